What follows belongs to an exercise in optimizing a design on an open flow for small area; a production flow would make more cautious choices. Where RTL was checked, it was by simulation tests only, not by an equivalence proof against the original. Runs are listed by start time; runs that overlapped did not see each other's results, and the first one shown may already differ from the original design. The series may have gaps, and a smaller design here may also do less where the tests do not look. Only the layout flow was run in run 1; the RTL was not checked for function there. Power is estimated from default activity; no workload was simulated.

==> design/flow/design.v <==
module rename_map #(
  parameter int NUM_AREGS = 32,
  parameter int NUM_PREGS = 128,
  parameter int CTRL_W    = 32,
  localparam int AW = $clog2(NUM_AREGS),
  localparam int PW = $clog2(NUM_PREGS)
) (
  input  logic                   i_clk,
  input  logic                   i_rst,
  input  logic [1:0]             i_valid,
  input  logic [1:0][AW-1:0]     i_src0,
  input  logic [1:0][AW-1:0]     i_src1,
  input  logic [1:0][AW-1:0]     i_dst,
  input  logic [1:0]             i_regwrite,
  input  logic [1:0][CTRL_W-1:0] i_ctrl,
  output logic                   o_ready,
  input  logic                   i_ready,
  output logic [1:0]             o_valid,
  output logic [1:0][PW-1:0]     o_psrc0,
  output logic [1:0][PW-1:0]     o_psrc1,
  output logic [1:0][PW-1:0]     o_pdst,
  output logic [1:0][PW-1:0]     o_old_pdst,
  output logic [1:0][CTRL_W-1:0] o_ctrl,
  input  logic [1:0]             i_free_valid,
  input  logic [1:0][PW-1:0]     i_free_preg,
  output logic [PW:0]            o_free_count,
  output logic                   o_err
);
  logic [PW-1:0] rat [NUM_AREGS];
  logic [PW-1:0] free_list [NUM_PREGS];
  logic [PW-1:0] head, tail;
  logic [PW:0]   count;
  logic [1:0]          alloc;
  logic [PW:0]         need;
  logic                accept;
  logic [PW-1:0]       new0, new1;
  logic [1:0][PW-1:0]  psrc0_n, psrc1_n, pdst_n, old_n;
  logic [1:0]          push_req;
  logic                push0, push1, drop;
  logic [PW:0]         base, base1, count_n;
  logic [PW-1:0]       tail1;
  always_comb begin
    for (int k = 0; k < 2; k++)
      alloc[k] = i_valid[k] && i_regwrite[k] && (i_dst[k] != '0);
    need    = (PW+1)'(alloc[0]) + (PW+1)'(alloc[1]);
    o_ready = ((o_valid == 2'b00) || i_ready) && (count >= need);
    accept  = (|i_valid) && o_ready;
    new0 = free_list[head];
    new1 = alloc[0] ? free_list[head + PW'(1)] : free_list[head];
    for (int k = 0; k < 2; k++) begin
      psrc0_n[k] = (i_src0[k] == '0) ? '0 : rat[i_src0[k]];
      psrc1_n[k] = (i_src1[k] == '0) ? '0 : rat[i_src1[k]];
    end
    if (alloc[0] && (i_src0[1] == i_dst[0])) psrc0_n[1] = new0;
    if (alloc[0] && (i_src1[1] == i_dst[0])) psrc1_n[1] = new0;
    pdst_n[0] = alloc[0] ? new0 : '0;
    pdst_n[1] = alloc[1] ? new1 : '0;
    old_n[0]  = alloc[0] ? rat[i_dst[0]] : '0;
    old_n[1]  = '0;
    if (alloc[1])
      old_n[1] = (alloc[0] && (i_dst[1] == i_dst[0])) ? new0 : rat[i_dst[1]];
    for (int k = 0; k < 2; k++)
      push_req[k] = i_free_valid[k] && (i_free_preg[k] != '0);
    base    = count - (accept ? need : '0);
    push0   = push_req[0] && (base < (PW+1)'(NUM_PREGS-1));
    base1   = base + (PW+1)'(push0);
    push1   = push_req[1] && (base1 < (PW+1)'(NUM_PREGS-1));
    drop    = (push_req[0] && !push0) || (push_req[1] && !push1);
    count_n = base1 + (PW+1)'(push1);
    tail1   = tail + PW'(push0);
  end
  always_ff @(posedge i_clk) begin
    if (i_rst) begin
      for (int a = 0; a < NUM_AREGS; a++)
        rat[a] <= PW'(a);
    end else if (accept) begin
      if (alloc[0]) rat[i_dst[0]] <= new0;
      if (alloc[1]) rat[i_dst[1]] <= new1;
    end
  end
  always_ff @(posedge i_clk) begin
    if (i_rst) begin
      for (int i = 0; i < NUM_PREGS; i++)
        free_list[i] <= (i < NUM_PREGS - NUM_AREGS) ? PW'(i + NUM_AREGS) : '0;
    end else begin
      if (push0) free_list[tail]  <= i_free_preg[0];
      if (push1) free_list[tail1] <= i_free_preg[1];
    end
  end
  always_ff @(posedge i_clk) begin
    if (i_rst) begin
      head  <= '0;
      tail  <= PW'(NUM_PREGS - NUM_AREGS);
      count <= (PW+1)'(NUM_PREGS - NUM_AREGS);
      o_err <= 1'b0;
    end else begin
      if (accept) head <= head + need[PW-1:0];
      tail  <= tail + PW'(push0) + PW'(push1);
      count <= count_n;
      if (drop) o_err <= 1'b1;
    end
  end
  always_ff @(posedge i_clk) begin
    if (i_rst) begin
      o_valid    <= '0;
      o_psrc0    <= '0;
      o_psrc1    <= '0;
      o_pdst     <= '0;
      o_old_pdst <= '0;
      o_ctrl     <= '0;
    end else if (accept) begin
      o_valid    <= i_valid;
      o_psrc0    <= psrc0_n;
      o_psrc1    <= psrc1_n;
      o_pdst     <= pdst_n;
      o_old_pdst <= old_n;
      o_ctrl     <= i_ctrl;
    end else if (i_ready) begin
      o_valid <= '0;
    end
  end
  assign o_free_count = count;
endmodule
==> design/flow/run.sh <==
#!/bin/bash
# synth_recipe.tcl (not shown) runs the flow's synth.tcl, then flattens the netlist and writes it again
# the make line also repeats each setting of config.mk as NAME=value (left out here)
make -C /OpenROAD-flow-scripts/flow DESIGN_CONFIG=/design/flow/config.mk WORK_HOME=/design/flow/orfs CLKGATE_MAP_FILE= SYNTH_SCRIPT=/design/flow/synth_recipe.tcl finish
==> design/flow/config.mk <==
export PLATFORM = sky130hd
export DESIGN_NAME = rename_map
export DESIGN_NICKNAME = rename_map
export VERILOG_FILES = /design/flow/design.v
export SDC_FILE = /design/flow/constraint.sdc
export NUM_CORES = 4
export LEC_CHECK = 0
export CAP_MARGIN = 20
export CORE_MARGIN = 2
export CORE_UTILIZATION = 40
export SLEW_MARGIN = 20
==> design/flow/constraint.sdc <==
create_clock -name core_clock -period 8.5 [get_ports {i_clk}]
set_input_delay 1.7000 -clock core_clock [delete_from_list [all_inputs] [get_ports {i_clk}]]
set_output_delay 1.7000 -clock core_clock [all_outputs]
set_load 0.01 [all_outputs]
==> results of run 1 <==
path summary, 6_finish.rpt:
kind	slack, ns	depth (start not counted)	end
worst max register to register	2.20	24	free_list[127][6]
worst min register to register	0.45	1	o_old_pdst[11]
worst max-delay path	0.42	30	free_list[127][6]
worst min-delay path	0.45	1	o_old_pdst[11]
final cells by class:
type                       instances  area share, %
tap                             2805           3.50
clock inverter                    85          0.877
multi-input combinational       5236           45.0
clock buffer                     195           4.04
inverter                          29          0.118
timing repair buffer            1092           9.88
sequential                      1272           36.6
antenna                           15         0.0374
stage by stage:
stage	hold slack [ns]	util (%)
3_3_place_gp	0.433	45.5
5_1_grt	0.463	47.9
2_1_floorplan	0.479	-
3_5_place_dp	0.439	45.5
6_report	0.451	47.9
4_1_cts	0.453	47.9
critical path: cells and delay by family:
kind / cells / cell delay [ns]
and+or+nand+nor: 14 / 2.75
AOI/OAI and AO/OA: 5 / 1.20
xor gates and xnor gates: 1 / 0.18
buffers and inverters: 6 / 1.88
adders and majority gates: 4 / 0.94
power by group through the flow:
| stage | clock, W | combinational [W] | sequential [W] |
|---|---|---|---|
| after detailed placement | 0 | 0.00405 | 0.00735 |
| after global routing | 0.00683 | 0.00428 | 0.00725 |
| after global placement | 0 | 0.00403 | 0.00733 |
| after CTS | 0.00660 | 0.00407 | 0.00722 |
| final | 0.00662 | 0.00424 | 0.00723 |
| after floorplan | 0 | 0.00227 | 0.00724 |
sequential cells by signal (all words and copies together), names as in the netlist, 2 cells and up, named ones only:
signal      count
o_old_pdst     14
free_list     896
head            7
rat           224
o_valid         2
tail            7
o_ctrl         64
o_psrc1        14
count           8
o_psrc0        14
o_pdst         14
cell usage in the layout (no fill, tap or decap), types with 31 or more instances in the layout:
cell type / count
o211ai_1: 154
a221oi_1: 75
a22oi_1: 145
o21ai_0: 132
nor2b_1: 35
mux2i_1: 268
o22ai_1: 146
nand4_1: 33
mux2_2: 209
edfxtp_1: 1120
mux4_2: 735
nand2b_1: 31
clkbuf_1: 35
nor3_1: 290
clkbuf_16: 153
buf_4: 764
nand3_1: 257
a31oi_1: 376
dfxtp_1: 146
o31ai_1: 335
nor2_1: 659
clkdlybuf4s50_1: 223
nand2_1: 687
buf_12: 94
a21oi_1: 168
kinds of logic after synthesis:
logic type               after synthesis  share of synthesized area, %
buffers and inverters                845                          3.98
multiplexers                        1212                          25.6
AND/OR/NAND/NOR                     2199                          11.7
AO/OA/AOI/OAI                       1745                          14.2
other                                  1                       0.00445
flip-flops                          1272                          43.6
adder cells (fa/ha/maj)               19                         0.300
XOR/XNOR                              54                         0.571
timing repair:
| action | CTS | global route |
|---|---|---|
| setup buffers | 0 | 2 |
| resized for setup | 0 | 1 |
| setup endpoints to repair | 0 | 139 |
routing by layer:
| layer | part of all wire, % | vias up | track usage, % | routed length, um |
|---|---|---|---|---|
| met4 | 6.9 | 12 | 19.4 | 27500 |
| met1 | 34 | 38100 | 46.1 | 137000 |
| met2 | 41 | 7516 | 51.1 | 164000 |
| li1 | - | 30400 | - | - |
| met3 | 18 | 1556 | 16.3 | 71300 |
| met5 | 0.026 | - | 0 | 103 |
==> results.yml, run 1 <==
power_and_ir_drop:
  p_leak_nw: 31.4
  switching_share_pct: 32.2
  internal_power_w: 0.0123
  total_power_w: 0.0181
  power.density_mw_per_mm2: 180
  pwr-share-seq_pct: 40.0
  clockPowerShare_pct: 36.6
  p_sw_w: 0.00582
  combPwrFrac_pct: 23.4
  max-vdd-ir-drop_mv: 0.245
sta:
  fmax_ghz: 0.124
  rsz0062_at_grt: "false"
  finalCritPeriodShare_pct: 95.0
  setup_viol: 0
  worstMarginPinSlew_ns: 1.30
  slew_violations: 0
  slew_headroom_pct: 13.0
  hold_viol: 0
  clock_skew_ns: 0.0653
  fin_crit_ns: 8.08
  setup_ws_ns: 0.422
  fin_tns_setup_ns: 0
global_route:
  grt_max_degree: 110
  grt_use_total_pct: 36.1
  grt_pass1_wl_mm: 558
  antenna_found_initial: 19
  grt-ovfl-total: 0
  grt_pass1_vias: 73100
synth:
  synth_edf_count: 1120
  ys_seq_area_share_pct: 43.6
  ys_seq_elements: 1272
  synth_top_area_cell: "edfxtp_1"
  synth-main-ff-cell: "edfxtp_1"
  syn-instance-count: 7347
  synth_area_leaders: "edfxtp_1 40%, mux4_2 20%, dfxtp_1 3.6%, mux2i_1 3.2%, nand2_1 3.1%"
  yosysUniqueCellTypes: 88
  yosysWarnings: 1
  yosysMostFrequentCell: "edfxtp_1"
  async_flop_share_pct: 0
  syn_area_mm2: 0.0842
  synth_commonest_cells: "1120 x edfxtp_1, 735 x mux4_2, 692 x nand2_1"
  syn_area_per_cell_um2: 11.5
  netlist.area_leader.share_pct: 39.9
clock_network:
  clk_pin_slew_ns: 0.06
  cts_root_buf: "clkbuf_16"
  clock_latency_ns: 0.88
  cts_max_path_buffers: 3
  cts_buffers: 151
  htreeDepth: 4
  cts_tree: "built"
  cts.sinks: 1272
  holdBufCountCts: 0
run_status:
  status: "complete, no violations"
floorplanning:
  die_width_um: 463
  core_area_mm2: 0.209
  start_util_pct: 40.2
  die_h_um: 463
  pin_count: 249
  rows: 168
  die_area_mm2: 0.214
drt:
  first_pass_iters: 9
  wirelength_mm: 400
  viasPerCell: 7.23
  vias: 77600
  ant_nets: 0
  drc: 0
  wl_per_cell_um: 37.3
  drt_iter0_drc: 13900
layout:
  fin_area_mm2: 0.100
  seq_area_mm2: 0.0367
  drive_gt1_share_pct: 28.1
  fill_cells: 18700
  multi_input_area_mm2: 0.0451
  syn2layout_area_growth_pct: 19.2
  fin_cells: 10700
  nets: 7918
place:
  portBuffers: 248
  pre_cts_ws_ns: -0.575
  dpl_cell_area_mm2: 0.0953
  dp.cells: 10400
  hpwlAfterDp_mm: 277
  place_congestion: 1.04
min_path:
  hold_class: "flop to flop"
  holdCritStartpoint: "o_old_pdst[11]"
critical_path:
  crit_top_cell: "buf_4"
  critPathKind: "input pin to flop"
  critical_path.max_fanout: 28
  cp.required_ns: 9.14
  cpMaxStageDelayCell: "or4_1"
  cp-end-kind: "flop"
  worst_setup_path_start_kind: "input pin"
  cp-startpoint: "i_dst[7]"
  worstPathArrival_ns: 8.72
  cpPeakStageDelay_ns: 0.53
  reg2reg_from: "count[1]"
job:
  maxCapViolations: 0
==> run 2, diff against run 1 <==
==> design/flow/design.v (replaced) <==
module rename_map #(
  parameter int NUM_AREGS = 32,
  parameter int NUM_PREGS = 128,
  parameter int CTRL_W    = 32,
  localparam int AW = $clog2(NUM_AREGS),
  localparam int PW = $clog2(NUM_PREGS)
) (
  input  logic                   i_clk,
  input  logic                   i_rst,
  input  logic [1:0]             i_valid,
  input  logic [1:0][AW-1:0]     i_src0,
  input  logic [1:0][AW-1:0]     i_src1,
  input  logic [1:0][AW-1:0]     i_dst,
  input  logic [1:0]             i_regwrite,
  input  logic [1:0][CTRL_W-1:0] i_ctrl,
  output logic                   o_ready,
  input  logic                   i_ready,
  output logic [1:0]             o_valid,
  output logic [1:0][PW-1:0]     o_psrc0,
  output logic [1:0][PW-1:0]     o_psrc1,
  output logic [1:0][PW-1:0]     o_pdst,
  output logic [1:0][PW-1:0]     o_old_pdst,
  output logic [1:0][CTRL_W-1:0] o_ctrl,
  input  logic [1:0]             i_free_valid,
  input  logic [1:0][PW-1:0]     i_free_preg,
  output logic [PW:0]            o_free_count,
  output logic                   o_err
);
  localparam int NB = NUM_PREGS / 2;           
  localparam int BW = PW - 1;                  
  localparam int NINIT = NUM_PREGS - NUM_AREGS;
  logic [PW-1:0] rat [1:NUM_AREGS-1];
  logic [PW-1:0] bank_e [NB];
  logic [PW-1:0] bank_o [NB];
  logic [PW-1:0] head;
  logic [PW-1:0] count;
  logic          init_q;
  logic [1:0]          alloc;
  logic [1:0]          need;
  logic                accept;
  logic [PW-1:0]       tail;
  logic [BW-1:0]       ridx_e, widx_e;
  logic [PW-1:0]       rd_e, rd_o, new0, next0, new1;
  logic [1:0][PW-1:0]  psrc0_n, psrc1_n, pdst_n, old_n;
  logic [1:0]          push_req;
  logic                push0, push1, drop, any_push, both_push;
  logic [PW-1:0]       base, base1, count_n, head_n;
  logic [PW-1:0]       wd_first;
  logic [PW-1:0]       wd_e, wd_o;
  logic                we_e, we_o;
  function automatic logic [PW-1:0] rat_rd(input logic [AW-1:0] a);
    rat_rd = '0;
    for (int i = 1; i < NUM_AREGS; i++)
      if (a == AW'(i)) rat_rd = rat[i];
  endfunction
  always_comb begin
    for (int k = 0; k < 2; k++)
      alloc[k] = i_valid[k] && i_regwrite[k] && (i_dst[k] != '0);
    need    = {alloc[0] & alloc[1], alloc[0] ^ alloc[1]};
    o_ready = ((o_valid == 2'b00) || i_ready) && (count >= PW'(need));
    accept  = (|i_valid) && o_ready;
    ridx_e = head[PW-1:1] + BW'(head[0]);
    rd_e   = bank_e[ridx_e];
    rd_o   = bank_o[head[PW-1:1]];
    if (init_q && !({ridx_e, 1'b0} >= PW'(NINIT))) rd_e = {ridx_e, 1'b0} + PW'(NUM_AREGS);
    if (init_q && !({head[PW-1:1], 1'b1} >= PW'(NINIT))) rd_o = {head[PW-1:1], 1'b1} + PW'(NUM_AREGS);
    new0  = head[0] ? rd_o : rd_e;
    next0 = head[0] ? rd_e : rd_o;
    new1  = alloc[0] ? next0 : new0;
    for (int k = 0; k < 2; k++) begin
      psrc0_n[k] = rat_rd(i_src0[k]);
      psrc1_n[k] = rat_rd(i_src1[k]);
    end
    if (alloc[0] && (i_src0[1] == i_dst[0])) psrc0_n[1] = new0;
    if (alloc[0] && (i_src1[1] == i_dst[0])) psrc1_n[1] = new0;
    pdst_n[0] = alloc[0] ? new0 : '0;
    pdst_n[1] = alloc[1] ? new1 : '0;
    old_n[0]  = alloc[0] ? rat_rd(i_dst[0]) : '0;
    old_n[1]  = '0;
    if (alloc[1])
      old_n[1] = (alloc[0] && (i_dst[1] == i_dst[0])) ? new0 : rat_rd(i_dst[1]);
    for (int k = 0; k < 2; k++)
      push_req[k] = i_free_valid[k] && (i_free_preg[k] != '0);
    base    = count - (accept ? PW'(need) : '0);
    push0   = push_req[0] && (base != PW'(NUM_PREGS-1));
    base1   = base + PW'(push0);
    push1   = push_req[1] && (base1 != PW'(NUM_PREGS-1));
    drop    = (push_req[0] && !push0) || (push_req[1] && !push1);
    count_n = base1 + PW'(push1);
    head_n  = head + (accept ? PW'(need) : '0);
    tail      = head + count;
    any_push  = push0 | push1;
    both_push = push0 & push1;
    wd_first  = push0 ? i_free_preg[0] : i_free_preg[1];
    widx_e    = tail[PW-1:1] + BW'(tail[0]);
    we_e      = tail[0] ? both_push : any_push;
    we_o      = tail[0] ? any_push : both_push;
    wd_e      = tail[0] ? i_free_preg[1] : wd_first;
    wd_o      = tail[0] ? wd_first : i_free_preg[1];
  end
  always_ff @(posedge i_clk) begin
    if (i_rst) begin
      for (int a = 1; a < NUM_AREGS; a++)
        rat[a] <= PW'(a);
    end else if (accept) begin
      for (int a = 1; a < NUM_AREGS; a++) begin
        if (alloc[1] && i_dst[1] == AW'(a))      rat[a] <= new1;
        else if (alloc[0] && i_dst[0] == AW'(a)) rat[a] <= new0;
      end
    end
  end
  always_ff @(posedge i_clk) begin
    if (we_e) bank_e[widx_e] <= wd_e;
    if (we_o) bank_o[tail[PW-1:1]] <= wd_o;
  end
  always_ff @(posedge i_clk) begin
    if (i_rst) begin
      head   <= '0;
      count  <= PW'(NINIT);
      init_q <= 1'b1;
      o_err  <= 1'b0;
    end else begin
      head  <= head_n;
      count <= count_n;
      if (head_n >= PW'(NINIT)) init_q <= 1'b0;
      if (drop) o_err <= 1'b1;
    end
  end
  always_ff @(posedge i_clk) begin
    if (i_rst)
      o_valid <= '0;
    else if (accept)
      o_valid <= i_valid;
    else if (i_ready)
      o_valid <= '0;
  end
  always_ff @(posedge i_clk) begin
    if (accept) begin
      o_psrc0    <= psrc0_n;
      o_psrc1    <= psrc1_n;
      o_pdst     <= pdst_n;
      o_old_pdst <= old_n;
      o_ctrl     <= i_ctrl;
    end
  end
  assign o_free_count = {1'b0, count};
endmodule
--- a/design/flow/config.mk
+++ b/design/flow/config.mk
@@ -5,7 +5,8 @@
 export SDC_FILE = /design/flow/constraint.sdc
 export NUM_CORES = 4
 export LEC_CHECK = 0
+export ABC_AREA = 1
 export CAP_MARGIN = 20
 export CORE_MARGIN = 2
-export CORE_UTILIZATION = 40
+export CORE_UTILIZATION = 65
 export SLEW_MARGIN = 20
==> run 2 against run 1 <==
Against the previous run:
- synthesized cell count down 1.6%
- the run now fails in global routing (5_1_grt)
- area after synthesis decreased by 25%
==> results.yml, run 2 <==
place:
  pre_cts_ws_ns: -0.769
  dp.cells: 8628
  portBuffers: 247
  place_congestion: 1.12
  hpwlAfterDp_mm: 181
clock_network:
  cts_post_setup_buffers_inserted: 0
  cts_root_buf: "clkbuf_16"
  htreeDepth: 3
  cts_max_path_buffers: 3
  cts.sinks: 1251
  cts_buffers: 118
synth:
  synth-main-ff-cell: "edfxtp_1"
  yosys.area_share.xor_xnor_pct: 0.454
  yosysUniqueCellTypes: 62
  ys_seq_elements: 1251
  yosysMostFrequentCell: "nand2_1"
  synth-compound-area-share_pct: 16.2
  yosys.area_share.simple_pct: 20.5
  synth_edf_count: 1016
  synth_area_leaders: "edfxtp_1 48%, nand2_1 9.4%, dfxtp_1 7.4%, nor2_1 6.0%, o21ai_0 5.9%"
  syn-instance-count: 7229
  yosysWarnings: 2
  synth_comb_area_leader: "simple AND/OR/NAND/NOR gates"
  syn_area_mm2: 0.0634
  async_flop_share_pct: 0
  synthAdderAreaFrac_pct: 0.549
  synth.mux.area_fraction_pct: 0.0948
  synth_top_area_cell: "edfxtp_1"
  netlist.area_leader.share_pct: 48.2
  syn_area_per_cell_um2: 8.76
  ys_seq_area_share_pct: 55.6
  synth_commonest_cells: "1589 x nand2_1, 1016 x edfxtp_1, 1006 x nor2_1"
run_status:
  lastStage: "global routing (5_1_grt)"
  tool.error: "[ERROR GRT-0232] Routing congestion too high. Check the congestion heatmap in the GUI."
  status: "stopped before the end"
floorplanning:
  start_util_pct: 65.5
  die_h_um: 316
  rows: 114
  die_width_um: 316
  pin_count: 249
sta:
  worstEpCategory: "register data pin"
  worstEndpointGrtRepair: "count[5]$_SDFF_PP1_/D"
global_route:
  antenna_found_initial: 41
  grt_use_total_pct: 75.8
  grt-ovfl-total: 100
  grt_max_degree: 147
## run 2: how the worst max path moves through the flow
stage / startpoint / endpoint / slack [ns] / cells past startpoint
floorplan: i_dst[3] / bank_e[0][6] / -0.40 / 27
global placement: i_dst[4] / bank_e[25][0] / -0.59 / 42
detailed placement: i_dst[4] / bank_e[50][0] / -0.77 / 42
CTS: i_dst[0] / bank_e[11][3] / 0.03 / 43
## run 2: power groups by stage
stage | clock network, W | registers (W) | logic [W]
after global placement | 0 | 0.00761 | 0.00304
after detailed placement | 0 | 0.00763 | 0.00313
after floorplan | 0 | 0.00769 | 0.00150
after CTS | 0.00541 | 0.00751 | 0.00332
## run 2: stage by stage
| step | power, W | cell area [um2] | utilization [%] |
|---|---|---|---|
| after floorplan | 0.00919 | 63400 | - |
| after global placement | 0.0106 | 67600 | 69.9 |
| after detailed placement | 0.0108 | 67600 | 69.9 |
| after CTS | 0.0162 | 71700 | 74.2 |
## run 2: logic make-up after synthesis
logic type / after synthesis
and+or+nand+nor: 3175
xor gates and xnor gates: 29
adders and majority gates: 26
DFF: 1251
other: 1
AOI/OAI and AO/OA: 1753
muxes: 6
buffers and inverters: 988
## run 2: per-layer routing
metal | overflow | GRT usage (%)
met1 | 5 | 79.1
met2 | 38 | 89.8
met3 | 12 | 61.3
met4 | 43 | 69.8
met5 | 2 | 37.6
## run 2: what timing repair did
action / in CTS
pin swaps: 0
resized for setup: 91
cloned: 0
setup endpoints to repair: 677
hold buffers: 0
==> run 3, diff against run 2 <==
==> design/flow/design.v (replaced) <==
module rm_g_ao222 (input logic a0, b0, a1, b1, a2, b2, output logic y);
  assign y = ~((a0 & b0) | (a1 & b1) | (a2 & b2));
endmodule
module rm_g_nand2 (input logic a, b, output logic y);
  assign y = ~(a & b);
endmodule
module rm_g_nand3 (input logic a, b, c, output logic y);
  assign y = ~(a & b & c);
endmodule
module rm_g_nand4 (input logic a, b, c, d, output logic y);
  assign y = ~(a & b & c & d);
endmodule
module rm_g_nor2 (input logic a, b, output logic y);
  assign y = ~(a | b);
endmodule
module rm_g_or3 (input logic a, b, c, output logic y);
  assign y = a | b | c;
endmodule
module rm_g_inv (input logic a, output logic y);
  assign y = ~a;
endmodule
module rm_g_mux2i (input logic a0, a1, s, output logic y);
  assign y = ~(s ? a1 : a0);
endmodule
module rm_dec5 (input logic [4:0] a, output logic [31:0] y);
  logic [4:0] an;
  logic [3:0] lo_n;    
  logic [7:0] hi_n;    
  for (genvar i = 0; i < 5; i++) begin : gi
    rm_g_inv u (.a(a[i]), .y(an[i]));
  end
  for (genvar i = 0; i < 4; i++) begin : gl
    rm_g_nand2 u (.a(((i >> 0) & 1) ? a[0] : an[0]), .b(((i >> 1) & 1) ? a[1] : an[1]), .y(lo_n[i]));
  end
  for (genvar i = 0; i < 8; i++) begin : gh
    rm_g_nand3 u (.a(((i >> 0) & 1) ? a[2] : an[2]), .b(((i >> 1) & 1) ? a[3] : an[3]), .c(((i >> 2) & 1) ? a[4] : an[4]),
                  .y(hi_n[i]));
  end
  for (genvar i = 0; i < 32; i++) begin : go
    rm_g_nor2 u (.a(lo_n[i % 4]), .b(hi_n[i / 4]), .y(y[i]));
  end
endmodule
module rm_dec6 (input logic [5:0] a, input logic en, output logic [63:0] y);
  logic [5:0] an;
  logic [7:0] lo_n;    
  logic [7:0] hi_n;    
  for (genvar i = 0; i < 6; i++) begin : gi
    rm_g_inv u (.a(a[i]), .y(an[i]));
  end
  for (genvar i = 0; i < 8; i++) begin : gl
    rm_g_nand4 u (.a(((i >> 0) & 1) ? a[0] : an[0]), .b(((i >> 1) & 1) ? a[1] : an[1]), .c(((i >> 2) & 1) ? a[2] : an[2]),
                  .d(en), .y(lo_n[i]));
  end
  for (genvar i = 0; i < 8; i++) begin : gh
    rm_g_nand3 u (.a(((i >> 0) & 1) ? a[3] : an[3]), .b(((i >> 1) & 1) ? a[4] : an[4]), .c(((i >> 2) & 1) ? a[5] : an[5]),
                  .y(hi_n[i]));
  end
  for (genvar i = 0; i < 64; i++) begin : go
    rm_g_nor2 u (.a(lo_n[i % 8]), .b(hi_n[i / 8]), .y(y[i]));
  end
endmodule
module rm_rd31 (input logic [31:1] s, input logic [31:1] d, output logic y);
  logic [10:0] t;
  for (genvar j = 0; j < 10; j++) begin : ga
    rm_g_ao222 u (.a0(s[3*j+1]), .b0(d[3*j+1]), .a1(s[3*j+2]), .b1(d[3*j+2]),
                  .a2(s[3*j+3]), .b2(d[3*j+3]), .y(t[j]));
  end
  rm_g_nand2 ul (.a(s[31]), .b(d[31]), .y(t[10]));
  logic [2:0] u;
  rm_g_nand4 c0 (.a(t[0]), .b(t[1]), .c(t[2]), .d(t[3]), .y(u[0]));
  rm_g_nand4 c1 (.a(t[4]), .b(t[5]), .c(t[6]), .d(t[7]), .y(u[1]));
  rm_g_nand3 c2 (.a(t[8]), .b(t[9]), .c(t[10]), .y(u[2]));
  rm_g_or3   c3 (.a(u[0]), .b(u[1]), .c(u[2]), .y(y));
endmodule
module rm_rd64 (input logic [63:0] s, input logic [63:0] d, output logic y);
  logic [21:0] t;
  for (genvar j = 0; j < 21; j++) begin : ga
    rm_g_ao222 u (.a0(s[3*j]), .b0(d[3*j]), .a1(s[3*j+1]), .b1(d[3*j+1]),
                  .a2(s[3*j+2]), .b2(d[3*j+2]), .y(t[j]));
  end
  rm_g_nand2 ul (.a(s[63]), .b(d[63]), .y(t[21]));
  logic [5:0] u;
  for (genvar j = 0; j < 5; j++) begin : gc
    rm_g_nand4 c (.a(t[4*j]), .b(t[4*j+1]), .c(t[4*j+2]), .d(t[4*j+3]), .y(u[j]));
  end
  rm_g_nand2 c5 (.a(t[20]), .b(t[21]), .y(u[5]));
  logic [2:0] v;
  rm_g_nor2 n0 (.a(u[0]), .b(u[1]), .y(v[0]));
  rm_g_nor2 n1 (.a(u[2]), .b(u[3]), .y(v[1]));
  rm_g_nor2 n2 (.a(u[4]), .b(u[5]), .y(v[2]));
  rm_g_nand3 n3 (.a(v[0]), .b(v[1]), .c(v[2]), .y(y));
endmodule
module rename_map #(
  parameter int NUM_AREGS = 32,
  parameter int NUM_PREGS = 128,
  parameter int CTRL_W    = 32,
  localparam int AW = $clog2(NUM_AREGS),
  localparam int PW = $clog2(NUM_PREGS)
) (
  input  logic                   i_clk,
  input  logic                   i_rst,
  input  logic [1:0]             i_valid,
  input  logic [1:0][AW-1:0]     i_src0,
  input  logic [1:0][AW-1:0]     i_src1,
  input  logic [1:0][AW-1:0]     i_dst,
  input  logic [1:0]             i_regwrite,
  input  logic [1:0][CTRL_W-1:0] i_ctrl,
  output logic                   o_ready,
  input  logic                   i_ready,
  output logic [1:0]             o_valid,
  output logic [1:0][PW-1:0]     o_psrc0,
  output logic [1:0][PW-1:0]     o_psrc1,
  output logic [1:0][PW-1:0]     o_pdst,
  output logic [1:0][PW-1:0]     o_old_pdst,
  output logic [1:0][CTRL_W-1:0] o_ctrl,
  input  logic [1:0]             i_free_valid,
  input  logic [1:0][PW-1:0]     i_free_preg,
  output logic [PW:0]            o_free_count,
  output logic                   o_err
);
  localparam int NB    = 64;                   
  localparam int NINIT = 96;                   
  logic [PW-1:0] rat    [1:31];
  logic [PW-1:0] bank_e [NB];
  logic [PW-1:0] bank_o [NB];
  logic [PW-1:0] head;
  logic [PW-1:0] count;
  logic          init_q;
  logic [1:0] alloc;
  logic [1:0] need;
  logic       accept, acc0, acc1;
  always_comb begin
    for (int k = 0; k < 2; k++)
      alloc[k] = i_valid[k] && i_regwrite[k] && (i_dst[k] != '0);
    need    = {alloc[0] & alloc[1], alloc[0] ^ alloc[1]};
    o_ready = ((o_valid == 2'b00) || i_ready) && (count >= PW'(need));
    accept  = (|i_valid) && o_ready;
    acc0    = accept && alloc[0];
    acc1    = accept && alloc[1];
  end
  logic [5:0]    ridx_e, ridx_o;
  logic [63:0]   rsel_e, rsel_o;
  logic [PW-1:0] rd_e, rd_o, rv_e, rv_o, new0, next0, new1;
  assign ridx_e = head[PW-1:1] + 6'(head[0]);
  assign ridx_o = head[PW-1:1];
  rm_dec6 u_rdec_e (.a(ridx_e), .en(1'b1), .y(rsel_e));
  rm_dec6 u_rdec_o (.a(ridx_o), .en(1'b1), .y(rsel_o));
  for (genvar b = 0; b < PW; b++) begin : g_flrd
    logic [63:0] de, dO;
    for (genvar i = 0; i < NB; i++) begin : gi
      assign de[i] = bank_e[i][b];
      assign dO[i] = bank_o[i][b];
    end
    rm_rd64 u_e (.s(rsel_e), .d(de), .y(rd_e[b]));
    rm_rd64 u_o (.s(rsel_o), .d(dO), .y(rd_o[b]));
  end
  always_comb begin
    rv_e  = (init_q && !({ridx_e, 1'b0} >= PW'(NINIT))) ? ({ridx_e, 1'b0} + PW'(NUM_AREGS)) : rd_e;
    rv_o  = (init_q && !({ridx_o, 1'b1} >= PW'(NINIT))) ? ({ridx_o, 1'b1} + PW'(NUM_AREGS)) : rd_o;
    new0  = head[0] ? rv_o : rv_e;
    next0 = head[0] ? rv_e : rv_o;
    new1  = alloc[0] ? next0 : new0;
  end
  logic [31:0] sel_s0 [2];
  logic [31:0] sel_s1 [2];
  logic [31:0] sel_d  [2];
  logic [PW-1:0] rs0 [2];
  logic [PW-1:0] rs1 [2];
  logic [PW-1:0] rdd [2];
  for (genvar k = 0; k < 2; k++) begin : g_rdec
    rm_dec5 u_s0 (.a(i_src0[k]), .y(sel_s0[k]));
    rm_dec5 u_s1 (.a(i_src1[k]), .y(sel_s1[k]));
    rm_dec5 u_d  (.a(i_dst[k]),  .y(sel_d[k]));
  end
  for (genvar b = 0; b < PW; b++) begin : g_ratrd
    logic [31:1] d;
    for (genvar a = 1; a < 32; a++) begin : ga
      assign d[a] = rat[a][b];
    end
    for (genvar k = 0; k < 2; k++) begin : gk
      rm_rd31 u_s0 (.s(sel_s0[k][31:1]), .d(d), .y(rs0[k][b]));
      rm_rd31 u_s1 (.s(sel_s1[k][31:1]), .d(d), .y(rs1[k][b]));
      rm_rd31 u_d  (.s(sel_d[k][31:1]),  .d(d), .y(rdd[k][b]));
    end
  end
  logic [1:0][PW-1:0] psrc0_n, psrc1_n, pdst_n, old_n;
  always_comb begin
    psrc0_n[0] = rs0[0];
    psrc1_n[0] = rs1[0];
    psrc0_n[1] = (alloc[0] && (i_src0[1] == i_dst[0])) ? new0 : rs0[1];
    psrc1_n[1] = (alloc[0] && (i_src1[1] == i_dst[0])) ? new0 : rs1[1];
    pdst_n[0] = alloc[0] ? new0 : '0;
    pdst_n[1] = alloc[1] ? new1 : '0;
    old_n[0]  = alloc[0] ? rdd[0] : '0;
    old_n[1]  = '0;
    if (alloc[1])
      old_n[1] = (alloc[0] && (i_dst[1] == i_dst[0])) ? new0 : rdd[1];
  end
  logic          rst_n;
  logic [PW-1:0] n0_n, n1_n;       
  logic [31:1]   w0_n, w1_n, rat_de;
  logic [PW-1:0] rat_d [1:31];
  assign rst_n = ~i_rst;
  always_comb begin
    n0_n = ~new0;
    n1_n = ~new1;
    n0_n[6:5] = ~(new0[6:5] & {2{rst_n}});
    n1_n[6:5] = ~(new1[6:5] & {2{rst_n}});
  end
  for (genvar a = 1; a < 32; a++) begin : g_ratwr
    rm_g_nand2 u_w0 (.a(acc0), .b(sel_d[0][a]), .y(w0_n[a]));
    rm_g_nand2 u_w1 (.a(acc1), .b(sel_d[1][a]), .y(w1_n[a]));
    rm_g_nand3 u_de (.a(rst_n), .b(w0_n[a]), .c(w1_n[a]), .y(rat_de[a]));
    for (genvar b = 0; b < PW; b++) begin : gb
      if (b >= 5) begin : g_hi
        rm_g_mux2i u_m (.a0(n1_n[b]), .a1(n0_n[b]), .s(w1_n[a]), .y(rat_d[a][b]));
      end else begin : g_lo
        logic m_n;
        rm_g_mux2i u_m (.a0(new1[b]), .a1(new0[b]), .s(w1_n[a]), .y(m_n));
        if ((a >> b) & 1) begin : g_one
          rm_g_nand2 u_r (.a(rst_n), .b(m_n), .y(rat_d[a][b]));
        end else begin : g_zero
          rm_g_nor2 u_r (.a(i_rst), .b(m_n), .y(rat_d[a][b]));
        end
      end
    end
  end
  always_ff @(posedge i_clk) begin
    for (int a = 1; a < 32; a++)
      if (rat_de[a]) rat[a] <= rat_d[a];
  end
  logic [1:0]    push_req;
  logic          push0, push1, drop, any_push, both_push;
  logic [PW-1:0] base, base1, count_n, head_n, tail, wd_first, wd_e, wd_o;
  logic [5:0]    widx_e, widx_o;
  logic          we_e, we_o;
  logic [63:0]   wsel_e, wsel_o;
  always_comb begin
    for (int k = 0; k < 2; k++)
      push_req[k] = i_free_valid[k] && (i_free_preg[k] != '0);
    base    = count - (accept ? PW'(need) : '0);
    push0   = push_req[0] && (base != PW'(NUM_PREGS-1));
    base1   = base + PW'(push0);
    push1   = push_req[1] && (base1 != PW'(NUM_PREGS-1));
    drop    = (push_req[0] && !push0) || (push_req[1] && !push1);
    count_n = base1 + PW'(push1);
    head_n  = head + (accept ? PW'(need) : '0);
    tail      = head + count;
    any_push  = push0 | push1;
    both_push = push0 & push1;
    wd_first  = push0 ? i_free_preg[0] : i_free_preg[1];
    widx_e    = tail[PW-1:1] + 6'(tail[0]);
    widx_o    = tail[PW-1:1];
    we_e      = tail[0] ? both_push : any_push;
    we_o      = tail[0] ? any_push : both_push;
    wd_e      = tail[0] ? i_free_preg[1] : wd_first;
    wd_o      = tail[0] ? wd_first : i_free_preg[1];
  end
  rm_dec6 u_wdec_e (.a(widx_e), .en(we_e), .y(wsel_e));
  rm_dec6 u_wdec_o (.a(widx_o), .en(we_o), .y(wsel_o));
  always_ff @(posedge i_clk) begin
    for (int i = 0; i < NB; i++) begin
      if (wsel_e[i]) bank_e[i] <= wd_e;
      if (wsel_o[i]) bank_o[i] <= wd_o;
    end
  end
  always_ff @(posedge i_clk) begin
    if (i_rst) begin
      head   <= '0;
      count  <= PW'(NINIT);
      init_q <= 1'b1;
      o_err  <= 1'b0;
    end else begin
      head  <= head_n;
      count <= count_n;
      if (head_n >= PW'(NINIT)) init_q <= 1'b0;
      if (drop) o_err <= 1'b1;
    end
  end
  always_ff @(posedge i_clk) begin
    if (i_rst)
      o_valid <= '0;
    else if (accept)
      o_valid <= i_valid;
    else if (i_ready)
      o_valid <= '0;
  end
  always_ff @(posedge i_clk) begin
    if (accept) begin
      o_psrc0    <= psrc0_n;
      o_psrc1    <= psrc1_n;
      o_pdst     <= pdst_n;
      o_old_pdst <= old_n;
      o_ctrl     <= i_ctrl;
    end
  end
  assign o_free_count = {1'b0, count};
endmodule
--- a/design/flow/config.mk
+++ b/design/flow/config.mk
@@ -5,8 +5,8 @@
 export SDC_FILE = /design/flow/constraint.sdc
 export NUM_CORES = 4
 export LEC_CHECK = 0
-export ABC_AREA = 1
 export CAP_MARGIN = 20
 export CORE_MARGIN = 2
-export CORE_UTILIZATION = 65
+export CORE_UTILIZATION = 45
 export SLEW_MARGIN = 20
+export SYNTH_HIERARCHICAL = 1
==> run 3 against run 2 <==
Against the previous run:
- area after synthesis shrank 14%
- synthesized cell count shrank 48%
- now clean on timing, DRC and antenna
==> results.yml, run 3 <==
run_status:
  status: "complete, no violations"
critical_path:
  reg2reg_from: "head[1]"
  reg2reg_depth: 16
  cp-startpoint: "i_dst[6]"
  cp-end-kind: "flop"
  cp.required_ns: 8.92
  critical_path.max_fanout: 8
  cpMaxStageDelayCell: "fa_2"
  cp.depth: 33
  path_buf_inv: 8
  worstPathArrival_ns: 8.65
  crit_top_cell: "buf_4"
  crit_family: "simple AND/OR/NAND/NOR gates"
  worst_setup_path_start_kind: "input pin"
  critPathKind: "input pin to flop"
  cpPeakStageDelay_ns: 0.55
layout:
  multi_input_area_mm2: 0.0174
  syn2layout_area_growth_pct: 18.9
  fill_cells: 9855
  nets: 4396
  layout_common_cells: "1233 x edfxtp_1, 714 x a222oi_1, 538 x nor2_1"
  seq_area_mm2: 0.0374
  drive_gt1_share_pct: 10.0
  layout_commonest_cell: "edfxtp_1"
  top_regs: "bank_e: 448 flops, bank_o: 448 flops, rat: 217 flops"
  finish.utilization_pct: 54.1
clock_network:
  cts.sinks: 1251
  clock_latency_ns: 0.76
  cts_buffers: 130
  clk_pin_slew_ns: 0.06
  cts_max_path_buffers: 3
  htreeDepth: 4
  holdBufCountCts: 0
  cts_tree: "built"
  cts_root_buf: "clkbuf_16"
min_path:
  hold_class: "flop to flop"
  hold_depth: 2
  holdCritStartpoint: "init_q"
sta:
  fmax_ghz: 0.122
  worstMarginPinSlew_ns: 1.12
  slew_headroom_pct: 24.8
  setup_viol: 0
  slew_violations: 0
  finalCritPeriodShare_pct: 96.8
  fin_crit_ns: 8.23
  hold_viol: 0
  clock_skew_ns: 0.0371
  rsz0062_at_grt: "true"
power_and_ir_drop:
  power.density_mw_per_mm2: 236
  p_leak_nw: 22.2
  total_power_w: 0.0153
  max-vdd-ir-drop_mv: 0.191
drt:
  wl_per_cell_um: 34.5
  ant_nets: 0
  vias: 42600
  wirelength_mm: 206
  drt-met1-wl_mm: 81.1
  top_layer_used: "met5"
  drc: 0
  viasPerCell: 7.14
  wl_met2_mm: 89.8
  first_pass_iters: 19
  wl_met3_mm: 26.0
  drt_iter0_drc: 10900
global_route:
  grt_use_total_pct: 32.0
  antenna_found_initial: 12
  grt_pass1_vias: 39400
  grt_max_degree: 71
  grt_pass1_wl_mm: 289
  grt-ovfl-total: 0
synth:
  syn_area_per_cell_um2: 14.6
  yosysWarnings: 20
  syn-instance-count: 3754
  syn_area_mm2: 0.0547
floorplanning:
  core_area_mm2: 0.120
  pin_count: 249
  die_h_um: 353
  die_width_um: 353
  rows: 127
  start_util_pct: 45.4
  die_area_mm2: 0.124
place:
  hpwlAfterDp_mm: 142
  portBuffers: 247
  place_congestion: 1.10
job:
  maxCapViolations: 0
-- run 3: layer usage --
metal  GRT usage, %  vias up
met4           12.5       10
li1               -    17500
met5          0.423        -
met3           8.89      519
met2           47.6     3558
met1           44.5    21000
-- run 3: power by group --
group | internal (W) | total [W] | switching, W | leakage [nW]
registers | 0.00728 | 0.00752 | 0.000244 | 11.6
logic | 0.000651 | 0.00205 | 0.00140 | 8.53
clock network | 0.00331 | 0.00574 | 0.00243 | 2.12
-- run 3: through the flow --
step	instance area [um2]	setup TNS, ns	hold WS [ns]	setup WS (ns)	instances
global route	65000	-1.04	0.546	-0.0379	5971
global placement	60500	-529.89	0.498	-0.764	5732
floorplan	54900	-1229.71	0.464	-1.41	3769
finish	65000	0	0.516	0.272	5973
detailed placement	60500	-554.84	0.502	-0.774	5732
CTS	64900	0	0.517	0.00000266	5968
-- run 3: final timing paths --
check | end | slack, ns
setup / recovery | bank_e[16][6] | 0.27
hold / removal | init_q | 0.52
setup reg to reg | rat[23][6] | 1.72
hold reg to reg | init_q | 0.52
-- run 3: area by class of cell --
class	instances	share of cell area (%)
sequential	1251	57.5
multi-input combinational	2433	26.8
timing repair buffer	367	5.51
clock buffer	153	5.30
tap	1612	3.10
clock inverter	83	1.39
inverter	70	0.418
antenna	4	0.0154
-- run 3: worst min-delay path: cells and delay by family (launching register included) --
family	cells	cell delay, ns
simple gates	1	0.09
flops	1	0.33
compound gates	1	0.05
-- run 3: what timing repair did --
| item | 4_1_cts | 5_1_grt |
|---|---|---|
| setup buffers | 0 | 1 |
| resized for setup | 2 | 37 |
| endpoints found under the hold margin | 0 | 0 |
| endpoints found under the setup margin | 14 | 898 |
| gates cloned | 0 | 0 |
| pin swaps | 0 | 2 |
==> run 4, diff against run 3 <==
--- a/design/flow/config.mk
+++ b/design/flow/config.mk
@@ -6,7 +6,13 @@
 export NUM_CORES = 4
 export LEC_CHECK = 0
 export CAP_MARGIN = 20
+export CELL_PAD_IN_SITES_DETAIL_PLACEMENT = 1
+export CELL_PAD_IN_SITES_GLOBAL_PLACEMENT = 1
 export CORE_MARGIN = 2
 export CORE_UTILIZATION = 45
+export CTS_BUF_LIST = sky130_fd_sc_hd__clkbuf_16
+export CTS_CLUSTER_DIAMETER = 100
+export CTS_CLUSTER_SIZE = 26
+export PLACE_DENSITY = 0.52
 export SLEW_MARGIN = 20
 export SYNTH_HIERARCHICAL = 1
==> run 4 against run 3 <==
Against the previous run:
- non-clock buffer count grew 13
- combinational power increased by 3%
- clock-buffer cell count down 95
- power decreased by 16%
- utilization down 2.1 points
- register-to-register slack better by 0.25 ns
- cell count is 2.5% lower
- sequential power barely moved
- critical path depth unchanged
- first-iteration DRC count fell by 23%
- die area did not move
- hold slack gained 0.0074 ns
- critical path type unchanged
- highest routed layer unchanged
==> results.yml, run 4 <==
power_and_ir_drop:
  total_power_w: 0.0129
  power.density_mw_per_mm2: 206
  p_leak_nw: 21.0
  max-vdd-ir-drop_mv: 0.216
place:
  dp.cells: 5746
  hpwlAfterDp_mm: 153
  portBuffers: 247
  dpl_cell_area_mm2: 0.0606
  place_congestion: 1.09
sta:
  worstMarginPinSlew_ns: 1.22
  fin_crit_ns: 8.13
  fmax_ghz: 0.123
  rsz0062_at_grt: "false"
  setup_viol: 0
  clock_skew_ns: 0.0362
  finalCritPeriodShare_pct: 95.7
  slew_headroom_pct: 18.1
  slew_violations: 0
  hold_viol: 0
  fin_tns_setup_ns: 0
global_route:
  antenna_found_initial: 10
  grt_pass1_wl_mm: 307
  grt_pass1_vias: 40300
  grt_max_degree: 71
  grt_use_total_pct: 34.1
  grt-ovfl-total: 0
clock_network:
  holdBufCountCts: 0
  cts_root_buf: "clkbuf_16"
  clk_pin_slew_ns: 0.10
  cts_buffers: 57
  cts-resized-gates: 0
  clock_latency_ns: 0.74
  cts_max_path_buffers: 3
  cts_tree: "built"
  htreeDepth: 2
  cts.sinks: 1251
  cts_post_setup_buffers_inserted: 0
drt:
  viasPerCell: 7.22
  vias: 42100
  wl_per_cell_um: 37.6
  first_pass_iters: 14
  ant_nets: 0
  drt_iter0_drc: 8448
  drc: 0
  wirelength_mm: 219
layout:
  syn2layout_area_growth_pct: 14.3
  finish.utilization_pct: 52.0
  drive_gt1_share_pct: 8.95
  nets: 4336
  fin_area_mm2: 0.0625
  layout_common_cells: "1233 x edfxtp_1, 714 x a222oi_1, 482 x nor2_1"
  layout_commonest_cell: "edfxtp_1"
  fill_cells: 11700
  seq_area_mm2: 0.0374
  fin_cells: 5826
  top_regs: "bank_e: 448 flops, bank_o: 448 flops, rat: 217 flops"
  multi_input_area_mm2: 0.0176
critical_path:
  cp-end-kind: "flop"
  reg2reg_depth: 16
  crit_end: "bank_e[28][4]"
  cp.required_ns: 8.95
  reg2reg_from: "head[1]"
  worst_setup_path_start_kind: "input pin"
  critPathKind: "input pin to flop"
  cp-startpoint: "i_dst[9]"
  cpMaxStageDelayCell: "fa_2"
  worstPathArrival_ns: 8.59
  critical_path.max_fanout: 8
  r2r_end: "rat[11][6]"
  crit_top_cell: "buf_4"
  ff2ff_setup_slack_ns: 1.97
  cpPeakStageDelay_ns: 0.55
synth:
  syn_area_mm2: 0.0547
  syn_area_per_cell_um2: 14.6
  yosysWarnings: 20
  syn-instance-count: 3754
job:
  maxCapViolations: 0
run_status:
  status: "complete, no violations"
floorplanning:
  start_util_pct: 45.4
  pin_count: 249
  die_area_mm2: 0.124
  rows: 127
  core_area_mm2: 0.120
  die_width_um: 353
  die_h_um: 353
min_path:
  hold_class: "flop to flop"
[run 4: worst min-delay path by stage]
| stage | from | to | depth (start not counted) |
|---|---|---|---|
| global route | o_err | o_err | 2 |
| floorplan | init_q | init_q | 2 |
| global placement | init_q | init_q | 2 |
| CTS | init_q | init_q | 2 |
| detailed placement | init_q | init_q | 2 |
| finish | init_q | init_q | 2 |
[run 4: cell type report]
| class | instances | area share, % |
|---|---|---|
| Antenna cell | 2 | 0.00801 |
| Clock buffer | 58 | 2.32 |
| Clock inverter | 20 | 0.334 |
| Inverter | 70 | 0.434 |
| Multi-Input combinational cell | 2433 | 28.1 |
| Sequential cell | 1251 | 59.8 |
| Tap cell | 1612 | 3.23 |
| Timing Repair Buffer | 380 | 5.75 |
[run 4: report_power, final]
group          switching (W)  internal [W]
sequential          0.000265       0.00727
combinational        0.00147      0.000654
clock                0.00194       0.00127
[run 4: stage by stage]
| step | hold WS [ns] | worst slack, ns |
|---|---|---|
| 6_report | 0.524 | 0.366 |
| 5_1_grt | 0.541 | 0.0286 |
| 4_1_cts | 0.527 | 0.111 |
| 3_5_place_dp | 0.508 | -0.611 |
| 3_3_place_gp | 0.503 | -0.419 |
| 2_1_floorplan | 0.464 | -1.41 |
[run 4: routing by layer]
layer	routed length, um	track usage [%]	vias up
met5	27	0	-
met4	10100	13.9	4
met3	22200	5.87	450
met2	99600	53.2	2881
met1	87200	47.5	21500
li1	-	-	17300
[run 4: worst max-delay path, delay by kind of cell]
family / cells / cell delay (ns)
AO/OA/AOI/OAI: 8 / 1.18
AND/OR/NAND/NOR: 10 / 2.20
adder cells (fa/ha/maj): 7 / 2.16
buffers and inverters: 8 / 1.30
==> run 5, diff against run 4 <==
--- a/design/flow/design.v
+++ b/design/flow/design.v
@@ -128,15 +128,22 @@
   logic          init_q;
   logic [1:0] alloc;
   logic [1:0] need;
-  logic       accept, acc0, acc1;
+  logic       accept, acc0, acc1, take_any, take_one;
+  logic       cnt_ge1, cnt_ge2, cnt_126, cnt_127;
   always_comb begin
     for (int k = 0; k < 2; k++)
       alloc[k] = i_valid[k] && i_regwrite[k] && (i_dst[k] != '0);
     need    = {alloc[0] & alloc[1], alloc[0] ^ alloc[1]};
-    o_ready = ((o_valid == 2'b00) || i_ready) && (count >= PW'(need));
+    cnt_ge1 = (count != '0);
+    cnt_ge2 = (count[PW-1:1] != '0);
+    cnt_126 = (count == PW'(NUM_PREGS-2));
+    cnt_127 = (count == PW'(NUM_PREGS-1));
+    o_ready = ((o_valid == 2'b00) || i_ready) && (need[1] ? cnt_ge2 : (need[0] ? cnt_ge1 : 1'b1));
     accept  = (|i_valid) && o_ready;
     acc0    = accept && alloc[0];
     acc1    = accept && alloc[1];
+    take_any = acc0 | acc1;              
+    take_one = acc0 ^ acc1;              
   end
   logic [5:0]    ridx_e, ridx_o;
   logic [63:0]   rsel_e, rsel_o;
@@ -197,31 +204,31 @@
       old_n[1] = (alloc[0] && (i_dst[1] == i_dst[0])) ? new0 : rdd[1];
   end
   logic          rst_n;
-  logic [PW-1:0] n0_n, n1_n;       
+  logic [PW-1:0] n0_lo_n, n1_lo_n;    
+  logic [PW-1:0] n0_hi_n, n1_hi_n;    
   logic [31:1]   w0_n, w1_n, rat_de;
   logic [PW-1:0] rat_d [1:31];
   assign rst_n = ~i_rst;
-  always_comb begin
-    n0_n = ~new0;
-    n1_n = ~new1;
-    n0_n[6:5] = ~(new0[6:5] & {2{rst_n}});
-    n1_n[6:5] = ~(new1[6:5] & {2{rst_n}});
+  for (genvar b = 0; b < PW; b++) begin : g_bus
+    rm_g_nand2 u_l0 (.a(new0[b]), .b(rst_n), .y(n0_lo_n[b]));
+    rm_g_nand2 u_l1 (.a(new1[b]), .b(rst_n), .y(n1_lo_n[b]));
+    if (b < 5) begin : g_h
+      rm_g_nor2 u_h0 (.a(new0[b]), .b(i_rst), .y(n0_hi_n[b]));
+      rm_g_nor2 u_h1 (.a(new1[b]), .b(i_rst), .y(n1_hi_n[b]));
+    end else begin : g_nh
+      assign n0_hi_n[b] = 1'b0;
+      assign n1_hi_n[b] = 1'b0;
+    end
   end
   for (genvar a = 1; a < 32; a++) begin : g_ratwr
     rm_g_nand2 u_w0 (.a(acc0), .b(sel_d[0][a]), .y(w0_n[a]));
     rm_g_nand2 u_w1 (.a(acc1), .b(sel_d[1][a]), .y(w1_n[a]));
     rm_g_nand3 u_de (.a(rst_n), .b(w0_n[a]), .c(w1_n[a]), .y(rat_de[a]));
     for (genvar b = 0; b < PW; b++) begin : gb
-      if (b >= 5) begin : g_hi
-        rm_g_mux2i u_m (.a0(n1_n[b]), .a1(n0_n[b]), .s(w1_n[a]), .y(rat_d[a][b]));
-      end else begin : g_lo
-        logic m_n;
-        rm_g_mux2i u_m (.a0(new1[b]), .a1(new0[b]), .s(w1_n[a]), .y(m_n));
-        if ((a >> b) & 1) begin : g_one
-          rm_g_nand2 u_r (.a(rst_n), .b(m_n), .y(rat_d[a][b]));
-        end else begin : g_zero
-          rm_g_nor2 u_r (.a(i_rst), .b(m_n), .y(rat_d[a][b]));
-        end
+      if ((a >> b) & 1) begin : g_one
+        rm_g_mux2i u_m (.a0(n1_hi_n[b]), .a1(n0_hi_n[b]), .s(w1_n[a]), .y(rat_d[a][b]));
+      end else begin : g_zero
+        rm_g_mux2i u_m (.a0(n1_lo_n[b]), .a1(n0_lo_n[b]), .s(w1_n[a]), .y(rat_d[a][b]));
       end
     end
   end
@@ -231,20 +238,22 @@
   end
   logic [1:0]    push_req;
   logic          push0, push1, drop, any_push, both_push;
-  logic [PW-1:0] base, base1, count_n, head_n, tail, wd_first, wd_e, wd_o;
+  logic [PW-1:0] base, count_n, head_n, tail, wd_first, wd_e, wd_o;
   logic [5:0]    widx_e, widx_o;
   logic          we_e, we_o;
   logic [63:0]   wsel_e, wsel_o;
+  logic base_127, base_126;
   always_comb begin
     for (int k = 0; k < 2; k++)
       push_req[k] = i_free_valid[k] && (i_free_preg[k] != '0);
-    base    = count - (accept ? PW'(need) : '0);
-    push0   = push_req[0] && (base != PW'(NUM_PREGS-1));
-    base1   = base + PW'(push0);
-    push1   = push_req[1] && (base1 != PW'(NUM_PREGS-1));
-    drop    = (push_req[0] && !push0) || (push_req[1] && !push1);
-    count_n = base1 + PW'(push1);
-    head_n  = head + (accept ? PW'(need) : '0);
+    base_127 = cnt_127 && !take_any;
+    base_126 = (cnt_126 && !take_any) || (cnt_127 && take_one);
+    push0    = push_req[0] && !base_127;
+    push1    = push_req[1] && !(push0 ? base_126 : base_127);
+    drop     = (push_req[0] && !push0) || (push_req[1] && !push1);
+    base     = count - (accept ? PW'(need) : '0);
+    count_n  = base + PW'(push0) + PW'(push1);
+    head_n   = head + (accept ? PW'(need) : '0);
     tail      = head + count;
     any_push  = push0 | push1;
     both_push = push0 & push1;
==> design/flow/flow/run.sh (new file) <==
#!/bin/bash
# Layout flow: the standard ORFS flow (standard.sh, unchanged synthesis and steps), with
# two arguments changed through ORFS's own variables:
#  - BUFFER_PORTS_ARGS: the port buffers that global placement inserts on every input and
#    output use sky130_fd_sc_hd__buf_1 instead of the resizer's default choice
#    (clkdlybuf4s50_1); repair_design still resizes any that need more drive;
set -euo pipefail
export BUFFER_PORTS_ARGS="-buffer_cell sky130_fd_sc_hd__buf_1"
export CTS_ARGS="-sink_clustering_enable -repair_clock_nets -buf_list sky130_fd_sc_hd__clkbuf_16 -sink_clustering_size 26 -sink_clustering_max_diameter 100 -dont_use_dummy_load"
bash standard.sh finish > flow.log 2>&1
==> design/flow/standard.sh (new file) <==
#!/bin/bash
# synth_recipe.tcl (not shown) runs the flow's synth.tcl, then flattens the netlist and writes it again
# the make line also repeats each setting of config.mk as NAME=value (left out here)
make -C /OpenROAD-flow-scripts/flow DESIGN_CONFIG=/design/flow/config.mk WORK_HOME=/design/flow/orfs CLKGATE_MAP_FILE= SYNTH_SCRIPT=/design/flow/synth_recipe.tcl "${@:-finish}"
--- a/design/flow/config.mk
+++ b/design/flow/config.mk
@@ -10,9 +10,6 @@
 export CELL_PAD_IN_SITES_GLOBAL_PLACEMENT = 1
 export CORE_MARGIN = 2
 export CORE_UTILIZATION = 45
-export CTS_BUF_LIST = sky130_fd_sc_hd__clkbuf_16
-export CTS_CLUSTER_DIAMETER = 100
-export CTS_CLUSTER_SIZE = 26
 export PLACE_DENSITY = 0.52
 export SLEW_MARGIN = 20
 export SYNTH_HIERARCHICAL = 1
removed: design/flow/run.sh
==> run 5 against run 4 <==
Against the previous run:
- still clean
- die area shrank 0.96%
- routed wire length increased by 5.7%
- clock-buffer cell count is 2 lower
- first-iteration DRC count up 20%
- clock power down 7.2%
- via count up 0.17%
- clock skew is 0.029 ns higher
- largest power group unchanged
==> results.yml, run 5 <==
layout:
  top_regs: "bank_e: 448 flops, bank_o: 448 flops, rat: 217 flops"
  drive_gt1_share_pct: 4.34
  syn2layout_area_growth_pct: 9.02
  layout_common_cells: "1233 x edfxtp_1, 714 x a222oi_1, 510 x nor2_1"
  fin_cells: 5599
  nets: 4137
  layout_commonest_cell: "edfxtp_1"
critical_path:
  cpMaxStageDelayCell: "nor2_1"
  cp-end-kind: "flop"
  cp.required_ns: 8.84
  crit_top_cell: "buf_4"
  worstPathArrival_ns: 7.46
  cp_cell_sequence: "buf_1 > or4_1 > o211ai_1 > buf_4 > clkinv_1 > buf_4 > ha_1 > nor4bb_1 > a31oi_1 > o22a_1 > o21a_4 > nand2_1 > ha_1 > a21oi_1 > o21ai_0 > a221oi_1 > buf_4 > nand4_1 > nor2_1"
  path_buf_inv: 5
  critPathKind: "input pin to flop"
  crit_family: "simple AND/OR/NAND/NOR gates"
  cpPeakStageDelay_ns: 0.87
  critical_path.max_fanout: 10
  worst_setup_path_start_kind: "input pin"
clock_network:
  cts_buffers: 56
  cts_max_path_buffers: 3
  cts.sinks: 1251
  htreeDepth: 2
  clock_latency_ns: 0.71
  clk_pin_slew_ns: 0.11
  holdBufCountCts: 0
  cts_post_setup_buffers_inserted: 0
  cts_root_buf: "clkbuf_16"
  cts-resized-gates: 0
  cts_tree: "built"
power_and_ir_drop:
  internal_power_w: 0.00887
  power.density_mw_per_mm2: 211
  p_sw_w: 0.00359
  p_leak_nw: 19.5
  switching_share_pct: 28.8
  clockPowerShare_pct: 23.8
  max-vdd-ir-drop_mv: 0.241
  pwr-share-seq_pct: 60.9
  combPwrFrac_pct: 15.3
global_route:
  met3_usage_pct: 10.2
  grt_pass1_vias: 40000
  grt_pass1_wl_mm: 317
  grt_use_met2_pct: 54.0
  grt_most_used_layer: "met2"
  grt_max_degree: 65
  antenna_found_initial: 11
  grt_use_total_pct: 36.6
  gr-usage-met1_pct: 50.5
  grt-ovfl-total: 0
synth:
  syn_area_mm2: 0.0541
  syn-instance-count: 3617
  yosysWarnings: 20
  syn_area_per_cell_um2: 15.0
drt:
  drc: 0
  ant_nets: 0
  drt_iter0_drc: 10100
  wirelength_mm: 232
  wl_per_cell_um: 41.4
  first_pass_iters: 22
  viasPerCell: 7.53
  vias: 42100
place:
  hpwlAfterDp_mm: 165
  portBuffers: 247
  dp.cells: 5541
  place_congestion: 1.11
floorplanning:
  die_area_mm2: 0.123
  pin_count: 249
  rows: 127
  die_h_um: 351
  core_area_mm2: 0.120
  die_width_um: 351
  start_util_pct: 45.2
job:
  maxCapViolations: 0
sta:
  fmax_ghz: 0.140
  clock_skew_ns: 0.0652
  rsz0062_at_grt: "false"
  setup_viol: 0
  fin_crit_ns: 7.12
  worstMarginPinSlew_ns: 1.24
  hold_viol: 0
  slew_violations: 0
  finalCritPeriodShare_pct: 83.8
  fin_tns_setup_ns: 0
  slew_headroom_pct: 17.6
run_status:
  status: "complete, no violations"
min_path:
  hold_class: "flop to flop"
## run 5: final timing paths
path / slack [ns] / to / start / depth (start not counted)
hold reg to reg: 0.54 / init_q / init_q / 2
hold / removal: 0.54 / init_q / init_q / 2
setup / recovery: 1.38 / bank_e[6][1] / i_dst[7] / 19
setup reg to reg: 1.58 / rat[9][6] / head[1] / 14
## run 5: layout make-up
| class | instances | area, um2 |
|---|---|---|
| fill | 11800 | 60600 |
| sequential | 1251 | 37400 |
| multi-input combinational | 2297 | 16600 |
| tap | 1612 | 2020 |
| clock buffer | 56 | 1400 |
| timing repair buffer | 306 | 1370 |
| inverter | 75 | 284 |
| antenna | 2 | 5.00 |
## run 5: worst register-to-register path: stages (launching register included)
cell and delay (ns):
dfxtp_1 0.64, ha_1 0.31, ha_1 0.21, nand3_1 0.11, xnor2_1 0.80, nand3_1 0.71
nor2_1 0.59, a222oi_1 0.32, nand4_1 0.19, nor2_1 0.14, nand3_1 0.23, mux2i_1 0.17
mux2i_1 0.85, nand2_2 0.92, mux2i_1 0.53
## run 5: power groups by stage
stage | Sequential [W] | Combinational [W] | Clock (W)
after floorplan | 0.00761 | 0.000828 | 0
after global placement | 0.00770 | 0.00182 | 0
after detailed placement | 0.00770 | 0.00185 | 0
after CTS | 0.00756 | 0.00186 | 0.00302
after global routing | 0.00760 | 0.00198 | 0.00317
final | 0.00759 | 0.00190 | 0.00297
## run 5: metal layers
layer / share of wire (%) / up-vias
met2: 43 / 3430
met3: 13 / 622
met5: 0.082 / -
met1: 39 / 21400
met4: 5.3 / 16
li1: - / 16700
## run 5: per-stage QoR
| stage | util (%) | setup slack, ns | instance area [um2] | hold slack [ns] | power (W) |
|---|---|---|---|---|---|
| global placement | 48.1 | 0.880 | 57600 | 0.513 | 0.00952 |
| finish | 49.3 | 1.38 | 59000 | 0.541 | 0.0125 |
| floorplan | - | 0.567 | 54200 | 0.462 | 0.00843 |
| detailed placement | 48.1 | 0.854 | 57600 | 0.514 | 0.00956 |
| CTS | 49.3 | 1.53 | 59000 | 0.534 | 0.0124 |
| global route | 49.3 | 1.22 | 59000 | 0.590 | 0.0127 |
==> run 6, diff against run 5 <==
--- a/design/flow/design.v
+++ b/design/flow/design.v
@@ -1,6 +1,12 @@
 module rm_g_ao222 (input logic a0, b0, a1, b1, a2, b2, output logic y);
   assign y = ~((a0 & b0) | (a1 & b1) | (a2 & b2));
 endmodule
+module rm_g_ao22 (input logic a0, b0, a1, b1, output logic y);
+  assign y = ~((a0 & b0) | (a1 & b1));
+endmodule
+module rm_g_a21o (input logic a, b, c, output logic y);
+  assign y = (a & b) | c;
+endmodule
 module rm_g_nand2 (input logic a, b, output logic y);
   assign y = ~(a & b);
 endmodule
@@ -120,7 +126,8 @@
 );
   localparam int NB    = 64;                   
   localparam int NINIT = 96;                   
-  logic [PW-1:0] rat    [1:31];
+  logic [PW-1:0] rat_x  [1:31];        
+  logic [PW-1:0] rat    [1:31];        
   logic [PW-1:0] bank_e [NB];
   logic [PW-1:0] bank_o [NB];
   logic [PW-1:0] head;
@@ -190,51 +197,89 @@
       rm_rd31 u_d  (.s(sel_d[k][31:1]),  .d(d), .y(rdd[k][b]));
     end
   end
-  logic [1:0][PW-1:0] psrc0_n, psrc1_n, pdst_n, old_n;
+  logic       hold_o;
+  logic       byp0, byp1, same_d;
+  logic [2:0] sel_ps0, sel_ps1, sel_pd1, sel_od1;   
+  logic [1:0] sel_pd0, sel_od0;                     
   always_comb begin
-    psrc0_n[0] = rs0[0];
-    psrc1_n[0] = rs1[0];
-    psrc0_n[1] = (alloc[0] && (i_src0[1] == i_dst[0])) ? new0 : rs0[1];
-    psrc1_n[1] = (alloc[0] && (i_src1[1] == i_dst[0])) ? new0 : rs1[1];
-    pdst_n[0] = alloc[0] ? new0 : '0;
-    pdst_n[1] = alloc[1] ? new1 : '0;
-    old_n[0]  = alloc[0] ? rdd[0] : '0;
-    old_n[1]  = '0;
-    if (alloc[1])
-      old_n[1] = (alloc[0] && (i_dst[1] == i_dst[0])) ? new0 : rdd[1];
+    hold_o  = !accept;
+    byp0    = alloc[0] && (i_src0[1] == i_dst[0]);
+    byp1    = alloc[0] && (i_src1[1] == i_dst[0]);
+    same_d  = alloc[0] && (i_dst[1] == i_dst[0]);
+    sel_ps0 = {hold_o, accept && byp0, accept && !byp0};      
+    sel_ps1 = {hold_o, accept && byp1, accept && !byp1};
+    sel_pd0 = {hold_o, acc0};                                  
+    sel_od0 = {hold_o, acc0};                                  
+    sel_pd1 = {hold_o, acc1 && alloc[0], acc1 && !alloc[0]};   
+    sel_od1 = {hold_o, acc1 && same_d, acc1 && !same_d};       
+  end
+  logic [PW-1:0] ps0_x, ps1_x, pd0_x, pd1_x, od0_x, od1_x;     
+  logic [PW-1:0] ps0_d, ps1_d, pd0_d, pd1_d, od0_d, od1_d;
+  logic [PW-1:0] ps0_v, ps1_v, pd0_v, pd1_v, od0_v, od1_v;
+  for (genvar b = 0; b < PW; b++) begin : g_of
+    rm_g_inv    i_ps0 (.a(ps0_x[b]), .y(ps0_v[b]));
+    rm_g_inv    i_ps1 (.a(ps1_x[b]), .y(ps1_v[b]));
+    rm_g_inv    i_pd0 (.a(pd0_x[b]), .y(pd0_v[b]));
+    rm_g_inv    i_pd1 (.a(pd1_x[b]), .y(pd1_v[b]));
+    rm_g_inv    i_od0 (.a(od0_x[b]), .y(od0_v[b]));
+    rm_g_inv    i_od1 (.a(od1_x[b]), .y(od1_v[b]));
+    rm_g_ao222  m_ps0 (.a0(sel_ps0[2]), .b0(ps0_v[b]), .a1(sel_ps0[1]), .b1(new0[b]),
+                       .a2(sel_ps0[0]), .b2(rs0[1][b]), .y(ps0_d[b]));
+    rm_g_ao222  m_ps1 (.a0(sel_ps1[2]), .b0(ps1_v[b]), .a1(sel_ps1[1]), .b1(new0[b]),
+                       .a2(sel_ps1[0]), .b2(rs1[1][b]), .y(ps1_d[b]));
+    rm_g_ao22   m_pd0 (.a0(sel_pd0[1]), .b0(pd0_v[b]), .a1(sel_pd0[0]), .b1(new0[b]),
+                       .y(pd0_d[b]));
+    rm_g_ao222  m_pd1 (.a0(sel_pd1[2]), .b0(pd1_v[b]), .a1(sel_pd1[1]), .b1(next0[b]),
+                       .a2(sel_pd1[0]), .b2(new0[b]), .y(pd1_d[b]));
+    rm_g_ao22   m_od0 (.a0(sel_od0[1]), .b0(od0_v[b]), .a1(sel_od0[0]), .b1(rdd[0][b]),
+                       .y(od0_d[b]));
+    rm_g_ao222  m_od1 (.a0(sel_od1[2]), .b0(od1_v[b]), .a1(sel_od1[1]), .b1(new0[b]),
+                       .a2(sel_od1[0]), .b2(rdd[1][b]), .y(od1_d[b]));
+  end
+  always_ff @(posedge i_clk) begin
+    ps0_x <= ps0_d;
+    ps1_x <= ps1_d;
+    pd0_x <= pd0_d;
+    pd1_x <= pd1_d;
+    od0_x <= od0_d;
+    od1_x <= od1_d;
   end
+  always_ff @(posedge i_clk) begin
+    if (accept) begin
+      o_psrc0[0] <= rs0[0];
+      o_psrc1[0] <= rs1[0];
+      o_ctrl     <= i_ctrl;
+    end
+  end
+  assign o_psrc0[1]    = ps0_v;
+  assign o_psrc1[1]    = ps1_v;
+  assign o_pdst[0]     = pd0_v;
+  assign o_pdst[1]     = pd1_v;
+  assign o_old_pdst[0] = od0_v;
+  assign o_old_pdst[1] = od1_v;
   logic          rst_n;
-  logic [PW-1:0] n0_lo_n, n1_lo_n;    
-  logic [PW-1:0] n0_hi_n, n1_hi_n;    
-  logic [31:1]   w0_n, w1_n, rat_de;
+  logic [PW-1:0] n1_lo, n1_hi;        
+  logic [31:1]   w1, w0_n, w0s, hold_r;
   logic [PW-1:0] rat_d [1:31];
   assign rst_n = ~i_rst;
   for (genvar b = 0; b < PW; b++) begin : g_bus
-    rm_g_nand2 u_l0 (.a(new0[b]), .b(rst_n), .y(n0_lo_n[b]));
-    rm_g_nand2 u_l1 (.a(new1[b]), .b(rst_n), .y(n1_lo_n[b]));
-    if (b < 5) begin : g_h
-      rm_g_nor2 u_h0 (.a(new0[b]), .b(i_rst), .y(n0_hi_n[b]));
-      rm_g_nor2 u_h1 (.a(new1[b]), .b(i_rst), .y(n1_hi_n[b]));
-    end else begin : g_nh
-      assign n0_hi_n[b] = 1'b0;
-      assign n1_hi_n[b] = 1'b0;
-    end
+    assign n1_lo[b] = new1[b] & rst_n;
+    assign n1_hi[b] = new1[b] | i_rst;
   end
   for (genvar a = 1; a < 32; a++) begin : g_ratwr
+    rm_g_a21o  u_w1 (.a(acc1), .b(sel_d[1][a]), .c(i_rst), .y(w1[a]));
     rm_g_nand2 u_w0 (.a(acc0), .b(sel_d[0][a]), .y(w0_n[a]));
-    rm_g_nand2 u_w1 (.a(acc1), .b(sel_d[1][a]), .y(w1_n[a]));
-    rm_g_nand3 u_de (.a(rst_n), .b(w0_n[a]), .c(w1_n[a]), .y(rat_de[a]));
+    rm_g_nor2  u_ws (.a(w0_n[a]), .b(w1[a]), .y(w0s[a]));
+    rm_g_nor2  u_h  (.a(w0s[a]), .b(w1[a]), .y(hold_r[a]));
     for (genvar b = 0; b < PW; b++) begin : gb
-      if ((a >> b) & 1) begin : g_one
-        rm_g_mux2i u_m (.a0(n1_hi_n[b]), .a1(n0_hi_n[b]), .s(w1_n[a]), .y(rat_d[a][b]));
-      end else begin : g_zero
-        rm_g_mux2i u_m (.a0(n1_lo_n[b]), .a1(n0_lo_n[b]), .s(w1_n[a]), .y(rat_d[a][b]));
-      end
+      rm_g_inv   u_i (.a(rat_x[a][b]), .y(rat[a][b]));
+      rm_g_ao222 u_m (.a0(hold_r[a]), .b0(rat[a][b]), .a1(w0s[a]), .b1(new0[b]),
+                      .a2(w1[a]), .b2(((a >> b) & 1) ? n1_hi[b] : n1_lo[b]), .y(rat_d[a][b]));
     end
   end
   always_ff @(posedge i_clk) begin
     for (int a = 1; a < 32; a++)
-      if (rat_de[a]) rat[a] <= rat_d[a];
+      rat_x[a] <= rat_d[a];
   end
   logic [1:0]    push_req;
   logic          push0, push1, drop, any_push, both_push;
@@ -294,14 +339,5 @@
     else if (i_ready)
       o_valid <= '0;
   end
-  always_ff @(posedge i_clk) begin
-    if (accept) begin
-      o_psrc0    <= psrc0_n;
-      o_psrc1    <= psrc1_n;
-      o_pdst     <= pdst_n;
-      o_old_pdst <= old_n;
-      o_ctrl     <= i_ctrl;
-    end
-  end
   assign o_free_count = {1'b0, count};
 endmodule
==> run 6 against run 5 <==
Against the previous run:
- cell count up 3.4%
- non-clock buffer count down 7
- setup slack worse by 0.48 ns
- register-to-register slack better by 0.88 ns
- sequential share of layout area down 3.0 points
- combinational power up 15%
- critical path depth down 4
- clock skew up 0.039 ns
- highest routed layer unchanged
- critical path type unchanged
- clock power up 2%
==> results.yml, run 6 <==
layout:
  finish.utilization_pct: 49.6
  layout_commonest_cell: "edfxtp_1"
  syn2layout_area_growth_pct: 9.15
  drive_gt1_share_pct: 3.97
  top_regs: "bank_e: 448 flops, bank_o: 448 flops, rat_x: 217 flops"
  nets: 4413
  layout_common_cells: "974 x edfxtp_1, 959 x a222oi_1, 577 x nor2_1"
sta:
  slew_violations: 0
  whs_ns: 0.491
  hold_viol: 0
  finalCritPeriodShare_pct: 89.5
  setup_viol: 0
  fmax_ghz: 0.131
  worstMarginPinSlew_ns: 1.23
  clock_skew_ns: 0.104
  rsz0062_at_grt: "false"
  slew_headroom_pct: 17.5
  fin_crit_ns: 7.61
  fin_tns_setup_ns: 0
drt:
  wirelength_mm: 210
  vias: 42600
  drt_iter0_drc: 9657
  viasPerCell: 7.36
  drc: 0
  wl_per_cell_um: 36.3
  ant_nets: 0
  first_pass_iters: 15
clock_network:
  holdBufCountCts: 0
  cts_max_path_buffers: 3
  cts_buffers: 57
  cts_tree: "built"
  htreeDepth: 2
  cts_root_buf: "clkbuf_16"
  clk_pin_slew_ns: 0.10
  cts-resized-gates: 0
  cts_post_setup_buffers_inserted: 0
  clock_latency_ns: 0.74
  cts.sinks: 1251
floorplanning:
  die_width_um: 347
  core_area_mm2: 0.116
  die_area_mm2: 0.120
  rows: 125
  pin_count: 249
  die_h_um: 347
  start_util_pct: 45.4
critical_path:
  cp.required_ns: 8.87
  worst_setup_path_start_kind: "input pin"
  critical_path.max_fanout: 22
  worstPathArrival_ns: 7.98
  cp-end-kind: "flop"
  critPathKind: "input pin to flop"
place:
  place_congestion: 1.05
  portBuffers: 247
  hpwlAfterDp_mm: 150
power_and_ir_drop:
  power.density_mw_per_mm2: 216
  total_power_w: 0.0125
  p_leak_nw: 19.4
  max-vdd-ir-drop_mv: 0.176
synth:
  syn-instance-count: 3900
  yosysWarnings: 25
  syn_area_per_cell_um2: 13.5
  syn_area_mm2: 0.0528
global_route:
  grt_pass1_wl_mm: 299
  antenna_found_initial: 7
  grt_use_total_pct: 33.9
  grt_max_degree: 65
  grt-ovfl-total: 0
  grt_pass1_vias: 40700
job:
  maxCapViolations: 0
min_path:
  hold_class: "flop to flop"
run_status:
  status: "complete, no violations"
run 6: critical path: stages:
cell and delay (ns):
buf_1 0.24, or4_4 0.60, o211ai_4 0.30, inv_4 0.12, ha_1 0.32, nor4b_1 0.14, a31oi_1 0.31, o211a_4 0.49
nand2_1 0.35, ha_1 0.38, mux2i_1 0.25, o21ai_0 0.17, a21oi_1 0.66, nand4_1 1.01, nor2_1 0.91
run 6: final cells by class:
class                   instances  area [um2]
repair buffers                299        1320
flip-flops and latches       1251       34800
diodes                          2        5.00
inverters                     335        1260
multi-input cells            2319       17000
well taps                    1524        1910
fillers                     11800       58700
clock buffers                  57        1430
run 6: layer usage:
metal	routed length, um	vias to the layer above	global-route usage, %
li1	-	17800	-
met1	85800	21800	47.5
met2	92900	2654	51.6
met3	21900	412	6.83
met4	9670	6	13.8
met5	39	-	0
run 6: where the power goes:
| part | switching [W] | leakage [nW] | internal (W) |
|---|---|---|---|
| clock network | 0.00183 | 0.702 | 0.00119 |
| registers | 0.000124 | 11.1 | 0.00713 |
| logic | 0.00173 | 7.55 | 0.000451 |
| total | 0.00369 | 19.4 | 0.00877 |
run 6: final timing paths:
| path | from | end | slack, ns | cells past startpoint |
|---|---|---|---|---|
| setup / recovery | i_dst[2] | bank_e[40][2] | 0.89 | 15 |
| hold / removal | pd0_x[0] | pd0_x[0] | 0.49 | 2 |
| setup reg to reg | head[1] | rat_x[27][1] | 2.46 | 16 |
| hold reg to reg | pd0_x[0] | pd0_x[0] | 0.49 | 2 |
run 6: metrics by stage:
stage | instances | instance area, um2 | setup WS (ns)
after floorplan | 3915 | 52900 | 0.603
after global placement | 5728 | 56200 | 0.602
after detailed placement | 5728 | 56200 | 0.367
after CTS | 5785 | 57700 | 1.12
after global routing | 5785 | 57700 | 0.791
final | 5787 | 57700 | 0.895
==> run 7, diff against run 6 <==
--- a/design/flow/design.v
+++ b/design/flow/design.v
@@ -1,8 +1,8 @@
 module rm_g_ao222 (input logic a0, b0, a1, b1, a2, b2, output logic y);
   assign y = ~((a0 & b0) | (a1 & b1) | (a2 & b2));
 endmodule
-module rm_g_ao22 (input logic a0, b0, a1, b1, output logic y);
-  assign y = ~((a0 & b0) | (a1 & b1));
+module rm_g_a22o (input logic a0, b0, a1, b1, output logic y);
+  assign y = (a0 & b0) | (a1 & b1);
 endmodule
 module rm_g_a21o (input logic a, b, c, output logic y);
   assign y = (a & b) | c;
@@ -213,25 +213,23 @@
     sel_pd1 = {hold_o, acc1 && alloc[0], acc1 && !alloc[0]};   
     sel_od1 = {hold_o, acc1 && same_d, acc1 && !same_d};       
   end
-  logic [PW-1:0] ps0_x, ps1_x, pd0_x, pd1_x, od0_x, od1_x;     
+  logic [PW-1:0] ps0_x, ps1_x, pd1_x, od1_x;                 
   logic [PW-1:0] ps0_d, ps1_d, pd0_d, pd1_d, od0_d, od1_d;
   logic [PW-1:0] ps0_v, ps1_v, pd0_v, pd1_v, od0_v, od1_v;
   for (genvar b = 0; b < PW; b++) begin : g_of
     rm_g_inv    i_ps0 (.a(ps0_x[b]), .y(ps0_v[b]));
     rm_g_inv    i_ps1 (.a(ps1_x[b]), .y(ps1_v[b]));
-    rm_g_inv    i_pd0 (.a(pd0_x[b]), .y(pd0_v[b]));
     rm_g_inv    i_pd1 (.a(pd1_x[b]), .y(pd1_v[b]));
-    rm_g_inv    i_od0 (.a(od0_x[b]), .y(od0_v[b]));
     rm_g_inv    i_od1 (.a(od1_x[b]), .y(od1_v[b]));
     rm_g_ao222  m_ps0 (.a0(sel_ps0[2]), .b0(ps0_v[b]), .a1(sel_ps0[1]), .b1(new0[b]),
                        .a2(sel_ps0[0]), .b2(rs0[1][b]), .y(ps0_d[b]));
     rm_g_ao222  m_ps1 (.a0(sel_ps1[2]), .b0(ps1_v[b]), .a1(sel_ps1[1]), .b1(new0[b]),
                        .a2(sel_ps1[0]), .b2(rs1[1][b]), .y(ps1_d[b]));
-    rm_g_ao22   m_pd0 (.a0(sel_pd0[1]), .b0(pd0_v[b]), .a1(sel_pd0[0]), .b1(new0[b]),
+    rm_g_a22o   m_pd0 (.a0(sel_pd0[1]), .b0(pd0_v[b]), .a1(sel_pd0[0]), .b1(new0[b]),
                        .y(pd0_d[b]));
     rm_g_ao222  m_pd1 (.a0(sel_pd1[2]), .b0(pd1_v[b]), .a1(sel_pd1[1]), .b1(next0[b]),
                        .a2(sel_pd1[0]), .b2(new0[b]), .y(pd1_d[b]));
-    rm_g_ao22   m_od0 (.a0(sel_od0[1]), .b0(od0_v[b]), .a1(sel_od0[0]), .b1(rdd[0][b]),
+    rm_g_a22o   m_od0 (.a0(sel_od0[1]), .b0(od0_v[b]), .a1(sel_od0[0]), .b1(rdd[0][b]),
                        .y(od0_d[b]));
     rm_g_ao222  m_od1 (.a0(sel_od1[2]), .b0(od1_v[b]), .a1(sel_od1[1]), .b1(new0[b]),
                        .a2(sel_od1[0]), .b2(rdd[1][b]), .y(od1_d[b]));
@@ -239,18 +237,28 @@
   always_ff @(posedge i_clk) begin
     ps0_x <= ps0_d;
     ps1_x <= ps1_d;
-    pd0_x <= pd0_d;
+    pd0_v <= pd0_d;
     pd1_x <= pd1_d;
-    od0_x <= od0_d;
+    od0_v <= od0_d;
     od1_x <= od1_d;
   end
-  always_ff @(posedge i_clk) begin
-    if (accept) begin
-      o_psrc0[0] <= rs0[0];
-      o_psrc1[0] <= rs1[0];
-      o_ctrl     <= i_ctrl;
+  logic [PW-1:0]          ps00_d, ps10_d;
+  logic [1:0][CTRL_W-1:0] ctrl_d;
+  for (genvar b = 0; b < PW; b++) begin : g_o0
+    rm_g_a22o m0 (.a0(accept), .b0(rs0[0][b]), .a1(hold_o), .b1(o_psrc0[0][b]), .y(ps00_d[b]));
+    rm_g_a22o m1 (.a0(accept), .b0(rs1[0][b]), .a1(hold_o), .b1(o_psrc1[0][b]), .y(ps10_d[b]));
+  end
+  for (genvar k = 0; k < 2; k++) begin : g_ck
+    for (genvar b = 0; b < CTRL_W; b++) begin : gb
+      rm_g_a22o m (.a0(accept), .b0(i_ctrl[k][b]), .a1(hold_o), .b1(o_ctrl[k][b]),
+                   .y(ctrl_d[k][b]));
     end
   end
+  always_ff @(posedge i_clk) begin
+    o_psrc0[0] <= ps00_d;
+    o_psrc1[0] <= ps10_d;
+    o_ctrl     <= ctrl_d;
+  end
   assign o_psrc0[1]    = ps0_v;
   assign o_psrc1[1]    = ps1_v;
   assign o_pdst[0]     = pd0_v;
@@ -312,10 +320,23 @@
   end
   rm_dec6 u_wdec_e (.a(widx_e), .en(we_e), .y(wsel_e));
   rm_dec6 u_wdec_o (.a(widx_o), .en(we_o), .y(wsel_o));
+  logic [63:0]   wkeep_e, wkeep_o;
+  logic [PW-1:0] bank_e_d [NB];
+  logic [PW-1:0] bank_o_d [NB];
+  for (genvar i = 0; i < NB; i++) begin : g_flwr
+    rm_g_inv ike (.a(wsel_e[i]), .y(wkeep_e[i]));
+    rm_g_inv iko (.a(wsel_o[i]), .y(wkeep_o[i]));
+    for (genvar b = 0; b < PW; b++) begin : gb
+      rm_g_a22o me (.a0(wsel_e[i]), .b0(wd_e[b]), .a1(wkeep_e[i]), .b1(bank_e[i][b]),
+                    .y(bank_e_d[i][b]));
+      rm_g_a22o mo (.a0(wsel_o[i]), .b0(wd_o[b]), .a1(wkeep_o[i]), .b1(bank_o[i][b]),
+                    .y(bank_o_d[i][b]));
+    end
+  end
   always_ff @(posedge i_clk) begin
     for (int i = 0; i < NB; i++) begin
-      if (wsel_e[i]) bank_e[i] <= wd_e;
-      if (wsel_o[i]) bank_o[i] <= wd_o;
+      bank_e[i] <= bank_e_d[i];
+      bank_o[i] <= bank_o_d[i];
     end
   end
   always_ff @(posedge i_clk) begin
==> run 7 against run 6 <==
Against the previous run:
- fmax grew 5.3%
- hold slack lost 0.015 ns
- critical endpoint is now bank_o[41][5]
- clock-buffer cell count rose by 1
- clock power rose by 3%
- sequential share of layout area is 16 points lower
- flip-flop and latch count did not move
- register-to-register slack lost 0.14 ns
- highest routed layer unchanged
- cell count is 19% higher
- largest cell class is now multi-input combinational cells
- non-clock buffer count down 6
- routed wire length up 13%
- critical path depth grew 3
- global-route usage rose by 4.6 points
==> results.yml, run 7 <==
sta:
  whs_ns: 0.475
  slew_violations: 0
  hold_viol: 0
  worstMarginPinSlew_ns: 1.18
  setup_viol: 0
  slew_headroom_pct: 21.5
  clock_skew_ns: 0.132
  fin_tns_setup_ns: 0
  rsz0062_at_grt: "false"
  fin_crit_ns: 7.22
  finalCritPeriodShare_pct: 84.9
  fmax_ghz: 0.139
floorplanning:
  die_h_um: 344
  die_area_mm2: 0.118
  die_width_um: 344
  core_area_mm2: 0.115
  start_util_pct: 45.4
  pin_count: 249
  rows: 124
critical_path:
  worstPathArrival_ns: 7.85
  reg2reg_from: "head[1]"
  reg2reg_depth: 13
  ff2ff_setup_slack_ns: 2.32
  cp.required_ns: 9.13
  critPathKind: "input pin to flop"
  cpPeakStageDelay_ns: 0.92
  critical_path.max_fanout: 24
  r2r_end: "rat_x[10][6]"
  worst_setup_path_start_kind: "input pin"
  cp-end-kind: "flop"
  cpMaxStageDelayCell: "nor2_1"
  cp_cell_sequence: "buf_1 > or3_1 > o311a_1 > ha_1 > and4b_1 > a31oi_1 > o211a_4 > nand2_1 > ha_1 > mux2i_1 > nor2_1 > a21oi_1 > and2b_1 > maj3_1 > nand4_1 > nor2_1 > inv_1 > a22o_1"
clock_network:
  cts.sinks: 1251
  cts_post_setup_buffers_inserted: 0
  cts_tree: "built"
  cts_root_buf: "clkbuf_16"
  cts-resized-gates: 0
  htreeDepth: 2
  cts_buffers: 58
  holdBufCountCts: 0
  clk_pin_slew_ns: 0.10
  clock_latency_ns: 0.75
  cts_max_path_buffers: 3
synth:
  syn_area_mm2: 0.0520
  syn_area_per_cell_um2: 10.4
  syn-instance-count: 4995
  yosysWarnings: 27
global_route:
  grt_max_degree: 65
  grt_pass1_vias: 48700
  antenna_found_initial: 16
  grt-ovfl-total: 0
  grt_pass1_wl_mm: 343
  grt_use_total_pct: 38.4
drt:
  vias: 52000
  drc: 0
  first_pass_iters: 20
  ant_nets: 0
  wl_per_cell_um: 34.7
  viasPerCell: 7.57
  drt_iter0_drc: 10200
  wirelength_mm: 238
power_and_ir_drop:
  max-vdd-ir-drop_mv: 0.205
  total_power_w: 0.0151
  p_leak_nw: 22.1
  power.density_mw_per_mm2: 265
layout:
  seq_area_mm2: 0.0250
  syn2layout_area_growth_pct: 9.36
  multi_input_area_mm2: 0.0255
  drive_gt1_share_pct: 2.65
  layout_commonest_cell: "dfxtp_1"
  nets: 5501
  fill_cells: 12600
  top_regs: "bank_e: 448 flops, bank_o: 448 flops, rat_x: 217 flops"
  layout_common_cells: "1251 x dfxtp_1, 988 x a22o_1, 959 x a222oi_1"
min_path:
  hold_depth: 1
  worstHoldEndpoint: "o_ctrl[55]"
  hold_class: "flop to flop"
  holdCritStartpoint: "o_ctrl[55]"
place:
  place_congestion: 1.10
  portBuffers: 247
  hpwlAfterDp_mm: 167
run_status:
  status: "complete, no violations"
job:
  maxCapViolations: 0
## run 7: how the worst max path moves through the flow
stage                    endpoint  slack [ns]  depth (start not counted)     start
finish              bank_o[41][5]        1.28                         18  i_dst[7]
global route        bank_o[41][3]        1.07                         18  i_dst[5]
CTS                 bank_o[41][5]        1.50                         19  i_dst[0]
detailed placement  bank_o[41][5]        0.77                         19  i_dst[2]
global placement    bank_e[32][4]        0.90                         19  i_dst[0]
floorplan                count[6]        0.30                         24  i_dst[0]
## run 7: final cells by class
cell class | instances | area share (%)
Multi-Input combinational cell | 3301 | 44.8
Sequential cell | 1251 | 44.0
Tap cell | 1512 | 3.33
Inverter | 446 | 2.95
Clock buffer | 58 | 2.55
Timing Repair Buffer | 293 | 2.31
Antenna cell | 5 | 0.0220
## run 7: layer usage
layer	vias to the layer above	share of wire, %	GRT usage (%)
met5	-	0.013	0.160
met4	6	6.0	18.7
met3	703	11	8.79
met2	3190	43	57.8
met1	26100	41	52.0
li1	22000	-	-
## run 7: through the flow
stage / std cells / setup WS [ns] / instance area, um2 / util, %
2_1_floorplan: 5010 / 0.301 / 52100 / -
3_3_place_gp: 6801 / 0.905 / 55400 / 48.3
3_5_place_dp: 6802 / 0.765 / 55400 / 48.4
4_1_cts: 6860 / 1.50 / 56800 / 49.6
5_1_grt: 6862 / 1.07 / 56900 / 49.7
6_report: 6866 / 1.28 / 56900 / 49.7
## run 7: power breakdown
group	total [W]	switching [W]	internal (W)
logic	0.00365	0.00223	0.00142
clock network	0.00311	0.00190	0.00121
registers	0.00834	0.000954	0.00738
## run 7: worst max-delay path: cells and delay by family
family	cells	cell delay, ns
buffers and inverters	2	0.48
adders and majority gates	3	0.99
and+or+nand+nor	7	2.81
muxes	1	0.25
AOI/OAI and AO/OA	5	1.60

static timing again, ports no longer ideal:
Ports are ideal in the flow. The routed layouts listed here were re-timed in OpenROAD. Step 1 sets driving cells, clkbuf_16 on the clock port and buf_2 on the other inputs (assumed; they add their load-dependent delay and slew). Step 2 also shifts input and output timing later by t, the mid clock arrival at the registers, as if the neighbouring blocks saw the same clock. Slacks: no drivers / after step 1 / after step 2; pairs: no drivers / after step 1.
| run | t, ns | slack for setup (ns) | worst setup path at the end | worst register clock-pin slew, ns | cell pins on the clock port's net |
|---|---|---|---|---|---|
| run 1 | 0.942 | 0.422 / 0.498 / -0.444 | input to register | 0.07 / 0.07 | 1 |
| run 3 | 0.811 | 0.272 / 0.315 / -0.496 | input to register | 0.07 / 0.07 | 1 |
| run 4 | 0.798 | 0.366 / 0.417 / -0.381 | input to register | 0.11 / 0.11 | 1 |
| run 5 | 0.746 | 1.379 / 1.420 / 0.673 | input to register | 0.11 / 0.11 | 1 |
| run 6 | 0.766 | 0.895 / 0.951 / 0.184 | input to register | 0.11 / 0.11 | 1 |
| run 7 | 0.761 | 1.280 / 1.325 / 0.564 | input to register | 0.11 / 0.11 | 1 |
Met with ideal ports but missed after step 2: setup timing in run 1, run 3 and run 4. The setup slack of run 1, which loses most, moves by +0.076 ns with the drivers and by -0.866 ns with both steps.
